This is an optimization exercise on Yosys and OpenROAD, whose aim is small area, a short achievable clock period and few clock cycles, not a production implementation. RTL that was checked went through simulation tests only; none was proved equivalent to the original. Order is by start time. A run may have started before the one above it ended, and the first run may already hold edits. Some runs may be left out. An edit can pass the tests and still lose a function that they never use. Only the layout flow was run in runs 3, 5 and 13; the RTL was not checked for function there.

==> design.v <==
`timescale 1ns/1ps
`default_nettype none
package mulDivPkg;
	typedef enum logic {
		OpMul = 1'b0,
		OpDiv = 1'b1
	} mulDivOp;
	typedef struct packed {
		logic cyc;
		logic stb;
		logic we;
		logic [4:0] adr;
		logic [32-1:0] datW;
	} wbReq;
	typedef struct packed {
		logic [32-1:0] datR;
		logic ack;
	} wbRsp;
	typedef struct packed {
		logic [32-1:0] hi;
		logic [32-1:0] lo;
	} hiLo;
endpackage
`default_nettype wire
`timescale 1ns/1ps
`default_nettype none
module boothMultiplier (
	input  logic Clock,
	input  logic rstN,
	input  logic start,
	input  logic [32-1:0] multiplicand,
	input  logic [32-1:0] multiplier,
	output logic done,
	output mulDivPkg::hiLo result
);
	localparam int W = 32;
	localparam int CntW = $clog2(32);
	logic [W:0] acc;
	logic [W-1:0] mq;
	logic mqExtra;
	logic [W:0] mcand;
	logic [W:0] sum;
	logic [CntW-1:0] count;
	logic running;
	always_comb begin
		case ({mq[0], mqExtra})
			2'b01: sum = acc + mcand;
			2'b10: sum = acc - mcand;
			default: sum = acc;
		endcase
	end
	always_ff @(posedge Clock) begin
		if (start) begin
			acc <= '0;
			mq <= multiplier;
			mqExtra <= 1'b0;
			mcand <= {multiplicand[W-1], multiplicand};
		end else if (running) begin
			acc <= {sum[W], sum[W:1]};
			mq <= {sum[0], mq[W-1:1]};
			mqExtra <= mq[0];
		end
	end
	always_ff @(posedge Clock) begin
		if (!rstN) begin
			running <= 1'b0;
			count <= '0;
			done <= 1'b0;
		end else begin
			done <= 1'b0;
			if (start) begin
				running <= 1'b1;
				count <= '0;
			end else if (running) begin
				count <= count + 1'b1;
				if (count == CntW'(32 - 1)) begin
					running <= 1'b0;
					done <= 1'b1;
				end
			end
		end
	end
	assign result.hi = acc[W-1:0];
	assign result.lo = mq;
endmodule
`default_nettype wire
`timescale 1ns/1ps
`default_nettype none
module restoringDivider (
	input  logic Clock,
	input  logic rstN,
	input  logic start,
	input  logic [32-1:0] dividend,
	input  logic [32-1:0] divisor,
	output logic done,
	output logic divZero,
	output mulDivPkg::hiLo result
);
	localparam int W = 32;
	localparam int CntW = $clog2(32);
	logic [W-1:0] rem;
	logic [W-1:0] quo;
	logic [W-1:0] dvs;
	logic negQuo;
	logic negRem;
	logic [W:0] shifted;
	logic [W:0] trial;
	logic [W-1:0] resHi;
	logic [W-1:0] resLo;
	logic [CntW-1:0] count;
	logic running;
	logic fixup;
	assign shifted = {rem, quo[W-1]};
	assign trial = shifted - {1'b0, dvs};
	always_ff @(posedge Clock) begin
		if (start) begin
			rem <= '0;
			quo <= dividend[W-1] ? -dividend : dividend;
			dvs <= divisor[W-1] ? -divisor : divisor;
			negQuo <= dividend[W-1] ^ divisor[W-1];
			negRem <= dividend[W-1];
			if (divisor == '0) begin
				resHi <= '0;
				resLo <= '0;
			end
		end else if (running) begin
			if (!trial[W]) begin
				rem <= trial[W-1:0];
				quo <= {quo[W-2:0], 1'b1};
			end else begin
				rem <= shifted[W-1:0];
				quo <= {quo[W-2:0], 1'b0};
			end
		end else if (fixup) begin
			resLo <= negQuo ? -quo : quo;
			resHi <= negRem ? -rem : rem;
		end
	end
	always_ff @(posedge Clock) begin
		if (!rstN) begin
			running <= 1'b0;
			fixup <= 1'b0;
			count <= '0;
			done <= 1'b0;
			divZero <= 1'b0;
		end else begin
			done <= 1'b0;
			divZero <= 1'b0;
			fixup <= 1'b0;
			if (start) begin
				if (divisor == '0) begin
					done <= 1'b1;
					divZero <= 1'b1;
				end else begin
					running <= 1'b1;
					count <= '0;
				end
			end else if (running) begin
				count <= count + 1'b1;
				if (count == CntW'(32 - 1)) begin
					running <= 1'b0;
					fixup <= 1'b1;
				end
			end else if (fixup) begin
				done <= 1'b1;
			end
		end
	end
	assign result.hi = resHi;
	assign result.lo = resLo;
endmodule
`default_nettype wire
`timescale 1ns/1ps
`default_nettype none
module hiLoCombiner (
	input  logic Clock,
	input  logic rstN,
	input  logic start,
	input  logic mulDone,
	input  mulDivPkg::hiLo mulResult,
	input  logic divDone,
	input  mulDivPkg::hiLo divResult,
	input  logic divZero,
	output logic busy,
	output mulDivPkg::hiLo held,
	output logic heldDivZero
);
	always_ff @(posedge Clock) begin
		if (!rstN) begin
			busy <= 1'b0;
		end else if (start) begin
			busy <= 1'b1;
		end else if (mulDone || divDone) begin
			busy <= 1'b0;
		end
	end
	always_ff @(posedge Clock) begin
		if (!rstN) begin
			held <= '0;
			heldDivZero <= 1'b0;
		end else if (mulDone) begin
			held <= mulResult;
			heldDivZero <= 1'b0;
		end else if (divDone) begin
			held <= divResult;
			heldDivZero <= divZero;
		end
	end
endmodule
`default_nettype wire
`timescale 1ns/1ps
`default_nettype none
module mulDivUnit (
	input  logic Clock,
	input  logic rstN,
	input  logic wbCyc,
	input  logic wbStb,
	input  logic wbWe,
	input  logic [4:0] wbAdr,
	input  logic [32-1:0] wbDatW,
	output logic [32-1:0] wbDatR,
	output logic wbAck
);
	mulDivPkg::wbReq wbIn;
	mulDivPkg::wbRsp wbOut;
	assign wbIn.cyc = wbCyc;
	assign wbIn.stb = wbStb;
	assign wbIn.we = wbWe;
	assign wbIn.adr = wbAdr;
	assign wbIn.datW = wbDatW;
	assign wbDatR = wbOut.datR;
	assign wbAck = wbOut.ack;
	localparam int W = 32;
	logic [W-1:0] opA;
	logic [W-1:0] opB;
	logic ack;
	logic [W-1:0] datR;
	logic [W-1:0] rdMux;
	logic [2:0] wordAdr;
	logic reqNew;
	logic wrNew;
	mulDivPkg::mulDivOp op;
	logic start;
	logic startMul;
	logic startDiv;
	logic mulDone;
	logic divDone;
	logic divZero;
	mulDivPkg::hiLo mulResult;
	mulDivPkg::hiLo divResult;
	mulDivPkg::hiLo held;
	logic busy;
	logic heldDivZero;
	assign reqNew = wbIn.cyc && wbIn.stb && !ack;
	assign wrNew = reqNew && wbIn.we;
	assign wordAdr = wbIn.adr[4:2];
	assign op = mulDivPkg::mulDivOp'(wbIn.datW[0]);
	assign start = wrNew && (wordAdr == 3'd2) && !busy;
	assign startMul = start && (op == mulDivPkg::OpMul);
	assign startDiv = start && (op == mulDivPkg::OpDiv);
	always_comb begin
		case (wordAdr)
			3'd0: rdMux = opA;
			3'd1: rdMux = opB;
			3'd3: rdMux = {{(W-2){1'b0}}, heldDivZero, busy};
			3'd4: rdMux = held.lo;
			3'd5: rdMux = held.hi;
			default: rdMux = '0;
		endcase
	end
	always_ff @(posedge Clock) begin
		if (!rstN) begin
			ack <= 1'b0;
			datR <= '0;
			opA <= '0;
			opB <= '0;
		end else begin
			ack <= reqNew;
			if (reqNew && !wbIn.we) begin
				datR <= rdMux;
			end
			if (wrNew && wordAdr == 3'd0) begin
				opA <= wbIn.datW;
			end
			if (wrNew && wordAdr == 3'd1) begin
				opB <= wbIn.datW;
			end
		end
	end
	assign wbOut.datR = datR;
	assign wbOut.ack = ack;
	boothMultiplier boothMultiplier_inst (
		.Clock(Clock),
		.rstN(rstN),
		.start(startMul),
		.multiplicand(opA),
		.multiplier(opB),
		.done(mulDone),
		.result(mulResult)
	);
	restoringDivider restoringDivider_inst (
		.Clock(Clock),
		.rstN(rstN),
		.start(startDiv),
		.dividend(opA),
		.divisor(opB),
		.done(divDone),
		.divZero(divZero),
		.result(divResult)
	);
	hiLoCombiner hiLoCombiner_inst (
		.Clock(Clock),
		.rstN(rstN),
		.start(start),
		.mulDone(mulDone),
		.mulResult(mulResult),
		.divDone(divDone),
		.divResult(divResult),
		.divZero(divZero),
		.busy(busy),
		.held(held),
		.heldDivZero(heldDivZero)
	);
endmodule
`default_nettype wire
==> run.sh <==
#!/bin/bash
# synth_recipe.tcl (not shown) runs the flow's synth.tcl, then flattens the netlist and writes it again
# the make line also repeats each setting of config.mk as NAME=value (left out here)
make -C /OpenROAD-flow-scripts/flow DESIGN_CONFIG=/design/flow/config.mk WORK_HOME=/design/flow/orfs CLKGATE_MAP_FILE= SYNTH_SCRIPT=/design/flow/synth_recipe.tcl finish
==> config.mk <==
export PLATFORM = sky130hd
export DESIGN_NAME = mulDivUnit
export DESIGN_NICKNAME = mulDivUnit
export VERILOG_FILES = /design/flow/design.v
export SDC_FILE = /design/flow/constraint.sdc
export NUM_CORES = 4
export LEC_CHECK = 0
export CAP_MARGIN = 20
export CORE_MARGIN = 2
export CORE_UTILIZATION = 40
export SLEW_MARGIN = 20
==> constraint.sdc <==
create_clock -name core_clock -period 5.5 [get_ports {Clock}]
set_input_delay 1.1000 -clock core_clock [delete_from_list [all_inputs] [get_ports {Clock}]]
set_output_delay 1.1000 -clock core_clock [all_outputs]
set_load 0.01 [all_outputs]
==> run notes, run 1 <==
status no timing/DRC/antenna violations; worst hold endpoint opA[31]; reg2reg start boothMultiplier_inst.mcand[3]; chip height 250 um; hold path depth 2; startpoint types register; Worst-Skew Late Latency 600 ps; largest register by flop count hiLoCombiner_inst.held; DRC viols 0; number of flip-flops in the largest register 64; Tot GR Track Use 0.221; hold path startpoint opA[31]; Die W 250 um; ys async rst share 0; Synth Warn # 4; antenna violations before repair 0; Post-DP HPWL 49.9 mm; postcts setup bufs 0; PortBufs 72; Most used DFF post-synth dfxtp_1; Setup TNS Final 0 ps; Fmax 204 MHz; syn nets 2801; maxcap violations 0; final worst path period share 0.890; post-CTS resize count 0; first-pass iteration count of the detailed router 5; fin. max-slew vios 0; Layout Utilization 0.454; largest net degree at the start of global routing 99; WP data required 5930 ps; htree depth 2; area of the mapped netlist 24200 um^2; R2R depth 17; CTS max path bufs 3; Syn Inst Count 2683; Iteration-0 DRC Markers 1358; Crit. End Element register; EDFF count, synth 194; CP startpoint boothMultiplier_inst.mcand[3]; CTS buffer count 50; Setup Skew 32.9 ps; worst reg2reg path endpoint boothMultiplier_inst.acc[30]; die area 62500 um^2; Avg Cell Area, Syn 9.03 um^2; crit-path max FO 6; drt total wl 70.3 mm; vias per cell 5.63; CTS tree done; row count 90; Final #Nets 2797; critical path arrival 5330 ps; clock-pin transition on the worst setup and hold timing paths 60 ps; share of the yosys chip area belonging to registers 0.442; Layout area overhead 12.7%; post-synth top area cell edfxtp_1; reg-to-reg slack, setup 610 ps; Period minus WS final 4890 ps; CTS Sinks 438; most frequent cell after synthesis nand2_1; RSZ-0062 raised after global routing no; Yosys reg bits 438; DRT antenna net count 0; Rel. slew slack 0.285; Netlist cell types 73; Core ar. 60100 um^2; top cell type's share of synthesized area 0.241; Slew @ Worst Pin 1070 ps; Placer Congestion 0.858; Setup violations, final 0; Hold-fix buffers, CTS 0; vias in the first global route 18.8k; I/O Pins 75; Initial Util 0.403; final hold viol count 0; commonest cells in the synthesized netlist 429 x nand2_1, 244 x dfxtp_1, 221 x o21ai_0; GRT Residual Overflow 0; Hold Crit Class reg2reg; WL/cell 20.1 um; clk root buf clkbuf_16; Crit Path Category reg2reg; share of cells above drive strength 1 0.0562; Synth area leaders edfxtp_1 24%, dfxtp_1 20%, nand2_1 6.6%; via count 19.7k; Antenna diodes 0; global-route wire length before repair 109 mm
-- critical path, stage by stage (launching register included) --
cell      delay, ps
edfxtp_1        420
or3_1           400
or3_1           360
nor3_1          360
and3_1          350
nand2_1          70
nor2_1          280
a21oi_1         140
xnor2_1         170
ha_1            370
nand3_1         100
o211ai_1        120
or4_1           460
o21ai_0         470
o221ai_1        200
a21oi_1         250
or4_1           140
o211ai_1         70
-- how the worst max path moves through the flow --
stage	end	slack [ps]
6_report	boothMultiplier_inst.acc[30]	610
5_1_grt	boothMultiplier_inst.acc[30]	220
4_1_cts	boothMultiplier_inst.acc[30]	640
3_5_place_dp	boothMultiplier_inst.acc[30]	670
3_3_place_gp	boothMultiplier_inst.acc[30]	720
2_1_floorplan	restoringDivider_inst.resHi[0]	1280
-- area by class of cell --
class                           instances  area, um^2
Clock buffer                           66        1390
Clock inverter                         28         295
Fill cell                            5769       32800
Inverter                               80         302
Multi-Input combinational cell       2003       12600
Sequential cell                       438       10700
Tap cell                              782         978
Timing Repair Buffer                  106         998
-- metal layers --
layer | track usage | part of all wire | up-vias | wire, um
met2 | 0.355 | 0.46 | 589 | 32000
met5 | 0 | 0 | - | 0
met3 | 0.0353 | 0.061 | 113 | 4280
li1 | - | - | 9519 | -
met4 | 0.0828 | 0.035 | 0 | 2490
met1 | 0.298 | 0.45 | 9485 | 31500
-- kinds of logic (layout without fill, tap and decap cells) --
family                   count (synthesis)  count (layout)  share of synthesized area
AO/OA/AOI/OAI                          731             731                      0.188
XOR/XNOR                               206             206                     0.0745
AND/OR/NAND/NOR                        877             877                      0.170
adder cells (fa/ha/maj)                 76              76                     0.0399
multiplexers                           113             113                     0.0471
flip-flops                             438             438                      0.442
buffers and inverters                  242             280                     0.0378
-- cell usage in the layout, fill, tap and decap left out, types with 11 or more instances in the layout --
master,instances
mux2i_1,105
nand2_1,428
a21boi_0,68
xor2_1,108
nor2b_1,46
nor2_1,143
buf_4,33
dfxtp_1,241
xnor2_1,98
o41ai_1,20
o31ai_1,34
o21bai_1,12
clkdlybuf4s50_1,71
o21ai_0,221
a211oi_1,18
or4_1,28
inv_1,78
a22oi_1,67
o211ai_1,23
nand3_1,22
a31oi_1,12
and3_1,18
nand4_1,11
ha_1,73
nand2b_1,20
and2_1,78
nor3_1,25
or3_1,16
a21o_1,21
edfxtp_1,194
a21oi_1,182
clkbuf_16,51
-- per-stage QoR --
stage / area (um^2) / hold slack [ps] / setup slack, ps / cells
floorplan: 24200 / 460 / 1280 / 2683
global placement: 25600 / 453 / 721 / 3409
detailed placement: 25600 / 459 / 670 / 3409
CTS: 27300 / 467 / 643 / 3503
global route: 27300 / 494 / 224 / 3503
finish: 27300 / 463 / 606 / 3503
Testbench counts, summed over its fixed seeds: cycles 57,650.
Power of run 1 is not shown: the default activity estimate is doubtful for this run.
==> inputs of run 2 (changes only) <==
==> design.v (replaced) <==
`timescale 1ns/1ps
`default_nettype none
package mulDivPkg;
	typedef enum logic {
		OpMul = 1'b0,
		OpDiv = 1'b1
	} mulDivOp;
	typedef struct packed {
		logic cyc;
		logic stb;
		logic we;
		logic [4:0] adr;
		logic [32-1:0] datW;
	} wbReq;
	typedef struct packed {
		logic [32-1:0] datR;
		logic ack;
	} wbRsp;
	typedef struct packed {
		logic [32-1:0] hi;
		logic [32-1:0] lo;
	} hiLo;
endpackage
`default_nettype wire
`timescale 1ns/1ps
`default_nettype none
module mulDivUnit (
	input  logic Clock,
	input  logic rstN,
	input  logic wbCyc,
	input  logic wbStb,
	input  logic wbWe,
	input  logic [4:0] wbAdr,
	input  logic [32-1:0] wbDatW,
	output logic [32-1:0] wbDatR,
	output logic wbAck
);
	localparam int W = 32;
	localparam logic [2:0] SIdle = 3'd0;
	localparam logic [2:0] SMul = 3'd1;
	localparam logic [2:0] SDiv = 3'd2;
	localparam logic [2:0] SFix1 = 3'd3;
	localparam logic [2:0] SFix2 = 3'd4;
	logic [W-1:0] opA;
	logic [W-1:0] opB;
	logic [W+1:0] hi;      
	logic [W-1:0] lo;      
	logic [W-1:0] dvs;     
	logic booth;           
	logic negA;            
	logic negQ;            
	logic exact;           
	logic divZero;
	logic [2:0] state;
	logic [4:0] count;
	logic req;
	logic wr;
	logic [2:0] word;
	logic start;
	logic last;
	logic busy;
	assign req = wbCyc && wbStb;
	assign wr = req && wbWe;
	assign word = wbAdr[4:2];
	assign wbAck = req;
	assign busy = (state != SIdle);
	assign start = wr && (word == 3'd2) && !busy;
	always_comb begin
		case (state)
			SMul: last = (count[3:0] == 4'd15);
			SDiv: last = (count == 5'd31) && !negA && !dvs[W-1];
			SFix2: last = 1'b1;
			default: last = 1'b0;
		endcase
	end
	always_comb begin
		case (word)
			3'd0: wbDatR = opA;
			3'd1: wbDatR = opB;
			3'd3: wbDatR = {{(W-2){1'b0}}, divZero, busy && !last};
			3'd4: wbDatR = lo;
			3'd5: wbDatR = hi[W-1:0];
			default: wbDatR = '0;
		endcase
	end
	logic [W+1:0] x;
	logic [W+1:0] y;
	logic inv;
	logic cin;
	logic [W+1:0] sum;
	logic useSum;
	logic [W+1:0] r;
	logic bTwo;
	logic bNeg;
	logic bZero;
	assign bTwo = (lo[1] && !lo[0] && !booth) || (!lo[1] && lo[0] && booth);
	assign bNeg = lo[1] && !(lo[0] && booth);
	assign bZero = (lo[1] == lo[0]) && (lo[0] == booth);
	always_comb begin
		x = '0;
		y = {{2{dvs[W-1]}}, dvs};
		inv = 1'b0;
		cin = 1'b0;
		useSum = 1'b1;
		case (state)
			SMul: begin
				x = hi;
				if (bTwo) y = {dvs[W-1], dvs, 1'b0};
				inv = bNeg;
				cin = bNeg;
				useSum = !bZero;
			end
			SDiv: begin
				x = {1'b0, hi[W-1:0], lo[W-1] ^ negA};
				inv = !dvs[W-1];
				cin = !dvs[W-1];
				useSum = !sum[W+1];
			end
			SFix1: begin
				x = {2'b0, hi[W-1:0]};
				inv = !dvs[W-1];
				cin = !dvs[W-1];
			end
			SFix2: begin
				y = {2'b0, lo};
				cin = negQ ^ exact;
			end
			default: ;
		endcase
	end
	assign sum = x + (y ^ {(W+2){inv}}) + {{(W+1){1'b0}}, cin};
	assign r = useSum ? sum : x;
	always_ff @(posedge Clock) begin
		if (!rstN) begin
			state <= SIdle;
			count <= '0;
			hi <= '0;
			lo <= '0;
			divZero <= 1'b0;
			exact <= 1'b0;
		end else begin
			case (state)
				SIdle: begin
					if (start) begin
						hi <= '0;
						count <= '0;
						exact <= 1'b0;
						if (!wbDatW[0]) begin
							lo <= opA;
							divZero <= 1'b0;
							state <= SMul;
						end else if (opB == '0) begin
							lo <= '0;
							divZero <= 1'b1;
						end else begin
							lo <= opA;
							divZero <= 1'b0;
							state <= SDiv;
						end
					end
				end
				SMul: begin
					hi <= {{2{r[W+1]}}, r[W+1:2]};
					lo <= {r[1:0], lo[W-1:2]};
					count <= count + 1'b1;
					if (last) state <= SIdle;
				end
				SDiv: begin
					hi <= {2'b0, r[W-1:0]};
					lo <= {lo[W-2:0], useSum ^ negQ};
					count <= count + 1'b1;
					if (count == 5'd31) begin
						if (negA) state <= SFix1;
						else if (dvs[W-1]) state <= SFix2;
						else state <= SIdle;
					end
				end
				SFix1: begin
					exact <= negA && (sum[W-1:0] == '1);
					hi <= {2'b0, hi[W-1:0] ^ {W{negA}}};
					state <= SFix2;
				end
				SFix2: begin
					lo <= sum[W-1:0];
					if (exact) hi <= '0;
					state <= SIdle;
				end
				default: state <= SIdle;
			endcase
		end
	end
	always_ff @(posedge Clock) begin
		if (state == SIdle) begin
			booth <= 1'b0;
			if (start) begin
				dvs <= opB;
				negA <= opA[W-1];
				negQ <= opA[W-1] ^ opB[W-1];
			end
		end else if (state == SMul) begin
			booth <= lo[1];
		end
	end
	always_ff @(posedge Clock) begin
		if (!rstN) begin
			opA <= '0;
			opB <= '0;
		end else begin
			if (wr && word == 3'd0) opA <= wbDatW;
			if (wr && word == 3'd1) opB <= wbDatW;
		end
	end
endmodule
`default_nettype wire
==> run notes, run 2 <==
largest net degree at the start of global routing 89; WP data required 5890 ps; DRC viols 0; final hold viol count 0; Setup violations, final 0; drt total wl 43.6 mm; Initial Util 0.408; post-synth top area cell dfxtp_1; critical path arrival 5710 ps; post-route cell area 13900 um^2; vias in the first global route 11.3k; share of cells above drive strength 1 0.0818; met1 GRT Util 0.395; Syn Inst Count 1501; hold path startpoint count[3]; first-pass iteration count of the detailed router 8; clk root buf clkbuf_16; postcts setup bufs 0; RSZ-0062 raised after global routing no; final worst path period share 0.967; commonest cells in the synthesized netlist 211 x nand2_1, 144 x a21oi_1, 140 x dfxtp_1; clock-pin transition on the worst setup and hold timing paths 70 ps; Avg Cell Area, Syn 8.07 um^2; vias per cell 6.34; CP startpoint lo[1]; area of the mapped netlist 12100 um^2; Netlist cell types 80; reg-to-reg slack, setup 180 ps; antenna violations before repair 0; GRT busiest layer met2; commonest cells after routing, fill and taps aside 209 x nand2_1, 144 x a21oi_1, 140 x dfxtp_1; htree depth 4; Synth Warn # 1; Hold-fix buffers, CTS 0; PortBufs 72; Post-DP HPWL 32.1 mm; CTS tree done; Yosys reg bits 174; slowest cell on the critical path or4_1; row count 63; Setup TNS Final 0 ps; CTS Sinks 174; dpl cell area 13300 um^2; GRT Residual Overflow 0; crit-path max FO 30; Core ar. 29700 um^2; largest register by flop count hi; Hold Crit Class reg2reg; share of the yosys chip area belonging to registers 0.316; number of flip-flops in the largest register 33; Most used DFF post-synth dfxtp_1; CTS max path bufs 2; EDFF count, synth 34; Crit Path Category reg2reg; leading cell type in the layout, fill and taps excluded nand2_1; global-route wire length before repair 67.0 mm; CP Buf/Inv Count 3; Tot GR Track Use 0.275; chip height 178 um; Worst-Skew Late Latency 450 ps; ys async rst share 0; via count 12.3k; Slew @ Worst Pin 1070 ps; die area 31700 um^2; crit-path cells inv_1, ha_1, mux2i_1, nor2_2, buf_4, nor2_2, buf_4, a21oi_1, xnor2_1, ha_1, a21oi_1, o21ai_0, o21ai_0, o21ai_1, xor2_1, nand4_1, or4_1, or4_1, nand2_1; Fmax 188 MHz; crit-path max cell delay 550 ps; Final #Nets 1609; Layout area overhead 14.8%; Synth area leaders dfxtp_1 23%, edfxtp_1 8.4%, nand2_1 6.5%; Die W 178 um; I/O Pins 75; fin. max-slew vios 0; WL/cell 22.6 um; Placer Congestion 0.931; CP top delay family simple AND/OR/NAND/NOR gates; syn nets 1582; most frequent cell after synthesis nand2_1; Period minus WS final 5320 ps; post-CTS resize count 0; routing usage on met2 0.423; Rel. slew slack 0.284; Antenna diodes 0; DRT antenna net count 0; maxcap violations 0; Crit. End Element register; CTS buffer count 17; Iteration-0 DRC Markers 1513; top cell type's share of synthesized area 0.231; reg2reg start lo[1]; status no timing/DRC/antenna violations; startpoint types register; met3 usage 0.0477; Setup Skew 8.58 ps
[run 2: cell count changes in the layout (fill, tap and decap cells not counted), sizes merged, moves of 57 or more]
cell	change
inv	-57
edfxtp	-160
mux2i	-80
o21ai	-149
a22o	+88
nand2	-218
dfxtp	-104
xor2	-91
[run 2: final timing paths]
check | cells past startpoint | to
min | 1 | count[3]
max reg2reg | 19 | exact
max | 19 | exact
min reg2reg | 1 | count[3]
[run 2: per-layer routing]
metal,share of wire,vias up
li1,-,5686
met1,0.45,5848
met2,0.43,649
met3,0.089,68
met4,0.026,0
met5,0,-
[run 2: per-stage QoR]
step           hold slack, ps  setup WS, ps  utilization  cells
2_1_floorplan             424           688            -   1501
3_3_place_gp              453           422        0.447   1899
3_5_place_dp              457           356        0.447   1899
4_1_cts                   470           320        0.467   1931
5_1_grt                   491          22.9        0.468   1931
6_report                  466           184        0.468   1931
[run 2: worst reg2reg max path: stages, from the launching register on]
cell and delay, ps:
dfxtp_1 530, inv_1 110, ha_1 210, mux2i_1 180, nor2_2 70, buf_4 210
nor2_2 120, buf_4 340, a21oi_1 220, xnor2_1 170, ha_1 480, a21oi_1 140
o21ai_0 380, o21ai_0 170, o21ai_1 400, xor2_1 230, nand4_1 170, or4_1 490
or4_1 550, nand2_1 90
[run 2: layout make-up]
class,count,area [um^2]
inverters,21,78.8
clock inverters,15,184
fillers,2940,15800
multi-input cells,1181,7720
repair buffers,133,1190
clock buffers,17,425
flip-flops and latches,174,3820
well taps,390,488
[run 2: cell families (layout without fill, tap and decap cells)]
group,count (synthesis),in the layout,synth area share
compound gates,601,601,0.352
xor+xnor,65,65,0.0470
fa+ha+maj,39,39,0.0415
buf+inv,146,186,0.0522
flops,174,174,0.316
mux,27,27,0.0235
simple gates,449,449,0.168
Testbench counts for the RTL of run 2, summed over its fixed seeds: cycles 38,341.
Power of run 2 is not shown: the default activity estimate is doubtful for this run.
==> inputs of run 3 (changes only) <==
--- a/design.v
+++ b/design.v
@@ -24,6 +24,38 @@
 `default_nettype wire
 `timescale 1ns/1ps
 `default_nettype none
+module prefixAdder #(
+	parameter int N = 34
+) (
+	input  logic [N-1:0] a,
+	input  logic [N-1:0] b,
+	input  logic ci,
+	output logic [N-1:0] s
+);
+	localparam int L = $clog2(N);
+	logic [N-1:0] g [0:L];
+	logic [N-1:0] p [0:L];
+	logic [N-1:0] p0;
+	assign p0 = a ^ b;
+	assign g[0] = {a[N-1:1] & b[N-1:1], (a[0] & b[0]) | (p0[0] & ci)};
+	assign p[0] = p0;
+	for (genvar l = 0; l < L; l++) begin : gLevel
+		for (genvar i = 0; i < N; i++) begin : gBit
+			if (((i >> l) & 1) == 1) begin : gNode
+				localparam int J = ((i >> l) << l) - 1;
+				assign g[l+1][i] = g[l][i] | (p[l][i] & g[l][J]);
+				assign p[l+1][i] = p[l][i] & p[l][J];
+			end else begin : gPass
+				assign g[l+1][i] = g[l][i];
+				assign p[l+1][i] = p[l][i];
+			end
+		end
+	end
+	assign s = p0 ^ {g[L][N-2:0], ci};
+endmodule
+`default_nettype wire
+`timescale 1ns/1ps
+`default_nettype none
 module mulDivUnit (
 	input  logic Clock,
 	input  logic rstN,
@@ -36,11 +68,10 @@
 	output logic wbAck
 );
 	localparam int W = 32;
-	localparam logic [2:0] SIdle = 3'd0;
-	localparam logic [2:0] SMul = 3'd1;
-	localparam logic [2:0] SDiv = 3'd2;
-	localparam logic [2:0] SFix1 = 3'd3;
-	localparam logic [2:0] SFix2 = 3'd4;
+	localparam logic [1:0] SIdle = 2'd0;
+	localparam logic [1:0] SMul = 2'd1;
+	localparam logic [1:0] SDiv = 2'd2;
+	localparam logic [1:0] SFix = 2'd3;
 	logic [W-1:0] opA;
 	logic [W-1:0] opB;
 	logic [W+1:0] hi;      
@@ -49,9 +80,9 @@
 	logic booth;           
 	logic negA;            
 	logic negQ;            
-	logic exact;           
+	logic zRem;            
 	logic divZero;
-	logic [2:0] state;
+	logic [1:0] state;
 	logic [4:0] count;
 	logic req;
 	logic wr;
@@ -68,8 +99,8 @@
 	always_comb begin
 		case (state)
 			SMul: last = (count[3:0] == 4'd15);
-			SDiv: last = (count == 5'd31) && !negA && !dvs[W-1];
-			SFix2: last = 1'b1;
+			SDiv: last = (count == 5'd31) && !negA && !negQ;
+			SFix: last = 1'b1;
 			default: last = 1'b0;
 		endcase
 	end
@@ -83,6 +114,16 @@
 			default: wbDatR = '0;
 		endcase
 	end
+	logic [1:0] skip;
+	logic bigDvs8;
+	logic bigDvs16;
+	logic bigDvs24;
+	logic unitDvs;
+	assign bigDvs24 = (opB[W-1:25] != {(W-25){opB[W-1]}});
+	assign bigDvs16 = (opB[W-1:17] != {(W-17){opB[W-1]}});
+	assign bigDvs8 = (opB[W-1:9] != {(W-9){opB[W-1]}});
+	assign skip = bigDvs24 ? 2'd3 : bigDvs16 ? 2'd2 : bigDvs8 ? 2'd1 : 2'd0;
+	assign unitDvs = (opB == 32'd1) || (opB == '1);
 	logic [W+1:0] x;
 	logic [W+1:0] y;
 	logic inv;
@@ -93,9 +134,11 @@
 	logic bTwo;
 	logic bNeg;
 	logic bZero;
+	logic exact;
 	assign bTwo = (lo[1] && !lo[0] && !booth) || (!lo[1] && lo[0] && booth);
 	assign bNeg = lo[1] && !(lo[0] && booth);
 	assign bZero = (lo[1] == lo[0]) && (lo[0] == booth);
+	assign exact = negA && zRem;
 	always_comb begin
 		x = '0;
 		y = {{2{dvs[W-1]}}, dvs};
@@ -111,24 +154,24 @@
 				useSum = !bZero;
 			end
 			SDiv: begin
-				x = {1'b0, hi[W-1:0], lo[W-1] ^ negA};
-				inv = !dvs[W-1];
-				cin = !dvs[W-1];
-				useSum = !sum[W+1];
-			end
-			SFix1: begin
-				x = {2'b0, hi[W-1:0]};
-				inv = !dvs[W-1];
-				cin = !dvs[W-1];
-			end
-			SFix2: begin
+				x = {hi[W-1], hi[W-1:0], lo[W-1]};
+				inv = !negQ;
+				cin = !negQ;
+				useSum = (sum[W+1] == negA);
+			end
+			SFix: begin
 				y = {2'b0, lo};
 				cin = negQ ^ exact;
 			end
 			default: ;
 		endcase
 	end
-	assign sum = x + (y ^ {(W+2){inv}}) + {{(W+1){1'b0}}, cin};
+	prefixAdder #(.N(W+2)) adder_inst (
+		.a(x),
+		.b(y ^ {(W+2){inv}}),
+		.ci(cin),
+		.s(sum)
+	);
 	assign r = useSum ? sum : x;
 	always_ff @(posedge Clock) begin
 		if (!rstN) begin
@@ -137,23 +180,40 @@
 			hi <= '0;
 			lo <= '0;
 			divZero <= 1'b0;
-			exact <= 1'b0;
 		end else begin
 			case (state)
 				SIdle: begin
 					if (start) begin
-						hi <= '0;
-						count <= '0;
-						exact <= 1'b0;
 						if (!wbDatW[0]) begin
+							hi <= '0;
 							lo <= opA;
+							count <= '0;
 							divZero <= 1'b0;
 							state <= SMul;
 						end else if (opB == '0) begin
+							hi <= '0;
 							lo <= '0;
 							divZero <= 1'b1;
 						end else begin
-							lo <= opA;
+							case (skip)
+								2'd3: begin
+									hi <= {{(W-22){opA[W-1]}}, opA[W-1:8]};
+									lo <= {opA[7:0], {24{opA[W-1] ^ opB[W-1]}}};
+								end
+								2'd2: begin
+									hi <= {{(W-14){opA[W-1]}}, opA[W-1:16]};
+									lo <= {opA[15:0], {16{opA[W-1] ^ opB[W-1]}}};
+								end
+								2'd1: begin
+									hi <= {{(W-6){opA[W-1]}}, opA[W-1:24]};
+									lo <= {opA[23:0], {8{opA[W-1] ^ opB[W-1]}}};
+								end
+								default: begin
+									hi <= {(W+2){opA[W-1]}};
+									lo <= opA;
+								end
+							endcase
+							count <= {skip, 3'd0};
 							divZero <= 1'b0;
 							state <= SDiv;
 						end
@@ -166,21 +226,12 @@
 					if (last) state <= SIdle;
 				end
 				SDiv: begin
-					hi <= {2'b0, r[W-1:0]};
+					hi <= r;
 					lo <= {lo[W-2:0], useSum ^ negQ};
 					count <= count + 1'b1;
-					if (count == 5'd31) begin
-						if (negA) state <= SFix1;
-						else if (dvs[W-1]) state <= SFix2;
-						else state <= SIdle;
-					end
-				end
-				SFix1: begin
-					exact <= negA && (sum[W-1:0] == '1);
-					hi <= {2'b0, hi[W-1:0] ^ {W{negA}}};
-					state <= SFix2;
-				end
-				SFix2: begin
+					if (count == 5'd31) state <= (negA || negQ) ? SFix : SIdle;
+				end
+				SFix: begin
 					lo <= sum[W-1:0];
 					if (exact) hi <= '0;
 					state <= SIdle;
@@ -196,9 +247,12 @@
 				dvs <= opB;
 				negA <= opA[W-1];
 				negQ <= opA[W-1] ^ opB[W-1];
+				zRem <= unitDvs;
 			end
 		end else if (state == SMul) begin
 			booth <= lo[1];
+		end else if (state == SDiv) begin
+			zRem <= (sum[W-1:0] == '0) || (zRem && !lo[W-1]);
 		end
 	end
 	always_ff @(posedge Clock) begin
--- a/config.mk
+++ b/config.mk
@@ -8,4 +8,5 @@
 export CAP_MARGIN = 20
 export CORE_MARGIN = 2
 export CORE_UTILIZATION = 40
+export SETUP_SLACK_MARGIN = 2.0
 export SLEW_MARGIN = 20
==> run notes, run 3 <==
Antenna diodes 0; met1 GRT Util 0.443; fin. max-slew vios 0; Syn Inst Count 1657; startpoint types register; most frequent cell after synthesis nand2_1; Worst-Skew Late Latency 450 ps; Worst path most repeated cell a21oi_2; final worst path period share 0.984; htree depth 4; PortBufs 72; Period minus WS final 5410 ps; Setup Skew 9.64 ps; WP data required 5840 ps; share of cells above drive strength 1 0.266; area of the mapped netlist 12900 um^2; commonest cells in the synthesized netlist 259 x nand2_1, 179 x a21oi_1, 139 x dfxtp_1; global-route wire length before repair 82.4 mm; critical path arrival 5750 ps; Place WS -10.4 ps; DRT antenna net count 0; leading cell type in the layout, fill and taps excluded nand2_1; Netlist cell types 85; reg2reg start lo[0]; Crit. End Element register; GRT busiest layer met2; Setup WS post-layout 88.9 ps; met3 usage 0.0699; CP top delay family compound AO/OA/AOI/OAI gates; Fmax 185 MHz; Layout area overhead 33.5%; Initial Util 0.407; largest register by flop count hi; syn nets 1747; Slew @ Worst Pin 1180 ps; Most used DFF post-synth dfxtp_1; R2R depth 25; die area 33700 um^2; via count 14.5k; slowest cell on the critical path or3_4; row count 65; vias in the first global route 13.5k; Placer Congestion 0.963; Synth area leaders dfxtp_1 22%, edfxtp_1 8.2%, nand2_1 7.5%; Post-DP HPWL 38.7 mm; largest net degree at the start of global routing 63; CTS tree done; routing usage on met2 0.495; post-synth top area cell dfxtp_1; Rel. slew slack 0.216; Hold Crit Class reg2reg; GRT Residual Overflow 0; drt total wl 55.8 mm; Die W 183 um; Crit Path Category reg2reg; Core ar. 31600 um^2; final hold viol count 0; I/O Pins 75; first-pass iteration count of the detailed router 8; CTS max path bufs 2; reg-to-reg slack, setup 90 ps; CTS Sinks 174; worst reg2reg path endpoint hi[30]; Final #Nets 1877; Tot GR Track Use 0.321; top cell type's share of synthesized area 0.216; share of the yosys chip area belonging to registers 0.298; ys async rst share 0; Synth Warn # 4; EDFF count, synth 35; crit-path max cell delay 400 ps; number of flip-flops in the largest register 34; CP startpoint lo[0]; clock-pin transition on the worst setup and hold timing paths 80 ps; CTS buffer count 17; worst hold endpoint count[0]; commonest cells after routing, fill and taps aside 254 x nand2_1, 142 x a21oi_1, 134 x dfxtp_1; clk root buf clkbuf_16; RSZ-0062 raised after global routing yes; hold path startpoint count[0]; chip height 183 um; antenna violations before repair 0; crit-path max FO 6; WL/cell 25.3 um; status no timing/DRC/antenna violations; Yosys reg bits 174; hold path depth 2; vias per cell 6.59; Setup violations, final 0; maxcap violations 0; Avg Cell Area, Syn 7.77 um^2; Iteration-0 DRC Markers 1974; CP Buf/Inv Count 2; DRC viols 0
==> run 3: changes by cell type in the layout (fill, tap and decap cells not counted), sizes merged, moves of 26 or more <==
cell	delta
o21ai	+35
clkdlybuf4s50	-34
a22oi	+41
xnor2	-30
a21oi	+35
nor2b	+26
a21boi	-33
nand2	+48
a22o	-53
buf	+139
and2	-26
==> run 3: final cells by class <==
type | instances | area, um^2
Tap cell | 402 | 503
Clock buffer | 18 | 450
Fill cell | 2895 | 14400
Sequential cell | 174 | 3850
Clock inverter | 14 | 164
Multi-Input combinational cell | 1322 | 9860
Timing Repair Buffer | 242 | 2240
Inverter | 30 | 123
==> run 3: how the worst max path moves through the flow <==
stage | to | slack, ps | cells past startpoint
2_1_floorplan | hi[16] | 530 | 28
3_3_place_gp | hi[30] | -20 | 26
3_5_place_dp | hi[4] | -10 | 26
4_1_cts | zRem | 200 | 23
5_1_grt | hi[30] | -40 | 25
6_report | hi[30] | 90 | 25
==> run 3: worst register-to-register path, cell delays in order (launching register included) <==
cell and delay (ps):
dfxtp_4 390, inv_2 50, ha_4 190, mux2_4 360, nand2_2 100, a21boi_2 60, a221oi_2 310, xor2_1 210
ha_1 270, a21o_1 210, or3_4 400, o211ai_4 250, and2_4 210, o21bai_4 70, a21oi_2 180, o21ai_2 70
a21oi_2 150, fa_2 200, xnor3_2 310, xnor2_4 190, a21oi_4 240, buf_8 190, mux2i_4 260, o21ai_1 90
a31oi_1 230, a21oi_1 90
==> run 3: cell families (layout without fill, tap and decap cells) <==
kind of cell	after synthesis	count (layout)	synth area share
compound gates	679	679	0.367
buf+inv	164	304	0.0492
mux	15	18	0.0119
simple gates	521	521	0.184
fa+ha+maj	48	48	0.0507
xor+xnor	56	56	0.0391
flops	174	174	0.298
==> run 3: timing repair <==
item                                    CTS  global route
pin swaps                                72            45
hold buffers                              0             0
setup buffers                            35            23
gates cloned                              9             1
resized for setup                       283           113
endpoints found under the setup margin   98            95
==> run 3: stage by stage <==
step                hold WS [ps]  setup TNS (ps)  utilization  std cells  area (um^2)
detailed placement           477           -12.6        0.468       2101        14800
finish                       489               0        0.543       2202        17200
CTS                          487               0        0.521       2177        16500
global placement             470           -15.3        0.468       2101        14800
floorplan                    406               0            -       1657        13300
global route                 514            -113        0.543       2202        17200
==> run 3: metal layers <==
metal / vias up / routed length, um
met5: - / 0
met3: 163 / 6090
met1: 6845 / 23100
met4: 0 / 2150
met2: 963 / 24400
li1: 6534 / -
Power of run 3 is not shown: the default activity estimate is doubtful for this run.
==> inputs of run 4 (changes only) <==
==> design.v (replaced) <==
`timescale 1ns/1ps
`default_nettype none
package mulDivPkg;
	typedef enum logic {
		OpMul = 1'b0,
		OpDiv = 1'b1
	} mulDivOp;
	typedef struct packed {
		logic cyc;
		logic stb;
		logic we;
		logic [4:0] adr;
		logic [32-1:0] datW;
	} wbReq;
	typedef struct packed {
		logic [32-1:0] datR;
		logic ack;
	} wbRsp;
	typedef struct packed {
		logic [32-1:0] hi;
		logic [32-1:0] lo;
	} hiLo;
endpackage
`default_nettype wire
`timescale 1ns/1ps
`default_nettype none
module mulDivUnit (
	input  logic Clock,
	input  logic rstN,
	input  logic wbCyc,
	input  logic wbStb,
	input  logic wbWe,
	input  logic [4:0] wbAdr,
	input  logic [32-1:0] wbDatW,
	output logic [32-1:0] wbDatR,
	output logic wbAck
);
	localparam int W = 32;
	logic [W-1:0] opA;
	logic [W-1:0] opB;
	logic [W+1:0] hi;      
	logic [W-1:0] lo;      
	logic [W-1:0] dvs;     
	logic bTwo;            
	logic bNeg;            
	logic bZero;           
	logic negA;            
	logic negQ;            
	logic exact;           
	logic divZero;
	logic sMul;
	logic sDiv;
	logic sFix1;
	logic sFix2;
	logic [4:0] count;
	logic req;
	logic wr;
	logic [2:0] word;
	logic start;
	logic last;
	logic busy;
	assign req = wbCyc && wbStb;
	assign wr = req && wbWe;
	assign word = wbAdr[4:2];
	assign wbAck = req;
	assign busy = sMul || sDiv || sFix1 || sFix2;
	assign start = wr && (word == 3'd2) && !busy;
	assign last = (sMul && count[3:0] == 4'd15) || (sFix1 && !negA && !negQ) || sFix2;
	always_comb begin
		case (word)
			3'd0: wbDatR = opA;
			3'd1: wbDatR = opB;
			3'd3: wbDatR = {{(W-2){1'b0}}, divZero, busy && !last};
			3'd4: wbDatR = lo;
			3'd5: wbDatR = hi[W-1:0];
			default: wbDatR = '0;
		endcase
	end
	logic [1:0] skip;
	logic bigDvs8;
	logic bigDvs16;
	logic bigDvs24;
	assign bigDvs24 = (opB[W-1:25] != {(W-25){opB[W-1]}});
	assign bigDvs16 = (opB[W-1:17] != {(W-17){opB[W-1]}});
	assign bigDvs8 = (opB[W-1:9] != {(W-9){opB[W-1]}});
	assign skip = bigDvs24 ? 2'd3 : bigDvs16 ? 2'd2 : bigDvs8 ? 2'd1 : 2'd0;
	function automatic logic [2:0] boothDigit(input logic [2:0] b);
		boothDigit[2] = (b == 3'b011) || (b == 3'b100);
		boothDigit[1] = b[2] && !(b[1] && b[0]);
		boothDigit[0] = (b == 3'b000) || (b == 3'b111);
	endfunction
	logic [W+1:0] x;
	logic [W+1:0] y;
	logic inv;
	logic cin;
	logic [W+1:0] sum;
	logic subDvs;          
	logic wrongSide;       
	assign subDvs = !hi[W-1];
	assign wrongSide = hi[W-1] ^ negA;
	always_comb begin
		x = '0;
		y = {{2{dvs[W-1]}}, dvs};
		inv = 1'b0;
		cin = 1'b0;
		if (sMul) begin
			x = hi;
			if (bZero) y = '0;
			else if (bTwo) y = {dvs[W-1], dvs, 1'b0};
			inv = bNeg;
			cin = bNeg;
		end else if (sDiv) begin
			x = {hi[W:0], lo[W-1]};
			inv = subDvs ^ dvs[W-1];
			cin = subDvs ^ dvs[W-1];
		end else if (sFix1) begin
			x = hi;
			inv = subDvs ^ dvs[W-1];
			cin = subDvs ^ dvs[W-1];
		end else if (sFix2) begin
			y = {2'b0, lo};
			cin = negQ ^ exact;
		end
	end
	assign sum = x + (y ^ {(W+2){inv}}) + {{(W+1){1'b0}}, cin};
	always_ff @(posedge Clock) begin
		if (!rstN) begin
			sMul <= 1'b0;
			sDiv <= 1'b0;
			sFix1 <= 1'b0;
			sFix2 <= 1'b0;
			count <= '0;
			hi <= '0;
			lo <= '0;
			divZero <= 1'b0;
		end else begin
			if (start) begin
				if (!wbDatW[0]) begin
					hi <= '0;
					lo <= opA;
					count <= '0;
					divZero <= 1'b0;
					sMul <= 1'b1;
				end else if (opB == '0) begin
					hi <= '0;
					lo <= '0;
					divZero <= 1'b1;
				end else begin
					case (skip)
						2'd3: begin
							hi <= {{(W-22){opA[W-1]}}, opA[W-1:8]};
							lo <= {opA[7:0], {24{opA[W-1] ^ opB[W-1]}}};
						end
						2'd2: begin
							hi <= {{(W-14){opA[W-1]}}, opA[W-1:16]};
							lo <= {opA[15:0], {16{opA[W-1] ^ opB[W-1]}}};
						end
						2'd1: begin
							hi <= {{(W-6){opA[W-1]}}, opA[W-1:24]};
							lo <= {opA[23:0], {8{opA[W-1] ^ opB[W-1]}}};
						end
						default: begin
							hi <= {(W+2){opA[W-1]}};
							lo <= opA;
						end
					endcase
					count <= {skip, 3'd0};
					divZero <= 1'b0;
					sDiv <= 1'b1;
				end
			end
			if (sMul) begin
				hi <= {{2{sum[W+1]}}, sum[W+1:2]};
				lo <= {sum[1:0], lo[W-1:2]};
				count <= count + 1'b1;
				if (count[3:0] == 4'd15) sMul <= 1'b0;
			end
			if (sDiv) begin
				hi <= sum;
				lo <= {lo[W-2:0], sum[W+1] ^ !dvs[W-1]};
				count <= count + 1'b1;
				if (count == 5'd31) begin
					sDiv <= 1'b0;
					sFix1 <= 1'b1;
				end
			end
			if (sFix1) begin
				if (wrongSide) hi <= sum;
				sFix1 <= 1'b0;
				sFix2 <= negA || negQ;
			end
			if (sFix2) begin
				lo <= sum[W-1:0];
				if (exact) hi <= '0;
				sFix2 <= 1'b0;
			end
		end
	end
	always_ff @(posedge Clock) begin
		if (!busy) begin
			{bTwo, bNeg, bZero} <= boothDigit({opA[1:0], 1'b0});
			if (start) begin
				dvs <= opB;
				negA <= opA[W-1];
				negQ <= opA[W-1] ^ opB[W-1];
			end
		end else if (sMul) begin
			{bTwo, bNeg, bZero} <= boothDigit(lo[3:1]);
		end
		if (sFix1) begin
			exact <= negA && (wrongSide ? (hi[W-1:0] == '0) : (sum[W-1:0] == '0));
		end else if (!busy) begin
			exact <= 1'b0;
		end
	end
	always_ff @(posedge Clock) begin
		if (!rstN) begin
			opA <= '0;
			opB <= '0;
		end else begin
			if (wr && word == 3'd0) opA <= wbDatW;
			if (wr && word == 3'd1) opB <= wbDatW;
		end
	end
endmodule
`default_nettype wire
--- a/config.mk
+++ b/config.mk
@@ -8,5 +8,4 @@
 export CAP_MARGIN = 20
 export CORE_MARGIN = 2
 export CORE_UTILIZATION = 40
-export SETUP_SLACK_MARGIN = 2.0
 export SLEW_MARGIN = 20
==> run notes, run 4 <==
Syn Inst Count 1619; WP data required 5720 ps; crit-path max cell delay 550 ps; commonest cells in the synthesized netlist 218 x a21oi_1, 213 x nand2_1, 140 x dfxtp_1; final hold viol count 0; Die W 183 um; leading cell type in the layout, fill and taps excluded a21oi_1; final worst path period share 0.943; Antenna diodes 0; Detail Route met3 WL 4.78 mm; clock-pin transition on the worst setup and hold timing paths 70 ps; first-pass iteration count of the detailed router 6; Initial Util 0.406; commonest cells after routing, fill and taps aside 217 x a21oi_1, 212 x nand2_1, 139 x dfxtp_1; die area 33600 um^2; Period minus WS final 5190 ps; Netlist cell types 88; GRT Residual Overflow 0; startpoint types register; M1 WL 21.7 mm; via count 13.5k; crit-path max FO 17; Fmax 193 MHz; number of flip-flops in the largest register 34; Slew @ Worst Pin 1050 ps; Synth Warn # 1; WL/cell 24.5 um; post-synth top area cell dfxtp_1; row count 65; htree depth 4; Crit Path Category reg2reg; CTS max path bufs 2; Rel. slew slack 0.299; antenna violations before repair 0; clk root buf clkbuf_16; WHS 475 ps; Post-DP HPWL 36.6 mm; top cell type's share of synthesized area 0.218; Hold Crit Class reg2reg; chip height 183 um; PortBufs 72; critical path arrival 5410 ps; routed wl met2 22.0 mm; Worst-Skew Late Latency 440 ps; DRT antenna net count 0; Setup violations, final 0; share of cells above drive strength 1 0.0876; top routing layer in use met4; status no timing/DRC/antenna violations; ys async rst share 0; CTS Sinks 178; global-route wire length before repair 76.7 mm; Synth area leaders dfxtp_1 22%, edfxtp_1 8.9%, a21oi_1 8.5%; I/O Pins 75; Iteration-0 DRC Markers 1795; EDFF count, synth 38; RSZ-0062 raised after global routing no; area of the mapped netlist 12900 um^2; share of the yosys chip area belonging to registers 0.307; fin. max-slew vios 0; post-CTS resize count 0; largest net degree at the start of global routing 75; postcts setup bufs 0; vias in the first global route 12.5k; vias per cell 6.59; slowest cell on the critical path or4_1; CP top delay family simple AND/OR/NAND/NOR gates; crit-path cells xnor2_1, o21ai_0, a21boi_4, buf_4, buf_4, xor2_1, ha_1, inv_1, or3_1, or4_1, a32oi_2, a21boi_1, xnor2_2, or4_1, o41ai_2; Layout area overhead 14.2%; Yosys reg bits 178; Avg Cell Area, Syn 7.94 um^2; largest register by flop count hi; CTS buffer count 17; most frequent cell after synthesis a21oi_1; DRC viols 0; CP Buf/Inv Count 3; maxcap violations 0; Final #Nets 1709; Tot GR Track Use 0.297; Hold-fix buffers, CTS 0; Core ar. 31600 um^2; drt total wl 50.1 mm; Crit. End Element register; syn nets 1698; CTS tree done; Setup TNS Final 0 ps; Setup Skew 10.3 ps; Placer Congestion 0.987; Most used DFF post-synth dfxtp_1
==> run 4: changes by cell type after synthesis, sizes merged, moves of 23 or more <==
cell    before  now
a22oi       57   23
mux2i       13   70
o21ai      114   71
a22o        35   63
nand2      259  213
o22ai       18   70
a221oi      42   13
nand3       14   37
a21oi      180  223
a21boi      33    4
nor2b       37    6
==> run 4: worst reg2reg max path, delay by kind of cell, from the launching register on <==
| family | cells | cell delay (ps) |
|---|---|---|
| flops | 1 | 490 |
| fa+ha+maj | 1 | 370 |
| simple gates | 3 | 1440 |
| xor+xnor | 3 | 630 |
| buf+inv | 3 | 770 |
| compound gates | 5 | 1260 |
==> run 4: through the flow <==
stage | utilization | std cells | worst slack [ps] | cell area (um^2)
detailed placement | 0.444 | 2012 | 445 | 14000
floorplan | - | 1619 | 766 | 12900
global route | 0.464 | 2045 | 126 | 14700
CTS | 0.463 | 2044 | 424 | 14700
global placement | 0.443 | 2011 | 462 | 14000
finish | 0.464 | 2045 | 313 | 14700
==> run 4: per-layer routing <==
| metal | up-vias | GRT usage |
|---|---|---|
| met1 | 6429 | 0.421 |
| met4 | 0 | 0.104 |
| met2 | 793 | 0.456 |
| li1 | 6148 | - |
| met3 | 112 | 0.0510 |
| met5 | - | 0 |
==> run 4: cell families (layout without fill, tap and decap cells) <==
kind of cell | Yosys count | count (layout) | share of synthesized area
multiplexers | 71 | 71 | 0.0554
adder cells (fa/ha/maj) | 37 | 37 | 0.0372
XOR/XNOR | 69 | 69 | 0.0488
flip-flops | 178 | 178 | 0.307
AND/OR/NAND/NOR | 481 | 481 | 0.175
AO/OA/AOI/OAI | 626 | 626 | 0.328
buffers and inverters | 157 | 181 | 0.0483
==> run 4: worst paths after layout <==
check           start        to  slack (ps)  cells past startpoint
max reg2reg   dvs[31]     exact         310                     15
min          count[3]  count[3]         480                      2
max           dvs[31]     exact         310                     15
min reg2reg  count[3]  count[3]         480                      2
==> run 4: area by class of cell <==
cell class,instances,area [um^2]
well taps,402,503
fillers,3100,17000
flip-flops and latches,178,3950
repair buffers,132,1210
clock buffers,24,533
multi-input cells,1284,8330
clock inverters,8,87.6
inverters,17,65.1
Testbench counts for the RTL of run 4, summed over its fixed seeds: cycles 32,091.
Power of run 4 is not shown: the default activity estimate is doubtful for this run.
==> inputs of run 5 (changes only) <==
--- a/design.v
+++ b/design.v
@@ -38,7 +38,7 @@
 	localparam int W = 32;
 	logic [W-1:0] opA;
 	logic [W-1:0] opB;
-	logic [W+1:0] hi;      
+	logic [W-1:0] hi;      
 	logic [W-1:0] lo;      
 	logic [W-1:0] dvs;     
 	logic bTwo;            
@@ -72,7 +72,7 @@
 			3'd1: wbDatR = opB;
 			3'd3: wbDatR = {{(W-2){1'b0}}, divZero, busy && !last};
 			3'd4: wbDatR = lo;
-			3'd5: wbDatR = hi[W-1:0];
+			3'd5: wbDatR = hi;
 			default: wbDatR = '0;
 		endcase
 	end
@@ -98,28 +98,29 @@
 	logic wrongSide;       
 	assign subDvs = !hi[W-1];
 	assign wrongSide = hi[W-1] ^ negA;
+	assign exact = negA && (dvs == '0);
 	always_comb begin
 		x = '0;
 		y = {{2{dvs[W-1]}}, dvs};
 		inv = 1'b0;
 		cin = 1'b0;
 		if (sMul) begin
-			x = hi;
+			x = {{2{hi[W-1]}}, hi};
 			if (bZero) y = '0;
 			else if (bTwo) y = {dvs[W-1], dvs, 1'b0};
 			inv = bNeg;
 			cin = bNeg;
 		end else if (sDiv) begin
-			x = {hi[W:0], lo[W-1]};
+			x = {hi[W-1], hi, lo[W-1]};
 			inv = subDvs ^ dvs[W-1];
 			cin = subDvs ^ dvs[W-1];
 		end else if (sFix1) begin
-			x = hi;
+			x = {{2{hi[W-1]}}, hi};
 			inv = subDvs ^ dvs[W-1];
 			cin = subDvs ^ dvs[W-1];
 		end else if (sFix2) begin
 			y = {2'b0, lo};
-			cin = negQ ^ exact;
+			cin = 1'b1;
 		end
 	end
 	assign sum = x + (y ^ {(W+2){inv}}) + {{(W+1){1'b0}}, cin};
@@ -148,19 +149,19 @@
 				end else begin
 					case (skip)
 						2'd3: begin
-							hi <= {{(W-22){opA[W-1]}}, opA[W-1:8]};
+							hi <= {{8{opA[W-1]}}, opA[W-1:8]};
 							lo <= {opA[7:0], {24{opA[W-1] ^ opB[W-1]}}};
 						end
 						2'd2: begin
-							hi <= {{(W-14){opA[W-1]}}, opA[W-1:16]};
+							hi <= {{16{opA[W-1]}}, opA[W-1:16]};
 							lo <= {opA[15:0], {16{opA[W-1] ^ opB[W-1]}}};
 						end
 						2'd1: begin
-							hi <= {{(W-6){opA[W-1]}}, opA[W-1:24]};
+							hi <= {{24{opA[W-1]}}, opA[W-1:24]};
 							lo <= {opA[23:0], {8{opA[W-1] ^ opB[W-1]}}};
 						end
 						default: begin
-							hi <= {(W+2){opA[W-1]}};
+							hi <= {W{opA[W-1]}};
 							lo <= opA;
 						end
 					endcase
@@ -170,13 +171,13 @@
 				end
 			end
 			if (sMul) begin
-				hi <= {{2{sum[W+1]}}, sum[W+1:2]};
+				hi <= sum[W+1:2];
 				lo <= {sum[1:0], lo[W-1:2]};
 				count <= count + 1'b1;
 				if (count[3:0] == 4'd15) sMul <= 1'b0;
 			end
 			if (sDiv) begin
-				hi <= sum;
+				hi <= sum[W-1:0];
 				lo <= {lo[W-2:0], sum[W+1] ^ !dvs[W-1]};
 				count <= count + 1'b1;
 				if (count == 5'd31) begin
@@ -185,12 +186,12 @@
 				end
 			end
 			if (sFix1) begin
-				if (wrongSide) hi <= sum;
+				if (wrongSide) hi <= sum[W-1:0];
 				sFix1 <= 1'b0;
 				sFix2 <= negA || negQ;
 			end
 			if (sFix2) begin
-				lo <= sum[W-1:0];
+				if (negQ ^ exact) lo <= sum[W-1:0];
 				if (exact) hi <= '0;
 				sFix2 <= 1'b0;
 			end
@@ -208,9 +209,7 @@
 			{bTwo, bNeg, bZero} <= boothDigit(lo[3:1]);
 		end
 		if (sFix1) begin
-			exact <= negA && (wrongSide ? (hi[W-1:0] == '0) : (sum[W-1:0] == '0));
-		end else if (!busy) begin
-			exact <= 1'b0;
+			dvs <= wrongSide ? hi : sum[W-1:0];
 		end
 	end
 	always_ff @(posedge Clock) begin
--- a/config.mk
+++ b/config.mk
@@ -7,5 +7,6 @@
 export LEC_CHECK = 0
 export CAP_MARGIN = 20
 export CORE_MARGIN = 2
-export CORE_UTILIZATION = 40
+export CORE_UTILIZATION = 55
+export SETUP_SLACK_MARGIN = 2.0
 export SLEW_MARGIN = 20
==> run notes, run 5 <==
hold path depth 2; die area 25500 um^2; Hold Crit Class reg2reg; CTS max path bufs 2; Yosys reg bits 175; Core ar. 23600 um^2; Worst-Skew Late Latency 440 ps; row count 56; area of the mapped netlist 13300 um^2; # fillers 1791; vias per cell 7.10; Fmax 237 MHz; Initial Util 0.564; Syn Inst Count 1731; Post-DP HPWL 37.9 mm; R2R depth 20; Placer Congestion 0.982; DRC viols 0; CTS Sinks 175; Crit. End Element register; leading cell type in the layout, fill and taps excluded nand2_1; most frequent cell after synthesis nand2_1; PortBufs 72; reg-to-reg slack, setup 1280 ps; worst hold endpoint divZero; final hold viol count 0; vias in the first global route 13.9k; Layout Utilization 0.730; htree depth 4; WL/cell 26.6 um; CTS tree done; DRT antenna net count 0; area of the multi-input gates 9950 um^2; critical path arrival 4420 ps; Most used DFF post-synth dfxtp_1; largest net degree at the start of global routing 64; worst reg2reg path endpoint dvs[26]; Setup Skew 9.31 ps; Hold-fix buffers, CTS 0; share of cells above drive strength 1 0.225; chip height 160 um; final worst path period share 0.768; clk root buf clkbuf_16; Setup TNS Final 0 ps; commonest cells in the synthesized netlist 265 x nand2_1, 206 x a21oi_1, 138 x dfxtp_1; WP data required 5700 ps; hold path startpoint divZero; first-pass iteration count of the detailed router 6; Period minus WS final 4220 ps; Avg Cell Area, Syn 7.69 um^2; Final #Nets 1918; reg2reg start sFix2; maxcap violations 0; Crit Path Category reg2reg; crit-path max FO 7; commonest cells after routing, fill and taps aside 260 x nand2_1, 191 x a21oi_1, 133 x dfxtp_1; register area 3890 um^2; Setup violations, final 0; top cell type's share of synthesized area 0.208; Synth Warn # 1; ys async rst share 0; Iteration-0 DRC Markers 2392; Die W 160 um; syn nets 1810; startpoint types register; GRT Residual Overflow 0; I/O Pins 75; Netlist cell types 79; antenna violations before repair 0; CTS buffer count 17; fin. max-slew vios 0; Slew @ Worst Pin 1200 ps; Setup WS post-layout 1280 ps; EDFF count, synth 37; share of the yosys chip area belonging to registers 0.291; Synth area leaders dfxtp_1 21%, edfxtp_1 8.3%, a21oi_1 7.7%; status no timing/DRC/antenna violations; Place WS 649 ps; Tot GR Track Use 0.424; drt total wl 57.8 mm; Layout area overhead 29.4%; global-route wire length before repair 84.1 mm; via count 15.4k; clock-pin transition on the worst setup and hold timing paths 80 ps; RSZ-0062 raised after global routing yes; Rel. slew slack 0.200; post-synth top area cell dfxtp_1
run 5: cell count changes in the layout (fill, tap and decap cells not counted), moves of 19 or more:
cell | previous run | this run
clkdlybuf4s50_1 | 72 | 36
buf_4 | 56 | 104
nor2_1 | 83 | 111
a31oi_1 | 9 | 28
a21oi_1 | 217 | 191
nor3_1 | 37 | 11
a22oi_1 | 23 | 3
o22ai_1 | 70 | 43
buf_6 | 0 | 51
nand2_1 | 212 | 260
buf_2 | 0 | 22
run 5: cell families (layout without fill, tap and decap cells):
family,Yosys count,in the layout,share of synthesized area
XOR/XNOR,69,69,0.0454
adder cells (fa/ha/maj),37,37,0.0359
AND/OR/NAND/NOR,531,531,0.179
other,0,1,0
multiplexers,68,68,0.0515
flip-flops,175,175,0.291
buffers and inverters,177,298,0.0511
AO/OA/AOI/OAI,674,674,0.346
run 5: timing repair:
item,4_1_cts,5_1_grt
endpoints found under the hold margin,0,0
resized for setup,270,155
pin swaps,68,72
setup endpoints to repair,126,124
gates cloned,7,1
setup buffers,91,36
run 5: cell type report:
| type | instances | area share |
|---|---|---|
| Antenna cell | 1 | 0.000145 |
| Clock buffer | 18 | 0.0255 |
| Clock inverter | 14 | 0.00857 |
| Inverter | 24 | 0.00574 |
| Multi-Input combinational cell | 1379 | 0.577 |
| Sequential cell | 175 | 0.226 |
| Tap cell | 319 | 0.0232 |
| Timing Repair Buffer | 242 | 0.134 |
run 5: metrics by stage:
step / std cells / cell area [um^2] / hold slack [ps]
after CTS: 2134 / 16400 / 465
after detailed placement: 2004 / 14300 / 453
after floorplan: 1731 / 13500 / 432
final: 2172 / 17200 / 463
after global placement: 2004 / 14300 / 443
after global routing: 2171 / 17200 / 474
run 5: metal layers:
layer,track usage,routed length (um),share of wire,vias up
li1,-,-,-,6733
met1,0.594,22900,0.40,7307
met2,0.606,24200,0.42,1157
met3,0.109,7400,0.13,225
met4,0.204,3270,0.057,0
met5,0,0,0,-
run 5: how the worst max path moves through the flow:
stage,from,end,slack [ps],depth (start not counted)
after floorplan,sFix1,dvs[26],1670,20
after global placement,hi[31],dvs[31],690,15
after detailed placement,hi[31],lo[0],650,15
after CTS,sFix2,dvs[31],1450,18
after global routing,sFix2,dvs[26],1120,20
final,sFix2,dvs[26],1280,20
run 5: critical path, cell delays in order, from the launching register on:
cell,delay [ps]
dfxtp_4,380
inv_6,40
nor3_4,210
buf_6,160
buf_12,120
buf_4,110
buf_4,100
mux2i_1,190
o22ai_1,110
xor2_1,180
ha_2,460
nor2_1,100
o21bai_2,240
o41ai_4,160
a2111oi_4,450
o211ai_1,170
buf_4,190
a21oi_4,200
xnor2_4,170
o211ai_1,130
o21a_1,140
Power of run 5 is not shown: the default activity estimate is doubtful for this run.
==> inputs of run 6 (changes only) <==
--- a/design.v
+++ b/design.v
@@ -38,7 +38,7 @@
 	localparam int W = 32;
 	logic [W-1:0] opA;
 	logic [W-1:0] opB;
-	logic [W-1:0] hi;      
+	logic [W+1:0] hi;      
 	logic [W-1:0] lo;      
 	logic [W-1:0] dvs;     
 	logic bTwo;            
@@ -46,6 +46,7 @@
 	logic bZero;           
 	logic negA;            
 	logic negQ;            
+	logic [3:0] zq;        
 	logic exact;           
 	logic divZero;
 	logic sMul;
@@ -72,7 +73,7 @@
 			3'd1: wbDatR = opB;
 			3'd3: wbDatR = {{(W-2){1'b0}}, divZero, busy && !last};
 			3'd4: wbDatR = lo;
-			3'd5: wbDatR = hi;
+			3'd5: wbDatR = hi[W-1:0];
 			default: wbDatR = '0;
 		endcase
 	end
@@ -98,24 +99,24 @@
 	logic wrongSide;       
 	assign subDvs = !hi[W-1];
 	assign wrongSide = hi[W-1] ^ negA;
-	assign exact = negA && (dvs == '0);
+	assign exact = negA && (zq == 4'hf);
 	always_comb begin
 		x = '0;
 		y = {{2{dvs[W-1]}}, dvs};
 		inv = 1'b0;
 		cin = 1'b0;
 		if (sMul) begin
-			x = {{2{hi[W-1]}}, hi};
+			x = hi;
 			if (bZero) y = '0;
 			else if (bTwo) y = {dvs[W-1], dvs, 1'b0};
 			inv = bNeg;
 			cin = bNeg;
 		end else if (sDiv) begin
-			x = {hi[W-1], hi, lo[W-1]};
+			x = {hi[W:0], lo[W-1]};
 			inv = subDvs ^ dvs[W-1];
 			cin = subDvs ^ dvs[W-1];
 		end else if (sFix1) begin
-			x = {{2{hi[W-1]}}, hi};
+			x = hi;
 			inv = subDvs ^ dvs[W-1];
 			cin = subDvs ^ dvs[W-1];
 		end else if (sFix2) begin
@@ -149,19 +150,19 @@
 				end else begin
 					case (skip)
 						2'd3: begin
-							hi <= {{8{opA[W-1]}}, opA[W-1:8]};
+							hi <= {{(W-22){opA[W-1]}}, opA[W-1:8]};
 							lo <= {opA[7:0], {24{opA[W-1] ^ opB[W-1]}}};
 						end
 						2'd2: begin
-							hi <= {{16{opA[W-1]}}, opA[W-1:16]};
+							hi <= {{(W-14){opA[W-1]}}, opA[W-1:16]};
 							lo <= {opA[15:0], {16{opA[W-1] ^ opB[W-1]}}};
 						end
 						2'd1: begin
-							hi <= {{24{opA[W-1]}}, opA[W-1:24]};
+							hi <= {{(W-6){opA[W-1]}}, opA[W-1:24]};
 							lo <= {opA[23:0], {8{opA[W-1] ^ opB[W-1]}}};
 						end
 						default: begin
-							hi <= {W{opA[W-1]}};
+							hi <= {(W+2){opA[W-1]}};
 							lo <= opA;
 						end
 					endcase
@@ -171,13 +172,13 @@
 				end
 			end
 			if (sMul) begin
-				hi <= sum[W+1:2];
+				hi <= {{2{sum[W+1]}}, sum[W+1:2]};
 				lo <= {sum[1:0], lo[W-1:2]};
 				count <= count + 1'b1;
 				if (count[3:0] == 4'd15) sMul <= 1'b0;
 			end
 			if (sDiv) begin
-				hi <= sum[W-1:0];
+				hi <= sum;
 				lo <= {lo[W-2:0], sum[W+1] ^ !dvs[W-1]};
 				count <= count + 1'b1;
 				if (count == 5'd31) begin
@@ -186,7 +187,7 @@
 				end
 			end
 			if (sFix1) begin
-				if (wrongSide) hi <= sum[W-1:0];
+				if (wrongSide) hi <= sum;
 				sFix1 <= 1'b0;
 				sFix2 <= negA || negQ;
 			end
@@ -209,7 +210,9 @@
 			{bTwo, bNeg, bZero} <= boothDigit(lo[3:1]);
 		end
 		if (sFix1) begin
-			dvs <= wrongSide ? hi : sum[W-1:0];
+			for (int i = 0; i < 4; i++) begin
+				zq[i] <= wrongSide ? (hi[W-1:0] == '0) : (sum[8*i+:8] == '0);
+			end
 		end
 	end
 	always_ff @(posedge Clock) begin
--- a/config.mk
+++ b/config.mk
@@ -7,6 +7,6 @@
 export LEC_CHECK = 0
 export CAP_MARGIN = 20
 export CORE_MARGIN = 2
-export CORE_UTILIZATION = 55
-export SETUP_SLACK_MARGIN = 2.0
+export CORE_UTILIZATION = 40
+export SETUP_SLACK_MARGIN = 1.5
 export SLEW_MARGIN = 20
==> run notes, run 6 <==
vias in the first global route 12.8k; crit-path cells buf_12, o21ai_1, o21ai_4, a21o_1, fa_2, fa_2, a211oi_2, o21ai_2, o311ai_4, nand4_1, a41oi_2, buf_4, xor2_2, nor3b_1, and4_1, a21bo_2; share of the yosys chip area belonging to registers 0.312; area of the mapped netlist 12900 um^2; EDFF count, synth 41; Crit. End Element register; Synth area leaders dfxtp_1 22%, edfxtp_1 9.5%, a21oi_1 8.1%; via count 13.9k; ys async rst share 0; largest family of logic cells by synthesized area compound AO/OA/AOI/OAI gates; Setup violations, final 0; antenna violations before repair 0; RSZ-0062 raised after global routing yes; Placer Congestion 0.980; slowest cell on the critical path fa_2; commonest cells after routing, fill and taps aside 262 x nand2_1, 204 x a21oi_1, 135 x dfxtp_1; Setup TNS Final 0 ps; hold path depth 1; Setup Skew 10.8 ps; R2R depth 16; post-synthesis simple-gate area fraction 0.174; Iteration-0 DRC Markers 1954; clock-pin transition on the worst setup and hold timing paths 80 ps; I/O Pins 75; status no timing/DRC/antenna violations; Worst-Skew Late Latency 450 ps; Hold-fix buffers, CTS 0; Yosys reg bits 181; CTS buffer count 17; crit-path max FO 6; Worst path most repeated cell fa_2; final worst path period share 0.770; Netlist cell types 75; number of flip-flops in the largest register 34; Die W 184 um; maxcap violations 0; chip height 184 um; CTS max path bufs 2; Hold Crit Class reg2reg; global-route wire length before repair 79.0 mm; fin. max-slew vios 0; Core ar. 31700 um^2; row count 65; WP data required 5700 ps; most frequent cell after synthesis nand2_1; CTS Sinks 181; post-synth top area cell dfxtp_1; share of cells above drive strength 1 0.136; Syn Inst Count 1655; Fmax 236 MHz; first-pass iteration count of the detailed router 6; Antenna diodes 0; drt total wl 52.9 mm; Layout area overhead 21.0%; commonest cells in the synthesized netlist 265 x nand2_1, 209 x a21oi_1, 140 x dfxtp_1; adder-cell share of the synthesized area 0.0369; fraction of synthesized area in multiplexers 0.0521; startpoint types register; WL/cell 25.0 um; DRT antenna net count 0; Post-DP HPWL 37.1 mm; XOR/XNOR Fraction of Synth Area 0.0473; crit-path max cell delay 420 ps; htree depth 4; Avg Cell Area, Syn 7.82 um^2; post-synthesis compound-gate area fraction 0.329; top cell type's share of synthesized area 0.216; PortBufs 72; Synth Warn # 1; final hold viol count 0; Period minus WS final 4240 ps; Tot GR Track Use 0.306; leading cell type in the layout, fill and taps excluded nand2_1; GRT Residual Overflow 0; Initial Util 0.408; largest net degree at the start of global routing 53; Crit Path Category reg2reg; die area 33800 um^2; Rel. slew slack 0.186; Slew @ Worst Pin 1210 ps; DRC viols 0; clk root buf clkbuf_16; largest register by flop count hi; vias per cell 6.57; syn nets 1734; critical path arrival 4440 ps; Final #Nets 1785; CTS tree done; Most used DFF post-synth dfxtp_1
==> run 6: worst paths after layout <==
kind | startpoint | end | slack (ps)
min | sFix1 | sFix1 | 460
max reg2reg | sDiv | zq[3] | 1260
min reg2reg | sFix1 | sFix1 | 460
max | sDiv | zq[3] | 1260
==> run 6: worst max-delay path: cells and delay by family, from the launching register on <==
family | cells | cell delay, ps
AO/OA/AOI/OAI | 8 | 1830
adder cells (fa/ha/maj) | 2 | 780
AND/OR/NAND/NOR | 3 | 610
flip-flops | 1 | 390
buffers and inverters | 2 | 290
XOR/XNOR | 1 | 70
==> run 6: logic make-up (layout without fill, tap and decap cells) <==
kind of cell    count (synthesis)  after routing
fa+ha+maj                      37             37
simple gates                  492            492
flops                         181            181
buf+inv                       166            229
compound gates                643            644
xor+xnor                       70             70
mux                            66             66
==> run 6: routing by layer <==
layer	part of all wire	GRT usage
met1	0.42	0.428
met2	0.43	0.476
met3	0.10	0.0527
met4	0.043	0.106
met5	0	0
==> run 6: repair_timing <==
action                     in CTS  in global routing
setup buffers                  34                 25
gates cloned                    2                  2
gates resized for setup        83                 32
pin swaps                      42                 26
setup endpoints to repair      76                 54
==> run 6: final cells by class <==
type | instances | area [um^2]
fillers | 3082 | 16000
multi-input cells | 1309 | 8780
flip-flops and latches | 181 | 4050
repair buffers | 172 | 1630
well taps | 402 | 503
clock buffers | 20 | 500
clock inverters | 12 | 108
inverters | 25 | 100
==> run 6: metrics by stage <==
| step | hold WS (ps) | worst slack (ps) | util | area [um^2] | cells |
|---|---|---|---|---|---|
| 2_1_floorplan | 406 | 1320 | - | 13100 | 1655 |
| 3_3_place_gp | 432 | 599 | 0.442 | 14000 | 2026 |
| 3_5_place_dp | 450 | 499 | 0.442 | 14000 | 2026 |
| 4_1_cts | 499 | 1260 | 0.482 | 15300 | 2094 |
| 5_1_grt | 467 | 1140 | 0.494 | 15700 | 2121 |
| 6_report | 465 | 1260 | 0.494 | 15700 | 2121 |
Testbench counts for the RTL of run 6, summed over its fixed seeds: cycles 32,091.
Power of run 6 is not shown: the default activity estimate is doubtful for this run.
==> inputs of run 7 (changes only) <==
--- a/design.v
+++ b/design.v
@@ -38,15 +38,18 @@
 	localparam int W = 32;
 	logic [W-1:0] opA;
 	logic [W-1:0] opB;
-	logic [W+1:0] hi;      
+	logic [W-1:0] hi;      
 	logic [W-1:0] lo;      
 	logic [W-1:0] dvs;     
-	logic bTwo;            
-	logic bNeg;            
-	logic bZero;           
+	logic selXDiv;         
+	logic selXHi;          
+	logic selYOne;         
+	logic selYTwo;         
+	logic selYLo;          
+	logic inv;             
+	logic cin;
 	logic negA;            
 	logic negQ;            
-	logic [3:0] zq;        
 	logic exact;           
 	logic divZero;
 	logic sMul;
@@ -73,7 +76,7 @@
 			3'd1: wbDatR = opB;
 			3'd3: wbDatR = {{(W-2){1'b0}}, divZero, busy && !last};
 			3'd4: wbDatR = lo;
-			3'd5: wbDatR = hi[W-1:0];
+			3'd5: wbDatR = hi;
 			default: wbDatR = '0;
 		endcase
 	end
@@ -92,37 +95,39 @@
 	endfunction
 	logic [W+1:0] x;
 	logic [W+1:0] y;
-	logic inv;
-	logic cin;
 	logic [W+1:0] sum;
-	logic subDvs;          
 	logic wrongSide;       
-	assign subDvs = !hi[W-1];
 	assign wrongSide = hi[W-1] ^ negA;
-	assign exact = negA && (zq == 4'hf);
-	always_comb begin
-		x = '0;
-		y = {{2{dvs[W-1]}}, dvs};
-		inv = 1'b0;
-		cin = 1'b0;
-		if (sMul) begin
-			x = hi;
-			if (bZero) y = '0;
-			else if (bTwo) y = {dvs[W-1], dvs, 1'b0};
-			inv = bNeg;
-			cin = bNeg;
-		end else if (sDiv) begin
-			x = {hi[W:0], lo[W-1]};
-			inv = subDvs ^ dvs[W-1];
-			cin = subDvs ^ dvs[W-1];
-		end else if (sFix1) begin
-			x = hi;
-			inv = subDvs ^ dvs[W-1];
-			cin = subDvs ^ dvs[W-1];
-		end else if (sFix2) begin
-			y = {2'b0, lo};
-			cin = 1'b1;
-		end
+	assign exact = negA && (dvs == '0);
+	assign x = ({(W+2){selXDiv}} & {hi[W-1], hi, lo[W-1]})
+		| ({(W+2){selXHi}} & {{2{hi[W-1]}}, hi});
+	assign y = ({(W+2){selYOne}} & {{2{dvs[W-1]}}, dvs})
+		| ({(W+2){selYTwo}} & {dvs[W-1], dvs, 1'b0})
+		| ({(W+2){selYLo}} & {2'b0, lo});
+	logic startMul;
+	logic startDiv;
+	logic nMul;
+	logic nDiv;
+	logic nFix1;
+	logic nFix2;
+	logic [2:0] digit;     
+	logic nDivInv;         
+	assign startMul = start && !wbDatW[0];
+	assign startDiv = start && wbDatW[0] && (opB != '0);
+	assign nMul = rstN && (startMul || (sMul && count[3:0] != 4'd15));
+	assign nDiv = rstN && (startDiv || (sDiv && count != 5'd31));
+	assign nFix1 = rstN && sDiv && count == 5'd31;
+	assign nFix2 = rstN && sFix1 && (negA || negQ);
+	assign digit = sMul ? boothDigit(lo[3:1]) : boothDigit({opA[1:0], 1'b0});
+	assign nDivInv = sDiv ? !(sum[W-1] ^ dvs[W-1]) : !(opA[W-1] ^ opB[W-1]);
+	always_ff @(posedge Clock) begin
+		selXDiv <= nDiv;
+		selXHi <= nMul || nFix1;
+		selYOne <= nDiv || nFix1 || (nMul && !digit[2] && !digit[0]);
+		selYTwo <= nMul && digit[2];
+		selYLo <= nFix2;
+		inv <= (nMul && digit[1]) || ((nDiv || nFix1) && nDivInv);
+		cin <= (nMul && digit[1]) || ((nDiv || nFix1) && nDivInv) || nFix2;
 	end
 	assign sum = x + (y ^ {(W+2){inv}}) + {{(W+1){1'b0}}, cin};
 	always_ff @(posedge Clock) begin
@@ -150,19 +155,19 @@
 				end else begin
 					case (skip)
 						2'd3: begin
-							hi <= {{(W-22){opA[W-1]}}, opA[W-1:8]};
+							hi <= {{8{opA[W-1]}}, opA[W-1:8]};
 							lo <= {opA[7:0], {24{opA[W-1] ^ opB[W-1]}}};
 						end
 						2'd2: begin
-							hi <= {{(W-14){opA[W-1]}}, opA[W-1:16]};
+							hi <= {{16{opA[W-1]}}, opA[W-1:16]};
 							lo <= {opA[15:0], {16{opA[W-1] ^ opB[W-1]}}};
 						end
 						2'd1: begin
-							hi <= {{(W-6){opA[W-1]}}, opA[W-1:24]};
+							hi <= {{24{opA[W-1]}}, opA[W-1:24]};
 							lo <= {opA[23:0], {8{opA[W-1] ^ opB[W-1]}}};
 						end
 						default: begin
-							hi <= {(W+2){opA[W-1]}};
+							hi <= {W{opA[W-1]}};
 							lo <= opA;
 						end
 					endcase
@@ -172,13 +177,13 @@
 				end
 			end
 			if (sMul) begin
-				hi <= {{2{sum[W+1]}}, sum[W+1:2]};
+				hi <= sum[W+1:2];
 				lo <= {sum[1:0], lo[W-1:2]};
 				count <= count + 1'b1;
 				if (count[3:0] == 4'd15) sMul <= 1'b0;
 			end
 			if (sDiv) begin
-				hi <= sum;
+				hi <= sum[W-1:0];
 				lo <= {lo[W-2:0], sum[W+1] ^ !dvs[W-1]};
 				count <= count + 1'b1;
 				if (count == 5'd31) begin
@@ -187,7 +192,7 @@
 				end
 			end
 			if (sFix1) begin
-				if (wrongSide) hi <= sum;
+				if (wrongSide) hi <= sum[W-1:0];
 				sFix1 <= 1'b0;
 				sFix2 <= negA || negQ;
 			end
@@ -200,19 +205,14 @@
 	end
 	always_ff @(posedge Clock) begin
 		if (!busy) begin
-			{bTwo, bNeg, bZero} <= boothDigit({opA[1:0], 1'b0});
 			if (start) begin
 				dvs <= opB;
 				negA <= opA[W-1];
 				negQ <= opA[W-1] ^ opB[W-1];
 			end
-		end else if (sMul) begin
-			{bTwo, bNeg, bZero} <= boothDigit(lo[3:1]);
 		end
 		if (sFix1) begin
-			for (int i = 0; i < 4; i++) begin
-				zq[i] <= wrongSide ? (hi[W-1:0] == '0) : (sum[8*i+:8] == '0);
-			end
+			dvs <= wrongSide ? hi : sum[W-1:0];
 		end
 	end
 	always_ff @(posedge Clock) begin
--- a/config.mk
+++ b/config.mk
@@ -8,5 +8,5 @@
 export CAP_MARGIN = 20
 export CORE_MARGIN = 2
 export CORE_UTILIZATION = 40
-export SETUP_SLACK_MARGIN = 1.5
+export SETUP_SLACK_MARGIN = 1.1
 export SLEW_MARGIN = 20
==> run notes, run 7 <==
Crit. End Element primary output; drt total wl 49.9 mm; Most used DFF post-synth dfxtp_1; share of cells above drive strength 1 0.0789; vias per cell 6.46; Synth area leaders dfxtp_1 22%, a21oi_1 8.3%, edfxtp_1 7.8%; most frequent cell after synthesis nand2_1; GRT Residual Overflow 0; first-pass iteration count of the detailed router 6; register area 3930 um^2; Antenna diodes 0; syn nets 1745; crit-path max FO 23; Crit Path Category in2out; PortBufs 72; Rel. slew slack 0.242; Synth Warn # 1; maxcap violations 0; WP data required 4400 ps; crit-path max cell delay 570 ps; clk root buf clkbuf_16; DRT antenna net count 0; startpoint types input pin; via count 13.5k; postcts setup bufs 0; Initial Util 0.404; Setup violations, final 0; Tot GR Track Use 0.290; htree depth 4; chip height 185 um; share of the yosys chip area belonging to registers 0.300; crit-path cells dlygate4sd2_1, nor2b_1, nor2b_2, buf_4, a221o_2, clkdlybuf4s50_1; Hold Crit Class reg2reg; WL/cell 23.9 um; clock-pin transition on the worst setup and hold timing paths 70 ps; Placer Congestion 1.01; # fillers 3306; Setup TNS Final 0 ps; Core ar. 32400 um^2; I/O Pins 75; commonest cells in the synthesized netlist 248 x nand2_1, 218 x a21oi_1, 145 x dfxtp_1; final hold viol count 0; Layout area overhead 11.7%; Fmax 235 MHz; Post-DP HPWL 36.4 mm; EDFF count, synth 34; ys async rst share 0; vias in the first global route 12.1k; critical path arrival 3150 ps; CTS Sinks 179; Yosys reg bits 179; CTS buffer count 17; leading cell type in the layout, fill and taps excluded nand2_1; area of the multi-input gates 8500 um^2; global-route wire length before repair 75.1 mm; top cell type's share of synthesized area 0.222; status no timing/DRC/antenna violations; CTS tree done; RSZ-0062 raised after global routing yes; antenna violations before repair 0; Final #Nets 1713; Syn Inst Count 1666; die area 34100 um^2; Die W 185 um; post-synth top area cell dfxtp_1; area of the mapped netlist 13100 um^2; largest net degree at the start of global routing 86; slowest cell on the critical path clkdlybuf4s50_1; Period minus WS final 4250 ps; Avg Cell Area, Syn 7.85 um^2; CTS max path bufs 2; final worst path period share 0.773; fin. max-slew vios 0; row count 66; Worst-Skew Late Latency 450 ps; DRC viols 0; commonest cells after routing, fill and taps aside 246 x nand2_1, 217 x a21oi_1, 139 x dfxtp_1; Iteration-0 DRC Markers 1930; Netlist cell types 91; Slew @ Worst Pin 1130 ps; Setup Skew 11.5 ps
==> run 7: changes by cell type in the layout (fill, tap and decap cells not counted), sizes merged, moves of 21 or more <==
cell,before,now
a221o,12,39
buf,99,30
a22oi,64,5
mux2i,64,19
nor2,75,127
a22o,35,61
xnor2,25,54
nor3b,6,27
a222oi,0,31
xor2,45,15
o22ai,37,16
==> run 7: repair_timing <==
item / in CTS / in global routing
setup endpoints to repair: 12 / 9
hold buffers: 0 / 0
resized for setup: 5 / 4
==> run 7: path summary, 6_finish.rpt <==
check | start | to | slack, ps | cells past startpoint
worst max-delay path | wbAdr[2] | wbDatR[26] | 1250 | 6
worst max register to register | opB[31] | lo[30] | 1340 | 9
worst min-delay path | count[3] | count[3] | 480 | 2
worst min register to register | count[3] | count[3] | 480 | 2
==> run 7: stage by stage <==
step	area (um^2)	hold slack [ps]	instances	util	setup WS (ps)
after detailed placement	14000	471	2057	0.433	912
after CTS	14600	482	2089	0.450	1270
after global routing	14600	511	2089	0.451	1100
final	14600	484	2089	0.451	1250
after global placement	14000	460	2057	0.433	905
after floorplan	13100	403	1666	-	1860
==> run 7: cell type report <==
class	count	share of cell area
multi-input cells	1307	0.582
flip-flops and latches	179	0.269
repair buffers	102	0.0654
well taps	442	0.0379
clock buffers	20	0.0314
clock inverters	12	0.00720
inverters	27	0.00694
==> run 7: per-layer routing <==
metal,vias to the layer above,GRT usage,routed length (um)
met5,-,0,0
met4,0,0.101,1620
met3,83,0.0533,5620
met2,807,0.423,20900
met1,6381,0.425,21700
li1,6219,-,-
==> run 7: kinds of logic (layout without fill, tap and decap cells) <==
| logic type | Yosys count | after routing | synth area share |
|---|---|---|---|
| XOR/XNOR | 69 | 69 | 0.0468 |
| flip-flops | 179 | 179 | 0.300 |
| adder cells (fa/ha/maj) | 37 | 37 | 0.0366 |
| buffers and inverters | 180 | 161 | 0.0557 |
| AO/OA/AOI/OAI | 645 | 645 | 0.351 |
| multiplexers | 23 | 23 | 0.0180 |
| AND/OR/NAND/NOR | 533 | 533 | 0.191 |
==> run 7: worst max-delay path: cells and delay by family <==
family | cells | cell delay (ps)
compound gates | 1 | 310
buf+inv | 3 | 1300
simple gates | 2 | 430
Testbench counts for the RTL of run 7, summed over its fixed seeds: cycles 32,091.
Power of run 7 is not shown: the default activity estimate is doubtful for this run.
==> inputs of run 8 (changes only) <==
--- a/config.mk
+++ b/config.mk
@@ -8,5 +8,5 @@
 export CAP_MARGIN = 20
 export CORE_MARGIN = 2
 export CORE_UTILIZATION = 40
-export SETUP_SLACK_MARGIN = 1.1
+export SETUP_SLACK_MARGIN = 1.6
 export SLEW_MARGIN = 20
==> run notes, run 8 <==
Antenna diodes 0; row count 66; share of the yosys chip area belonging to registers 0.300; Fmax 259 MHz; vias in the first global route 12.2k; top cell type's share of synthesized area 0.222; crit-path cells buf_2, and3b_1, buf_6, a22o_1, a221o_1, clkdlybuf4s50_1; Die W 185 um; clk root buf clkbuf_16; first-pass iteration count of the detailed router 8; leading cell type in the layout, fill and taps excluded nand2_1; PortBufs 72; Core ar. 32400 um^2; Tot GR Track Use 0.292; CTS tree done; drt total wl 51.0 mm; crit-path max FO 31; via count 13.7k; Synth Warn # 1; Avg Cell Area, Syn 7.85 um^2; clock-pin transition on the worst setup and hold timing paths 70 ps; critical path arrival 2760 ps; vias per cell 6.49; area of the mapped netlist 13100 um^2; largest net degree at the start of global routing 86; commonest cells after routing, fill and taps aside 246 x nand2_1, 212 x a21oi_1, 139 x dfxtp_1; EDFF count, synth 34; CTS max path bufs 2; Netlist cell types 91; DRC viols 0; WL/cell 24.2 um; final worst path period share 0.701; maxcap violations 0; Hold Crit Class reg2reg; Setup WS post-layout 1640 ps; post-synth top area cell dfxtp_1; Hold-fix buffers, CTS 0; Slew @ Worst Pin 942 ps; DRT antenna net count 0; CP startpoint wbAdr[3]; CTS Sinks 179; Layout area overhead 15.3%; Worst-Skew Late Latency 450 ps; Crit Path Category in2out; Post-DP HPWL 36.4 mm; fin. max-slew vios 0; status no timing/DRC/antenna violations; CP Buf/Inv Count 3; hold path depth 2; WP data required 4400 ps; antenna violations before repair 0; Setup Skew 9.64 ps; Setup violations, final 0; syn nets 1745; Period minus WS final 3860 ps; ys async rst share 0; GRT Residual Overflow 0; share of cells above drive strength 1 0.110; CTS buffer count 17; commonest cells in the synthesized netlist 248 x nand2_1, 218 x a21oi_1, 145 x dfxtp_1; # fillers 3271; slowest cell on the critical path clkdlybuf4s50_1; htree depth 4; final hold viol count 0; global-route wire length before repair 75.6 mm; R2R depth 14; Iteration-0 DRC Markers 1882; die area 34100 um^2; Setup TNS Final 0 ps; reg-to-reg slack, setup 1740 ps; RSZ-0062 raised after global routing yes; Worst path depth 6; worst reg2reg path endpoint dvs[23]; reg2reg start selYLo; Placer Congestion 1.01; most frequent cell after synthesis nand2_1; Final #Nets 1733; Most used DFF post-synth dfxtp_1; crit-path max cell delay 500 ps; chip height 185 um; Syn Inst Count 1666; Initial Util 0.404; I/O Pins 75; Place WS 912 ps; Critical Path End wbDatR[21]; CP top delay family buffers and inverters; Rel. slew slack 0.372; Crit. End Element primary output; Synth area leaders dfxtp_1 22%, a21oi_1 8.3%, edfxtp_1 7.8%; startpoint types input pin; Yosys reg bits 179
-- run 8: cell count changes in the layout (fill, tap and decap cells not counted), sizes merged --
cell	delta
dlymetal6s2s	+7
clkdlybuf4s50	-26
buf	+22
nor2b	+1
dlygate4sd2	+16
-- run 8: worst min-delay path by stage --
stage,start,to,slack [ps]
3_5_place_dp,count[3],count[3],470
3_3_place_gp,count[3],count[3],460
6_report,count[3],count[3],480
2_1_floorplan,opA[31],negA,400
4_1_cts,count[3],count[3],480
5_1_grt,count[3],count[3],510
-- run 8: logic make-up after synthesis --
group | synth area share
xor+xnor | 0.0468
buf+inv | 0.0557
mux | 0.0180
fa+ha+maj | 0.0366
flops | 0.300
compound gates | 0.351
simple gates | 0.191
-- run 8: layout make-up --
class / instances / area [um^2] / share of cell area
Timing Repair Buffer: 121 / 1150 / 0.0762
Tap cell: 442 / 553 / 0.0367
Clock buffer: 20 / 458 / 0.0304
Inverter: 27 / 101 / 0.00672
Sequential cell: 179 / 3930 / 0.261
Multi-Input combinational cell: 1308 / 8770 / 0.582
Clock inverter: 12 / 105 / 0.00697
-- run 8: timing repair --
item	4_1_cts	5_1_grt
gates cloned	1	1
pin swaps	5	28
setup buffers	5	13
gates resized for setup	62	43
endpoints found under the setup margin	88	72
hold endpoints to repair	0	0
-- run 8: stage by stage --
stage	hold slack (ps)	util	instances	area, um^2
6_report	483	0.466	2109	15100
5_1_grt	511	0.466	2109	15100
4_1_cts	482	0.455	2095	14700
3_5_place_dp	471	0.433	2057	14000
3_3_place_gp	460	0.433	2057	14000
2_1_floorplan	403	-	1666	13100
-- run 8: per-layer routing --
metal	global-route usage	routed length [um]	part of all wire	vias up
met5	0	0	0	-
met1	0.427	21600	0.42	6471
met4	0.109	2060	0.040	0
met3	0.0529	5840	0.11	108
met2	0.426	21400	0.42	850
li1	-	-	-	6262
-- run 8: worst min-delay path: stages, from the launching register on --
cell     delay [ps]
dfxtp_1         320
nand2_1          60
a21oi_1          60
Power of run 8 is not shown: the default activity estimate is doubtful for this run.
==> inputs of run 9 (changes only) <==
--- a/config.mk
+++ b/config.mk
@@ -8,5 +8,5 @@
 export CAP_MARGIN = 20
 export CORE_MARGIN = 2
 export CORE_UTILIZATION = 40
-export SETUP_SLACK_MARGIN = 1.6
+export SETUP_SLACK_MARGIN = 2.1
 export SLEW_MARGIN = 20
==> run notes, run 9 <==
CTS buffer count 17; Setup Skew 16.0 ps; top cell type's share of synthesized area 0.222; fin. max-slew vios 0; clock-pin transition on the worst setup and hold timing paths 70 ps; leading cell type in the layout, fill and taps excluded nand2_1; Post-DP HPWL 36.7 mm; Avg Cell Area, Syn 7.85 um^2; WP data required 5670 ps; Layout area overhead 31.0%; ys async rst share 0; WHS 492 ps; Initial Util 0.404; chip height 185 um; Die W 185 um; Worst-Skew Late Latency 450 ps; final hold viol count 0; PortBufs 72; area of the mapped netlist 13100 um^2; GRT Residual Overflow 0; register area 3940 um^2; commonest cells after routing, fill and taps aside 243 x nand2_1, 197 x a21oi_1, 135 x dfxtp_1; largest net degree at the start of global routing 75; htree depth 4; first-pass iteration count of the detailed router 7; area of the multi-input gates 9610 um^2; WL/cell 25.7 um; CTS Sinks 179; final worst path period share 0.668; antenna violations before repair 0; Crit. End Element register; Place WS 922 ps; status no timing/DRC/antenna violations; via count 14.6k; Setup violations, final 0; Core ar. 32400 um^2; vias in the first global route 13.2k; # fillers 3051; drt total wl 57.2 mm; Synth Warn # 1; critical path arrival 3840 ps; maxcap violations 0; most frequent cell after synthesis nand2_1; Period minus WS final 3670 ps; commonest cells in the synthesized netlist 248 x nand2_1, 218 x a21oi_1, 145 x dfxtp_1; I/O Pins 75; global-route wire length before repair 81.4 mm; Rel. slew slack 0.446; vias per cell 6.54; Synth area leaders dfxtp_1 22%, a21oi_1 8.3%, edfxtp_1 7.8%; RSZ-0062 raised after global routing yes; Hold Crit Class reg2reg; Fmax 272 MHz; Setup TNS Final 0 ps; Tot GR Track Use 0.316; Placer Congestion 0.994; Final #Nets 1851; Antenna diodes 0; syn nets 1745; row count 66; Setup WS post-layout 1830 ps; CTS tree done; Iteration-0 DRC Markers 2342; share of cells above drive strength 1 0.243; EDFF count, synth 34; DRC viols 0; crit-path max FO 21; Most used DFF post-synth dfxtp_1; Syn Inst Count 1666; Crit Path Category reg2reg; clk root buf clkbuf_16; Netlist cell types 91; Hold-fix buffers, CTS 0; CTS max path bufs 2; DRT antenna net count 0; post-synth top area cell dfxtp_1; Yosys reg bits 179; die area 34100 um^2; Slew @ Worst Pin 831 ps; share of the yosys chip area belonging to registers 0.300; startpoint types register
run 9: repair_timing:
item	in CTS	in global routing
endpoints found under the hold margin	0	0
setup buffers	79	42
endpoints found under the setup margin	156	154
pin swaps	111	96
cloned	11	6
resized for setup	303	117
run 9: area by class of cell:
| cell class | instances | area share |
|---|---|---|
| multi-input combinational | 1313 | 0.561 |
| sequential | 179 | 0.230 |
| tap | 442 | 0.0323 |
| clock inverter | 13 | 0.00928 |
| timing repair buffer | 234 | 0.135 |
| clock buffer | 19 | 0.0253 |
| inverter | 27 | 0.00606 |
run 9: kinds of logic after synthesis:
group                      after synthesis  synth area share
AOI/OAI and AO/OA                      645             0.351
and+or+nand+nor                        533             0.191
buffers and inverters                  180            0.0557
DFF                                    179             0.300
xor gates and xnor gates                69            0.0468
adders and majority gates               37            0.0366
muxes                                   23            0.0180
run 9: worst paths after layout:
kind | from | end | slack [ps] | cells after the start
setup / recovery | selYTwo | dvs[25] | 1830 | 14
hold / removal | count[3] | count[3] | 490 | 2
setup reg to reg | selYTwo | dvs[25] | 1830 | 14
hold reg to reg | count[3] | count[3] | 490 | 2
run 9: through the flow:
step	util	instance area, um^2	cells
4_1_cts	0.499	16200	2179
3_5_place_dp	0.433	14000	2057
2_1_floorplan	-	13100	1666
3_3_place_gp	0.433	14000	2057
6_report	0.529	17100	2227
5_1_grt	0.529	17100	2227
run 9: metal layers:
layer  track usage  up-vias  part of all wire
met1         0.433     6878              0.41
met4         0.163        0             0.063
met3        0.0669      203              0.11
met2         0.467      975              0.43
li1              -     6502                 -
met5             0        -                 0
run 9: worst max-delay path: stages (launching register included):
cell and delay [ps]:
dfxtp_4 390, buf_6 180, a222oi_1 560, xnor2_1 160, ha_1 370, inv_1 160, nor3_2 240, nand4_1 220
buf_4 210, o211ai_1 280, xnor2_2 150, buf_6 150, nor2_1 40, a21oi_1 160, a21oi_1 100
Power of run 9 is not shown: the default activity estimate is doubtful for this run.
==> inputs of run 10 (changes only) <==
==> flow/run.sh (new file) <==
#!/bin/bash
# The standard layout (standard.sh: the standard synthesis, floorplan, power
# grid, placement, clock tree, routing), with one change: the buffers that
# buffer_ports puts on every input and output port are sky130_fd_sc_hd__buf_2
# cells instead of the delay buffers it picks by default, which are larger and
# slower. The full make output goes to standard_make.log in the work folder.
set -euo pipefail
bash standard.sh "BUFFER_PORTS_ARGS=-buffer_cell sky130_fd_sc_hd__buf_2" finish > standard_make.log 2>&1
test -f out/final.def
==> standard.sh (new file) <==
#!/bin/bash
# synth_recipe.tcl (not shown) runs the flow's synth.tcl, then flattens the netlist and writes it again
# the make line also repeats each setting of config.mk as NAME=value (left out here)
make -C /OpenROAD-flow-scripts/flow DESIGN_CONFIG=/design/flow/config.mk WORK_HOME=/design/flow/orfs CLKGATE_MAP_FILE= SYNTH_SCRIPT=/design/flow/synth_recipe.tcl "${@:-finish}"
--- a/config.mk
+++ b/config.mk
@@ -8,5 +8,5 @@
 export CAP_MARGIN = 20
 export CORE_MARGIN = 2
 export CORE_UTILIZATION = 40
-export SETUP_SLACK_MARGIN = 2.1
+export SETUP_SLACK_MARGIN = 1.6
 export SLEW_MARGIN = 20
removed: run.sh
==> run notes, run 10 <==
status no timing/DRC/antenna violations; ys async rst share 0; most frequent cell after synthesis nand2_1; crit-path max FO 22; GRT Residual Overflow 0; Die W 185 um; CTS Sinks 179; share of cells above drive strength 1 0.160; Setup Skew 14.2 ps; CTS max path bufs 2; leading cell type in the layout, fill and taps excluded nand2_1; clk root buf clkbuf_16; PortBufs 72; CTS buffer count 17; Netlist cell types 91; chip height 185 um; WL/cell 23.9 um; Core ar. 32400 um^2; Worst-Skew Late Latency 450 ps; Hold Crit Class reg2reg; RSZ-0062 raised after global routing yes; global-route wire length before repair 74.9 mm; Rel. slew slack 0.302; crit-path max cell delay 910 ps; Final #Nets 1736; die area 34100 um^2; Setup violations, final 0; first-pass iteration count of the detailed router 7; clock-pin transition on the worst setup and hold timing paths 70 ps; Placer Congestion 0.975; CTS tree done; Initial Util 0.404; share of the yosys chip area belonging to registers 0.300; crit-path cells nor4_1, nand4_1, nor4_1, and4_1, xnor2_1, nand2b_2, o211ai_1, and3_1; Crit Path Category reg2reg; vias per cell 6.45; via count 13.6k; Syn Inst Count 1666; commonest cells in the synthesized netlist 248 x nand2_1, 218 x a21oi_1, 145 x dfxtp_1; Setup TNS Final 0 ps; Synth Warn # 1; antenna violations before repair 0; row count 66; Avg Cell Area, Syn 7.85 um^2; fin. max-slew vios 0; final hold viol count 0; CP top delay family simple AND/OR/NAND/NOR gates; largest net degree at the start of global routing 75; Period minus WS final 3880 ps; WP data required 5840 ps; Synth area leaders dfxtp_1 22%, a21oi_1 8.3%, edfxtp_1 7.8%; I/O Pins 75; final worst path period share 0.706; drt total wl 50.6 mm; maxcap violations 0; startpoint types register; area of the mapped netlist 13100 um^2; Slew @ Worst Pin 1040 ps; vias in the first global route 12.1k; EDFF count, synth 34; DRT antenna net count 0; post-synth top area cell dfxtp_1; GRT busiest layer met1; commonest cells after routing, fill and taps aside 246 x nand2_1, 210 x a21oi_1, 139 x dfxtp_1; met3 usage 0.0417; htree depth 4; slowest cell on the critical path nor4_1; Iteration-0 DRC Markers 2180; syn nets 1745; Most used DFF post-synth dfxtp_1; Tot GR Track Use 0.289; critical path arrival 4220 ps; Crit. End Element register; Layout area overhead 13.2%; Worst path most repeated cell nor4_1; Hold-fix buffers, CTS 0; routing usage on met2 0.415; CP Buf/Inv Count 0; DRC viols 0; met1 GRT Util 0.430; top cell type's share of synthesized area 0.222; Fmax 258 MHz; Post-DP HPWL 36.6 mm; Yosys reg bits 179; Antenna diodes 0
-- run 10: layer usage --
| metal | share of wire | up-vias |
|---|---|---|
| met5 | 0 | - |
| met4 | 0.040 | 0 |
| met3 | 0.10 | 99 |
| met2 | 0.42 | 771 |
| met1 | 0.44 | 6477 |
| li1 | - | 6265 |
-- run 10: final timing paths --
| kind | cells past startpoint | slack (ps) | startpoint | end |
|---|---|---|---|---|
| hold reg to reg | 2 | 480 | count[3] | count[3] |
| setup / recovery | 8 | 1620 | dvs[3] | lo[9] |
| setup reg to reg | 8 | 1620 | dvs[3] | lo[9] |
| hold / removal | 2 | 480 | count[3] | count[3] |
-- run 10: what timing repair did --
action | in CTS | in global routing
setup endpoints to repair | 46 | 71
cloned | 0 | 2
setup buffers | 2 | 18
gates resized for setup | 17 | 57
pin swaps | 3 | 32
-- run 10: area by class of cell --
class / instances / area (um^2)
fillers: 3359 / 17600
multi-input cells: 1309 / 8860
flip-flops and latches: 179 / 3930
repair buffers: 123 / 781
well taps: 442 / 553
clock buffers: 20 / 437
clock inverters: 12 / 134
inverters: 27 / 101
-- run 10: worst reg2reg max path: stages, from the launching register on --
cell,delay (ps)
edfxtp_1,420
nor4_1,910
nand4_1,250
nor4_1,550
and4_1,340
xnor2_1,330
nand2b_2,600
o211ai_1,170
and3_1,220
-- run 10: stage by stage --
stage | instance area [um^2] | instances | worst slack (ps) | utilization | hold WS (ps)
floorplan | 13100 | 1666 | 1860 | - | 403
global route | 14800 | 2112 | 1540 | 0.457 | 507
CTS | 14300 | 2092 | 1550 | 0.442 | 487
detailed placement | 13600 | 2058 | 1390 | 0.421 | 477
global placement | 13600 | 2058 | 1400 | 0.421 | 460
finish | 14800 | 2112 | 1620 | 0.457 | 481
-- run 10: cell families (layout without fill, tap and decap cells) --
| logic type | after synthesis | count (layout) | share of synthesized area |
|---|---|---|---|
| compound gates | 645 | 646 | 0.351 |
| xor+xnor | 69 | 69 | 0.0468 |
| fa+ha+maj | 37 | 37 | 0.0366 |
| buf+inv | 180 | 182 | 0.0557 |
| flops | 179 | 179 | 0.300 |
| mux | 23 | 23 | 0.0180 |
| simple gates | 533 | 534 | 0.191 |
Power of run 10 is not shown: the default activity estimate is doubtful for this run.
==> inputs of run 11 (changes only) <==
==> run.sh (new file) <==
#!/bin/bash
# synth_recipe.tcl (not shown) runs the flow's synth.tcl, then flattens the netlist and writes it again
# the make line also repeats each setting of config.mk as NAME=value (left out here)
make -C /OpenROAD-flow-scripts/flow DESIGN_CONFIG=/design/flow/config.mk WORK_HOME=/design/flow/orfs CLKGATE_MAP_FILE= SYNTH_SCRIPT=/design/flow/synth_recipe.tcl finish
--- a/config.mk
+++ b/config.mk
@@ -8,5 +8,6 @@
 export CAP_MARGIN = 20
 export CORE_MARGIN = 2
 export CORE_UTILIZATION = 40
+export CTS_BUF_LIST = sky130_fd_sc_hd__clkbuf_4 sky130_fd_sc_hd__clkbuf_8
 export SETUP_SLACK_MARGIN = 1.6
 export SLEW_MARGIN = 20
removed: flow/run.sh
removed: standard.sh
==> run notes, run 11 <==
status no timing/DRC/antenna violations; Rel. slew slack 0.246; Initial Util 0.404; vias per cell 6.50; die area 34100 um^2; Synth Warn # 1; Layout area overhead 13.3%; crit-path max FO 31; hold path startpoint count[3]; Placer Congestion 1.01; Crit Path Category in2out; CTS tree done; CTS Sinks 179; reg2reg start selYOne; final hold viol count 0; I/O Pins 75; final worst path period share 0.700; Setup TNS Final 0 ps; WL/cell 24.1 um; clk root buf clkbuf_8; row count 66; Worst-Skew Late Latency 510 ps; Final #Nets 1727; global-route wire length before repair 75.4 mm; Most used DFF post-synth dfxtp_1; Setup violations, final 0; maxcap violations 0; largest net degree at the start of global routing 86; post-synth top area cell dfxtp_1; Post-DP HPWL 36.4 mm; fin. max-slew vios 0; DRT antenna net count 0; commonest cells after routing, fill and taps aside 245 x nand2_1, 212 x a21oi_1, 139 x dfxtp_1; drt total wl 50.6 mm; critical path arrival 2750 ps; Hold-fix buffers, CTS 0; CTS max path bufs 2; Synth area leaders dfxtp_1 22%, a21oi_1 8.3%, edfxtp_1 7.8%; Placed Cells incl. Taps 2057; leading cell type in the layout, fill and taps excluded nand2_1; Period minus WS final 3850 ps; top cell type's share of synthesized area 0.222; Antenna diodes 0; via count 13.7k; RSZ-0062 raised after global routing yes; syn nets 1745; WP data required 4400 ps; hold path depth 2; Crit. End Element primary output; Finished Layout Cells 2103; Tot GR Track Use 0.292; htree depth 4; startpoint types input pin; Die W 185 um; commonest cells in the synthesized netlist 248 x nand2_1, 218 x a21oi_1, 145 x dfxtp_1; chip height 185 um; DRC viols 0; CTS buffer count 17; area of the mapped netlist 13100 um^2; worst reg2reg path endpoint dvs[27]; share of the yosys chip area belonging to registers 0.300; Setup Skew 21.7 ps; GRT Residual Overflow 0; Fmax 260 MHz; Core ar. 32400 um^2; Syn Inst Count 1666; Avg Cell Area, Syn 7.85 um^2; Iteration-0 DRC Markers 2037; EDFF count, synth 34; vias in the first global route 12.2k; PortBufs 72; share of cells above drive strength 1 0.110; first-pass iteration count of the detailed router 7; antenna violations before repair 0; ys async rst share 0; Netlist cell types 91; worst hold endpoint count[3]; most frequent cell after synthesis nand2_1; R2R depth 13; clock-pin transition on the worst setup and hold timing paths 90 ps; Slew @ Worst Pin 1130 ps; reg-to-reg slack, setup 1660 ps; Yosys reg bits 179; Hold Crit Class reg2reg
-- run 11: layout make-up --
type	count	area (um^2)
multi-input cells	1307	8750
flip-flops and latches	179	3930
repair buffers	116	1090
clock buffers	19	249
clock inverters	13	135
fillers	3295	17600
inverters	27	101
well taps	442	553
-- run 11: critical path, cell delays in order --
cell and delay, ps:
buf_2 220, and3b_1 220, buf_6 180, a22o_1 220, a221o_1 300, clkdlybuf4s50_1 490
-- run 11: logic make-up (layout without fill, tap and decap cells) --
family	count (synthesis)	after routing	share of synthesized area
buffers and inverters	180	175	0.0557
flip-flops	179	179	0.300
XOR/XNOR	69	69	0.0468
multiplexers	23	23	0.0180
adder cells (fa/ha/maj)	37	37	0.0366
AND/OR/NAND/NOR	533	533	0.191
AO/OA/AOI/OAI	645	645	0.351
-- run 11: what timing repair did --
| action | 4_1_cts | 5_1_grt |
|---|---|---|
| setup buffers | 4 | 9 |
| pin swaps | 5 | 24 |
| gates resized for setup | 60 | 46 |
| gates cloned | 1 | 0 |
| setup endpoints to repair | 88 | 67 |
-- run 11: per-layer routing --
metal  vias to the layer above  GRT usage  routed length [um]
met1                      6514      0.427               22200
met4                         0      0.108                1850
met2                       801      0.423               21200
met5                         -          0                   0
li1                       6242          -                   -
met3                       104     0.0537                5260
-- run 11: through the flow --
stage / instance area [um^2] / setup WS [ps] / hold WS [ps] / util
6_report: 14800 / 1650 / 489 / 0.458
3_5_place_dp: 14000 / 912 / 471 / 0.433
2_1_floorplan: 13100 / 1860 / 403 / -
5_1_grt: 14800 / 1480 / 509 / 0.458
4_1_cts: 14500 / 1590 / 485 / 0.449
3_3_place_gp: 14000 / 905 / 460 / 0.433
-- run 11: worst max-delay path by stage --
stage,cells after the start,to,from,slack [ps]
2_1_floorplan,17,dvs[30],selYOne,1860
3_5_place_dp,6,wbDatR[26],wbAdr[2],910
3_3_place_gp,6,wbDatR[26],wbAdr[2],900
5_1_grt,14,dvs[27],selYLo,1480
6_report,6,wbDatR[21],wbAdr[3],1650
4_1_cts,5,wbDatR[11],wbAdr[4],1590
Power of run 11 is not shown: the default activity estimate is doubtful for this run.
==> inputs of run 12 (changes only) <==
--- a/config.mk
+++ b/config.mk
@@ -8,6 +8,6 @@
 export CAP_MARGIN = 20
 export CORE_MARGIN = 2
 export CORE_UTILIZATION = 40
-export CTS_BUF_LIST = sky130_fd_sc_hd__clkbuf_4 sky130_fd_sc_hd__clkbuf_8
 export SETUP_SLACK_MARGIN = 1.6
 export SLEW_MARGIN = 20
+export TNS_END_PERCENT = 5
==> run notes, run 12 <==
status no timing/DRC/antenna violations; post-route cell area 14900 um^2; dpl cell area 14000 um^2; Setup Skew 9.81 ps; critical path arrival 2910 ps; commonest cells after routing, fill and taps aside 245 x nand2_1, 213 x a21oi_1, 139 x dfxtp_1; post-synth top area cell dfxtp_1; Hold-fix buffers, CTS 0; Synth Warn # 1; Most used DFF post-synth dfxtp_1; fraction of synthesized area in multiplexers 0.0180; PortBufs 72; clk root buf clkbuf_16; EDFF count, synth 34; syn nets 1745; startpoint types input pin; WP data required 4400 ps; Crit. End Element primary output; Netlist cell types 91; row count 66; WL/cell 24.0 um; share of the yosys chip area belonging to registers 0.300; CTS buffer count 17; global-route wire length before repair 75.2 mm; antenna violations before repair 0; Initial Util 0.404; htree depth 4; via count 13.6k; I/O Pins 75; DRT antenna net count 0; Post-DP HPWL 36.4 mm; CTS Sinks 179; vias per cell 6.46; GRT Residual Overflow 0; DRC viols 0; Core ar. 32400 um^2; Placer Congestion 1.01; Yosys reg bits 179; crit-path max FO 8; share of cells above drive strength 1 0.101; vias in the first global route 12.1k; Tot GR Track Use 0.290; post-synthesis simple-gate area fraction 0.191; XOR/XNOR Fraction of Synth Area 0.0468; top cell type's share of synthesized area 0.222; drt total wl 50.5 mm; Rel. slew slack 0.222; final hold viol count 0; most frequent cell after synthesis nand2_1; adder-cell share of the synthesized area 0.0366; CTS tree done; maxcap violations 0; first-pass iteration count of the detailed router 8; Setup WS post-layout 1490 ps; Setup TNS Final 0 ps; largest net degree at the start of global routing 86; Antenna diodes 0; clock-pin transition on the worst setup and hold timing paths 70 ps; fin. max-slew vios 0; Hold Crit Class reg2reg; Die W 185 um; Layout area overhead 14.1%; Worst-Skew Late Latency 450 ps; ys async rst share 0; chip height 185 um; Period minus WS final 4010 ps; Place WS 912 ps; leading cell type in the layout, fill and taps excluded nand2_1; die area 34100 um^2; Slew @ Worst Pin 1160 ps; Avg Cell Area, Syn 7.85 um^2; final worst path period share 0.728; area of the mapped netlist 13100 um^2; CTS max path bufs 2; Iteration-0 DRC Markers 2055; commonest cells in the synthesized netlist 248 x nand2_1, 218 x a21oi_1, 145 x dfxtp_1; largest family of logic cells by synthesized area compound AO/OA/AOI/OAI gates; Synth area leaders dfxtp_1 22%, a21oi_1 8.3%, edfxtp_1 7.8%; Final #Nets 1723; Syn Inst Count 1666; Setup violations, final 0; post-synthesis compound-gate area fraction 0.351; reg-to-reg slack, setup 1660 ps; RSZ-0062 raised after global routing yes; Fmax 250 MHz; Crit Path Category in2out
[run 12: path summary, 6_finish.rpt]
path / start / endpoint / cells past startpoint
max reg2reg: dvs[3] / lo[8] / 8
min reg2reg: count[3] / count[3] / 2
max: wbAdr[2] / wbDatR[19] / 7
min: count[3] / count[3] / 2
[run 12: cells by family (layout without fill, tap and decap cells)]
group                    count (synthesis)  in the layout
AO/OA/AOI/OAI                          645            645
AND/OR/NAND/NOR                        533            533
buffers and inverters                  180            171
flip-flops                             179            179
XOR/XNOR                                69             69
adder cells (fa/ha/maj)                 37             37
multiplexers                            23             23
[run 12: what timing repair did]
action                     4_1_cts  5_1_grt
setup buffers                    1        7
pin swaps                        1       14
setup endpoints to repair       88       98
gates resized for setup         21       48
hold endpoints to repair         0        0
gates cloned                     0        2
[run 12: through the flow]
step / util / hold slack [ps] / cells
floorplan: - / 403 / 1666
global placement: 0.433 / 460 / 2057
detailed placement: 0.433 / 471 / 2057
CTS: 0.452 / 482 / 2090
global route: 0.461 / 511 / 2099
finish: 0.461 / 484 / 2099
[run 12: area by class of cell]
cell class	count	area, um^2
tap	442	553
inverter	27	101
multi-input combinational	1307	8700
timing repair buffer	112	1060
clock inverter	12	105
sequential	179	3930
fill	3273	17500
clock buffer	20	458
[run 12: worst max-delay path, cell delays in order]
cell,delay [ps]
clkdlybuf4s18_2,280
nor3b_4,260
buf_4,180
buf_4,190
a22o_1,170
a221o_1,160
clkdlybuf4s50_1,550
[run 12: layer usage]
| metal | vias up | GRT usage | share of wire | routed length, um |
|---|---|---|---|---|
| li1 | 6234 | - | - | - |
| met1 | 6443 | 0.424 | 0.44 | 22000 |
| met2 | 803 | 0.426 | 0.43 | 21500 |
| met3 | 79 | 0.0541 | 0.11 | 5410 |
| met4 | 0 | 0.0978 | 0.031 | 1570 |
| met5 | - | 0 | 0 | 0 |
Power of run 12 is not shown: the default activity estimate is doubtful for this run.
==> inputs of run 13 (changes only) <==
--- a/design.v
+++ b/design.v
@@ -81,13 +81,15 @@
 		endcase
 	end
 	logic [1:0] skip;
+	logic opBZero;
+	logic [1:0] skipW;
 	logic bigDvs8;
 	logic bigDvs16;
 	logic bigDvs24;
-	assign bigDvs24 = (opB[W-1:25] != {(W-25){opB[W-1]}});
-	assign bigDvs16 = (opB[W-1:17] != {(W-17){opB[W-1]}});
-	assign bigDvs8 = (opB[W-1:9] != {(W-9){opB[W-1]}});
-	assign skip = bigDvs24 ? 2'd3 : bigDvs16 ? 2'd2 : bigDvs8 ? 2'd1 : 2'd0;
+	assign bigDvs24 = (wbDatW[W-1:25] != {(W-25){wbDatW[W-1]}});
+	assign bigDvs16 = (wbDatW[W-1:17] != {(W-17){wbDatW[W-1]}});
+	assign bigDvs8 = (wbDatW[W-1:9] != {(W-9){wbDatW[W-1]}});
+	assign skipW = bigDvs24 ? 2'd3 : bigDvs16 ? 2'd2 : bigDvs8 ? 2'd1 : 2'd0;
 	function automatic logic [2:0] boothDigit(input logic [2:0] b);
 		boothDigit[2] = (b == 3'b011) || (b == 3'b100);
 		boothDigit[1] = b[2] && !(b[1] && b[0]);
@@ -113,7 +115,7 @@
 	logic [2:0] digit;     
 	logic nDivInv;         
 	assign startMul = start && !wbDatW[0];
-	assign startDiv = start && wbDatW[0] && (opB != '0);
+	assign startDiv = start && wbDatW[0] && !opBZero;
 	assign nMul = rstN && (startMul || (sMul && count[3:0] != 4'd15));
 	assign nDiv = rstN && (startDiv || (sDiv && count != 5'd31));
 	assign nFix1 = rstN && sDiv && count == 5'd31;
@@ -148,7 +150,7 @@
 					count <= '0;
 					divZero <= 1'b0;
 					sMul <= 1'b1;
-				end else if (opB == '0) begin
+				end else if (opBZero) begin
 					hi <= '0;
 					lo <= '0;
 					divZero <= 1'b1;
@@ -219,9 +221,15 @@
 		if (!rstN) begin
 			opA <= '0;
 			opB <= '0;
+			skip <= 2'd0;
+			opBZero <= 1'b1;
 		end else begin
 			if (wr && word == 3'd0) opA <= wbDatW;
-			if (wr && word == 3'd1) opB <= wbDatW;
+			if (wr && word == 3'd1) begin
+				opB <= wbDatW;
+				skip <= skipW;
+				opBZero <= (wbDatW == '0);
+			end
 		end
 	end
 endmodule
--- a/config.mk
+++ b/config.mk
@@ -10,4 +10,3 @@
 export CORE_UTILIZATION = 40
 export SETUP_SLACK_MARGIN = 1.6
 export SLEW_MARGIN = 20
-export TNS_END_PERCENT = 5
==> run notes, run 13 <==
status no timing/DRC/antenna violations; most frequent cell after synthesis nand2_1; WP data required 4400 ps; Hold-fix buffers, CTS 0; area of the mapped netlist 13500 um^2; vias per cell 6.67; htree depth 4; top cell type's share of synthesized area 0.219; Fmax 260 MHz; clk root buf clkbuf_16; global-route wire length before repair 81.0 mm; Slew @ Worst Pin 1020 ps; Syn Inst Count 1765; Final #Nets 1838; CP Buf/Inv Count 3; Tot GR Track Use 0.297; largest net degree at the start of global routing 90; Avg Cell Area, Syn 7.67 um^2; Worst path depth 6; register area 4000 um^2; CTS tree done; startpoint types input pin; commonest cells in the synthesized netlist 274 x nand2_1, 198 x a21oi_1, 148 x dfxtp_1; Crit. End Element primary output; EDFF count, synth 34; Synth Warn # 1; Most used DFF post-synth dfxtp_1; area of the multi-input gates 9080 um^2; Yosys reg bits 182; share of the yosys chip area belonging to registers 0.294; CTS Sinks 182; Layout area overhead 15.6%; PortBufs 72; RSZ-0062 raised after global routing yes; die area 35300 um^2; CTS buffer count 17; ys async rst share 0; Initial Util 0.405; reg2reg start selYLo; reg-to-reg slack, setup 1680 ps; DRC viols 0; worst reg2reg path endpoint dvs[28]; drt total wl 54.4 mm; CP startpoint wbAdr[3]; Placer Congestion 0.936; # fillers 3350; GRT Residual Overflow 0; Worst-Skew Late Latency 450 ps; vias in the first global route 13.1k; Core ar. 33400 um^2; CP top delay family buffers and inverters; crit-path cells clkbuf_4, and3b_1, buf_8, a22o_1, a221o_1, clkdlybuf4s50_1; I/O Pins 75; Iteration-0 DRC Markers 2203; crit-path max cell delay 490 ps; Die W 188 um; share of cells above drive strength 1 0.0931; Antenna diodes 0; Post-DP HPWL 39.0 mm; slowest cell on the critical path clkdlybuf4s50_1; first-pass iteration count of the detailed router 6; Period minus WS final 3840 ps; fin. max-slew vios 0; maxcap violations 0; Setup TNS Final 0 ps; via count 14.8k; antenna violations before repair 0; post-synth top area cell dfxtp_1; critical path arrival 2740 ps; R2R depth 12; Crit Path Category in2out; final hold viol count 0; syn nets 1844; Rel. slew slack 0.318; clock-pin transition on the worst setup and hold timing paths 70 ps; Setup violations, final 0; CTS max path bufs 2; Hold Crit Class reg2reg; crit-path max FO 31; row count 67; chip height 188 um; Synth area leaders dfxtp_1 22%, nand2_1 7.6%, edfxtp_1 7.5%; Netlist cell types 80; DRT antenna net count 0; WL/cell 24.5 um; leading cell type in the layout, fill and taps excluded nand2_1; Setup Skew 11.3 ps; commonest cells after routing, fill and taps aside 272 x nand2_1, 193 x a21oi_1, 143 x nor2_1; Critical Path End wbDatR[17]; final worst path period share 0.699
## run 13: how the worst min path moves through the flow
stage,startpoint,end,slack (ps),cells past startpoint
floorplan,opA[31],negA,410,0
global placement,count[3],count[3],450,2
detailed placement,count[3],count[3],460,2
CTS,divZero,divZero,480,2
global route,divZero,divZero,510,2
finish,count[3],count[3],470,2
## run 13: kinds of logic after synthesis
logic type / Yosys count / share of synthesized area
compound gates: 634 / 0.331
xor+xnor: 57 / 0.0380
fa+ha+maj: 37 / 0.0353
buf+inv: 192 / 0.0544
flops: 182 / 0.294
mux: 39 / 0.0356
simple gates: 624 / 0.212
## run 13: worst reg2reg max path: stages (launching register included)
cell and delay (ps):
dfxtp_4 400, buf_12 150, a222oi_1 460, xnor2_1 140, ha_1 380, a21o_1 220, a211oi_2 320, a211oi_2 190
o2111a_1 310, o211ai_1 300, nand2_1 170, a211oi_4 350, o221ai_1 150
## run 13: repair_timing
action / in CTS / in global routing
setup endpoints to repair: 69 / 74
pin swaps: 15 / 24
setup buffers: 7 / 16
resized for setup: 44 / 36
cloned: 1 / 3
## run 13: layout make-up
cell class              instances  share of cell area
multi-input cells            1391               0.580
flip-flops and latches        182               0.256
repair buffers                138              0.0828
well taps                     448              0.0358
clock buffers                  19              0.0297
clock inverters                13             0.00896
inverters                      29             0.00696
## run 13: stage by stage
| step | setup WS [ps] | std cells | cell area [um^2] | util | hold WS (ps) |
|---|---|---|---|---|---|
| 2_1_floorplan | 1830 | 1765 | 13500 | - | 406 |
| 3_3_place_gp | 927 | 2161 | 14500 | 0.434 | 451 |
| 3_5_place_dp | 939 | 2161 | 14500 | 0.434 | 461 |
| 4_1_cts | 1550 | 2201 | 15300 | 0.459 | 476 |
| 5_1_grt | 1580 | 2220 | 15600 | 0.468 | 506 |
| 6_report | 1660 | 2220 | 15600 | 0.468 | 473 |
## run 13: routing by layer
layer	global-route usage	vias to the layer above	routed length (um)
met5	0	-	0
met4	0.129	0	2650
met3	0.0633	167	6270
met2	0.441	972	23100
met1	0.415	7019	22400
li1	-	6656	-
Power of run 13 is not shown: the default activity estimate is doubtful for this run.
==> inputs of run 14 (changes only) <==
--- a/design.v
+++ b/design.v
@@ -81,15 +81,13 @@
 		endcase
 	end
 	logic [1:0] skip;
-	logic opBZero;
-	logic [1:0] skipW;
 	logic bigDvs8;
 	logic bigDvs16;
 	logic bigDvs24;
-	assign bigDvs24 = (wbDatW[W-1:25] != {(W-25){wbDatW[W-1]}});
-	assign bigDvs16 = (wbDatW[W-1:17] != {(W-17){wbDatW[W-1]}});
-	assign bigDvs8 = (wbDatW[W-1:9] != {(W-9){wbDatW[W-1]}});
-	assign skipW = bigDvs24 ? 2'd3 : bigDvs16 ? 2'd2 : bigDvs8 ? 2'd1 : 2'd0;
+	assign bigDvs24 = (opB[W-1:25] != {(W-25){opB[W-1]}});
+	assign bigDvs16 = (opB[W-1:17] != {(W-17){opB[W-1]}});
+	assign bigDvs8 = (opB[W-1:9] != {(W-9){opB[W-1]}});
+	assign skip = bigDvs24 ? 2'd3 : bigDvs16 ? 2'd2 : bigDvs8 ? 2'd1 : 2'd0;
 	function automatic logic [2:0] boothDigit(input logic [2:0] b);
 		boothDigit[2] = (b == 3'b011) || (b == 3'b100);
 		boothDigit[1] = b[2] && !(b[1] && b[0]);
@@ -115,7 +113,7 @@
 	logic [2:0] digit;     
 	logic nDivInv;         
 	assign startMul = start && !wbDatW[0];
-	assign startDiv = start && wbDatW[0] && !opBZero;
+	assign startDiv = start && wbDatW[0] && (opB != '0);
 	assign nMul = rstN && (startMul || (sMul && count[3:0] != 4'd15));
 	assign nDiv = rstN && (startDiv || (sDiv && count != 5'd31));
 	assign nFix1 = rstN && sDiv && count == 5'd31;
@@ -150,7 +148,7 @@
 					count <= '0;
 					divZero <= 1'b0;
 					sMul <= 1'b1;
-				end else if (opBZero) begin
+				end else if (opB == '0) begin
 					hi <= '0;
 					lo <= '0;
 					divZero <= 1'b1;
@@ -221,15 +219,9 @@
 		if (!rstN) begin
 			opA <= '0;
 			opB <= '0;
-			skip <= 2'd0;
-			opBZero <= 1'b1;
 		end else begin
 			if (wr && word == 3'd0) opA <= wbDatW;
-			if (wr && word == 3'd1) begin
-				opB <= wbDatW;
-				skip <= skipW;
-				opBZero <= (wbDatW == '0);
-			end
+			if (wr && word == 3'd1) opB <= wbDatW;
 		end
 	end
 endmodule
==> flow/run.sh (new file) <==
#!/bin/bash
# The standard layout (standard.sh: the standard synthesis, floorplan, power
# grid, placement, clock tree, routing), with one change: the buffers that
# buffer_ports puts on every input and output port are sky130_fd_sc_hd__buf_2
# cells instead of the delay buffers it picks by default, which are larger and
# slower. The full make output goes to standard_make.log in the work folder.
set -euo pipefail
bash standard.sh "BUFFER_PORTS_ARGS=-buffer_cell sky130_fd_sc_hd__buf_1" finish > standard_make.log 2>&1
test -f out/final.def
==> standard.sh (new file) <==
#!/bin/bash
# synth_recipe.tcl (not shown) runs the flow's synth.tcl, then flattens the netlist and writes it again
# the make line also repeats each setting of config.mk as NAME=value (left out here)
make -C /OpenROAD-flow-scripts/flow DESIGN_CONFIG=/design/flow/config.mk WORK_HOME=/design/flow/orfs CLKGATE_MAP_FILE= SYNTH_SCRIPT=/design/flow/synth_recipe.tcl "${@:-finish}"
--- a/config.mk
+++ b/config.mk
@@ -8,5 +8,6 @@
 export CAP_MARGIN = 20
 export CORE_MARGIN = 2
 export CORE_UTILIZATION = 40
+export CTS_BUF_LIST = sky130_fd_sc_hd__clkbuf_4 sky130_fd_sc_hd__clkbuf_8
 export SETUP_SLACK_MARGIN = 1.6
 export SLEW_MARGIN = 20
removed: run.sh
==> run notes, run 14 <==
status no timing/DRC/antenna violations; maxcap violations 0; PortBufs 72; WP data required 5840 ps; clock-pin transition on the worst setup and hold timing paths 90 ps; Worst-Skew Late Latency 500 ps; syn nets 1745; Synth area leaders dfxtp_1 22%, a21oi_1 8.3%, edfxtp_1 7.8%; Slew @ Worst Pin 1020 ps; Period minus WS final 3810 ps; share of cells above drive strength 1 0.115; global-route wire length before repair 75.8 mm; Netlist cell types 91; Avg Cell Area, Syn 7.85 um^2; clk root buf clkbuf_8; I/O Pins 75; Hold-fix buffers, CTS 0; reg2reg start selYLo; Most used DFF post-synth dfxtp_1; GRT Residual Overflow 0; # fillers 3346; chip height 185 um; final worst path period share 0.692; via count 13.6k; ys async rst share 0; vias in the first global route 12.2k; row count 66; Hold Crit Class reg2reg; Antenna diodes 0; hold path startpoint count[3]; Synth Warn # 1; Setup Skew 18.1 ps; first-pass iteration count of the detailed router 9; area of the mapped netlist 13100 um^2; Syn Inst Count 1666; drt total wl 50.7 mm; Fmax 263 MHz; Post-DP HPWL 36.5 mm; crit-path max FO 27; vias per cell 6.44; most frequent cell after synthesis nand2_1; Rel. slew slack 0.320; WL/cell 24.0 um; critical path arrival 4140 ps; Tot GR Track Use 0.293; Core ar. 32400 um^2; share of the yosys chip area belonging to registers 0.300; die area 34100 um^2; DRC viols 0; hold path depth 2; CTS tree done; RSZ-0062 raised after global routing yes; CTS Sinks 179; Placer Congestion 0.960; DRT antenna net count 0; Setup TNS Final 0 ps; leading cell type in the layout, fill and taps excluded nand2_1; Initial Util 0.404; top cell type's share of synthesized area 0.222; Yosys reg bits 179; CTS buffer count 17; reg-to-reg slack, setup 1690 ps; CTS max path bufs 2; Die W 185 um; largest net degree at the start of global routing 71; R2R depth 14; commonest cells after routing, fill and taps aside 246 x nand2_1, 210 x a21oi_1, 140 x dfxtp_1; Layout area overhead 11.5%; Iteration-0 DRC Markers 2050; Setup violations, final 0; htree depth 4; fin. max-slew vios 0; EDFF count, synth 34; Final #Nets 1736; worst reg2reg path endpoint dvs[27]; final hold viol count 0; commonest cells in the synthesized netlist 248 x nand2_1, 218 x a21oi_1, 145 x dfxtp_1; worst hold endpoint count[3]; antenna violations before repair 0; post-synth top area cell dfxtp_1; Crit Path Category reg2reg; startpoint types register; Crit. End Element register
## run 14: cell count changes after synthesis, moves of 15 or more
cell / before / now
nand2_1: 274 / 248
nor3_1: 36 / 21
nor2_1: 143 / 125
and3_1: 36 / 12
a2111oi_0: 20 / 3
clkbuf_1: 144 / 118
a21oi_1: 198 / 218
nor3b_1: 9 / 26
## run 14: how the worst max path moves through the flow
stage / startpoint / endpoint / depth (start not counted)
after CTS: selYOne / dvs[30] / 16
after global placement: selYOne / dvs[30] / 16
final: selYLo / dvs[27] / 14
after floorplan: selYOne / dvs[30] / 17
after detailed placement: selYOne / dvs[30] / 16
after global routing: selYLo / dvs[27] / 14
## run 14: layout make-up
cell class                      instances  area [um^2]  area share
Timing Repair Buffer                  124          693      0.0475
Clock buffer                           24          312      0.0214
Multi-Input combinational cell       1308         8820       0.605
Inverter                               27          101     0.00695
Tap cell                              442          553      0.0379
Clock inverter                          8          170      0.0117
Sequential cell                       179         3930       0.270
## run 14: per-layer routing
layer,part of all wire,GRT usage,wire [um],vias up
li1,-,-,-,6257
met1,0.43,0.428,21900,6397
met2,0.42,0.424,21400,835
met3,0.10,0.0368,5160,106
met4,0.043,0.142,2200,0
met5,0,0,0,-
## run 14: repair_timing
| item | CTS | global route |
|---|---|---|
| pin swaps | 3 | 27 |
| resized for setup | 20 | 46 |
| endpoints found under the setup margin | 60 | 59 |
| cloned | 1 | 0 |
| setup buffers | 1 | 20 |
## run 14: logic make-up after synthesis
| group | after synthesis | share of synthesized area |
|---|---|---|
| AO/OA/AOI/OAI | 645 | 0.351 |
| AND/OR/NAND/NOR | 533 | 0.191 |
| buffers and inverters | 180 | 0.0557 |
| flip-flops | 179 | 0.300 |
| XOR/XNOR | 69 | 0.0468 |
| adder cells (fa/ha/maj) | 37 | 0.0366 |
| multiplexers | 23 | 0.0180 |
## run 14: through the flow
stage               std cells   util  hold slack, ps  setup slack (ps)  area [um^2]
floorplan                1666      -             403              1860        13100
global placement         2058  0.419             460              1370        13600
detailed placement       2058  0.419             463              1370        13600
CTS                      2092  0.438             476              1590        14200
global route             2112  0.450             507              1550        14600
finish                   2112  0.450             481              1690        14600
## run 14: critical path: stages (launching register included)
cell and delay [ps]:
dfxtp_1 410, buf_6 220, a222oi_1 440, xnor2_1 120, ha_1 450, and4_1 320
nand2_1 100, a311oi_1 320, o21a_1 200, o21bai_2 100, o21ai_4 140, o41ai_2 130
xnor2_2 350, mux2i_1 130, a21oi_1 210
Testbench counts for the RTL of run 14, summed over its fixed seeds: cycles 32,091.
Power of run 14 is not shown: the default activity estimate is doubtful for this run.
==> inputs of run 15 (changes only) <==
--- a/flow/run.sh
+++ b/flow/run.sh
@@ -5,5 +5,5 @@
 # cells instead of the delay buffers it picks by default, which are larger and
 # slower. The full make output goes to standard_make.log in the work folder.
 set -euo pipefail
-bash standard.sh "BUFFER_PORTS_ARGS=-buffer_cell sky130_fd_sc_hd__buf_1" finish > standard_make.log 2>&1
+bash standard.sh "BUFFER_PORTS_ARGS=-buffer_cell sky130_fd_sc_hd__buf_2" finish > standard_make.log 2>&1
 test -f out/final.def
==> run notes, run 15 <==
reg2reg start dvs[3]; I/O Pins 75; routed wl met2 21.2 mm; CTS max path bufs 2; Hold Crit Class reg2reg; EDFF count, synth 34; M1 WL 22.3 mm; Yosys reg bits 179; Syn Inst Count 1666; Iteration-0 DRC Markers 2124; post-synthesis compound-gate area fraction 0.351; post-synth top area cell dfxtp_1; share of cells above drive strength 1 0.162; share of the yosys chip area belonging to registers 0.300; post-synthesis simple-gate area fraction 0.191; CTS buffer count 17; CTS Sinks 179; clk root buf clkbuf_8; Placer Congestion 0.975; R2R depth 8; fraction of synthesized area in multiplexers 0.0180; Initial Util 0.404; maxcap violations 0; WP data required 5880 ps; Worst-Skew Late Latency 490 ps; adder-cell share of the synthesized area 0.0366; antenna violations before repair 0; Crit. End Element register; Post-DP HPWL 36.6 mm; DRC viols 0; crit-path max FO 22; largest family of logic cells by synthesized area compound AO/OA/AOI/OAI gates; Setup Skew 20.4 ps; worst reg2reg path endpoint lo[15]; area of the mapped netlist 13100 um^2; Setup TNS Final 0 ps; critical path arrival 4250 ps; # fillers 3391; Synth Warn # 1; WHS 488 ps; post-route cell area 14600 um^2; clock-pin transition on the worst setup and hold timing paths 90 ps; chip height 185 um; hold path startpoint count[3]; row count 66; die area 34100 um^2; largest net degree at the start of global routing 75; vias in the first global route 12.1k; vias per cell 6.47; Fmax 259 MHz; Rel. slew slack 0.287; commonest cells in the synthesized netlist 248 x nand2_1, 218 x a21oi_1, 145 x dfxtp_1; Slew @ Worst Pin 1060 ps; top routing layer in use met4; Detail Route met3 WL 5.00 mm; global-route wire length before repair 75.0 mm; Layout area overhead 11.7%; syn nets 1745; Avg Cell Area, Syn 7.85 um^2; status no timing/DRC/antenna violations; most frequent cell after synthesis nand2_1; dpl cell area 13600 um^2; Antenna diodes 0; GRT Residual Overflow 0; Core ar. 32400 um^2; Synth area leaders dfxtp_1 22%, a21oi_1 8.3%, edfxtp_1 7.8%; Tot GR Track Use 0.289; Placed Cells incl. Taps 2058; worst hold endpoint count[3]; Final #Nets 1734; Most used DFF post-synth dfxtp_1; Period minus WS final 3870 ps; XOR/XNOR Fraction of Synth Area 0.0468; via count 13.7k; fin. max-slew vios 0; Setup violations, final 0; drt total wl 50.6 mm; final worst path period share 0.703; DRT antenna net count 0; CTS tree done; final hold viol count 0; reg-to-reg slack, setup 1630 ps; PortBufs 72; Crit Path Category reg2reg; RSZ-0062 raised after global routing yes; Die W 185 um; Finished Layout Cells 2110; htree depth 4; leading cell type in the layout, fill and taps excluded nand2_1; hold path depth 2; startpoint types register; first-pass iteration count of the detailed router 10; top cell type's share of synthesized area 0.222; WL/cell 24.0 um; ys async rst share 0; commonest cells after routing, fill and taps aside 247 x nand2_1, 209 x a21oi_1, 139 x dfxtp_1; Netlist cell types 91
-- run 15: per-layer routing --
layer	up-vias	track usage
met3	106	0.0440
met5	-	0
met2	781	0.415
met1	6513	0.432
met4	0	0.112
li1	6252	-
-- run 15: area by class of cell --
| class | instances | area, um^2 | area share |
|---|---|---|---|
| inverter | 27 | 101 | 0.00694 |
| clock inverter | 12 | 134 | 0.00917 |
| tap | 442 | 553 | 0.0379 |
| timing repair buffer | 121 | 766 | 0.0525 |
| multi-input combinational | 1309 | 8860 | 0.607 |
| sequential | 179 | 3930 | 0.269 |
| clock buffer | 20 | 256 | 0.0176 |
-- run 15: cell families (layout without fill, tap and decap cells) --
| family | Yosys count | in the layout |
|---|---|---|
| AO/OA/AOI/OAI | 645 | 646 |
| flip-flops | 179 | 179 |
| AND/OR/NAND/NOR | 533 | 534 |
| multiplexers | 23 | 23 |
| buffers and inverters | 180 | 180 |
| adder cells (fa/ha/maj) | 37 | 37 |
| XOR/XNOR | 69 | 69 |
-- run 15: metrics by stage --
step,setup WS (ps),utilization
global route,1550,0.451
CTS,1560,0.437
finish,1630,0.451
global placement,1400,0.421
floorplan,1860,-
detailed placement,1390,0.421
-- run 15: repair_timing --
action | 4_1_cts | 5_1_grt
resized for setup | 17 | 57
pin swaps | 5 | 27
hold buffers | 0 | 0
cloned | 0 | 2
setup buffers | 3 | 15
endpoints found under the setup margin | 47 | 73
-- run 15: how the worst max path moves through the flow --
stage	start	to	slack (ps)	cells past startpoint
2_1_floorplan	selYOne	dvs[30]	1860	17
3_3_place_gp	wbWe	lo[4]	1400	11
3_5_place_dp	wbWe	lo[4]	1390	11
4_1_cts	selYLo	dvs[28]	1560	16
5_1_grt	selYTwo	dvs[29]	1550	13
6_report	dvs[3]	lo[15]	1630	8
-- run 15: worst max-delay path, cell delays in order (launching register included) --
cell	delay [ps]
edfxtp_1	430
nor4_1	920
nand4_1	230
nor4_1	540
and4_1	340
xnor2_1	340
nand2b_2	600
o211ai_1	160
and3_1	210
Power of run 15 is not shown: the default activity estimate is doubtful for this run.
==> inputs of run 16 (changes only) <==
--- a/config.mk
+++ b/config.mk
@@ -7,7 +7,7 @@
 export LEC_CHECK = 0
 export CAP_MARGIN = 20
 export CORE_MARGIN = 2
-export CORE_UTILIZATION = 40
+export CORE_UTILIZATION = 50
 export CTS_BUF_LIST = sky130_fd_sc_hd__clkbuf_4 sky130_fd_sc_hd__clkbuf_8
 export SETUP_SLACK_MARGIN = 1.6
 export SLEW_MARGIN = 20
==> run notes, run 16 <==
status no timing/DRC/antenna violations; CTS tree done; register area 3940 um^2; Synth area leaders dfxtp_1 22%, a21oi_1 8.3%, edfxtp_1 7.8%; final worst path period share 0.692; crit-path max cell delay 360 ps; Netlist cell types 91; final hold viol count 0; Placer Congestion 0.976; row count 59; first-pass iteration count of the detailed router 9; Tot GR Track Use 0.356; Setup violations, final 0; Core ar. 25800 um^2; Synth Warn # 1; # fillers 2554; Post-DP HPWL 36.2 mm; maxcap violations 0; most frequent cell after synthesis nand2_1; Setup TNS Final 0 ps; chip height 166 um; share of the yosys chip area belonging to registers 0.300; vias in the first global route 12.2k; hold path startpoint count[3]; crit-path max FO 29; top cell type's share of synthesized area 0.222; Iteration-0 DRC Markers 2181; drt total wl 50.8 mm; EDFF count, synth 34; Final #Nets 1732; Period minus WS final 3810 ps; reg2reg start opB[31]; CP startpoint wbAdr[2]; ys async rst share 0; syn nets 1745; slowest cell on the critical path a221o_1; Crit Path Category in2out; startpoint types input pin; commonest cells in the synthesized netlist 248 x nand2_1, 218 x a21oi_1, 145 x dfxtp_1; I/O Pins 75; RSZ-0062 raised after global routing yes; Layout Utilization 0.557; Avg Cell Area, Syn 7.85 um^2; CTS Sinks 179; vias per cell 6.80; commonest cells after routing, fill and taps aside 246 x nand2_1, 212 x a21oi_1, 138 x dfxtp_1; WP data required 4400 ps; Rel. slew slack 0.296; Crit. End Element primary output; die area 27500 um^2; Most used DFF post-synth dfxtp_1; clk root buf clkbuf_8; leading cell type in the layout, fill and taps excluded nand2_1; Hold-fix buffers, CTS 0; Initial Util 0.506; DRC viols 0; Layout area overhead 9.99%; PortBufs 72; global-route wire length before repair 76.4 mm; share of cells above drive strength 1 0.154; largest net degree at the start of global routing 75; Setup Skew 19.8 ps; CTS max path bufs 2; Die W 166 um; fin. max-slew vios 0; CTS buffer count 17; clock-pin transition on the worst setup and hold timing paths 100 ps; post-synth top area cell dfxtp_1; crit-path cells buf_2, nor2b_1, nor2b_2, buf_6, a221o_1, buf_2; DRT antenna net count 0; Slew @ Worst Pin 1050 ps; antenna violations before repair 1; Syn Inst Count 1666; htree depth 4; critical path arrival 2710 ps; area of the multi-input gates 8740 um^2; area of the mapped netlist 13100 um^2; Worst-Skew Late Latency 480 ps; via count 13.6k; Yosys reg bits 179; WL/cell 25.4 um; Worst path most repeated cell buf_2; Fmax 263 MHz; GRT Residual Overflow 0; Hold Crit Class reg2reg
-- run 16: cell counts after synthesis --
Identical to the previous run, type by type.
-- run 16: per-layer routing --
| layer | share of wire | vias to the layer above | track usage |
|---|---|---|---|
| met5 | 0 | - | 0 |
| met4 | 0.035 | 0 | 0.129 |
| met3 | 0.12 | 94 | 0.0836 |
| met2 | 0.40 | 869 | 0.485 |
| met1 | 0.45 | 6416 | 0.542 |
| li1 | - | 6244 | - |
-- run 16: final cells by class --
type,count,area share
Antenna cell,2,0.000348
Clock buffer,20,0.0183
Clock inverter,11,0.0106
Inverter,27,0.00705
Multi-Input combinational cell,1307,0.608
Sequential cell,179,0.274
Tap cell,335,0.0292
Timing Repair Buffer,121,0.0526
-- run 16: cells by family after synthesis --
family                   share of synthesized area
adder cells (fa/ha/maj)                     0.0366
flip-flops                                   0.300
XOR/XNOR                                    0.0468
AND/OR/NAND/NOR                              0.191
AO/OA/AOI/OAI                                0.351
multiplexers                                0.0180
buffers and inverters                       0.0557
-- run 16: worst paths after layout --
kind | endpoint | cells past startpoint | slack [ps]
worst min register to register | count[3] | 2 | 470
worst max-delay path | wbDatR[26] | 6 | 1690
worst max register to register | lo[30] | 9 | 1740
worst min-delay path | count[3] | 2 | 470
-- run 16: metrics by stage --
| stage | area (um^2) | setup WS (ps) | instances | hold slack [ps] |
|---|---|---|---|---|
| finish | 14400 | 1690 | 2002 | 475 |
| global route | 14400 | 1570 | 2000 | 505 |
| CTS | 14000 | 1570 | 1984 | 474 |
| detailed placement | 13500 | 1090 | 1952 | 459 |
| global placement | 13500 | 1160 | 1952 | 462 |
| floorplan | 13100 | 1860 | 1666 | 403 |
-- run 16: worst max-delay path: cells and delay by family --
family / cells / cell delay [ps]
compound gates: 1 / 360
buf+inv: 3 / 700
simple gates: 2 / 530
-- run 16: timing repair --
action	CTS	global route
setup buffers	1	15
pin swaps	1	19
gates resized for setup	10	46
endpoints found under the hold margin	0	0
endpoints found under the setup margin	62	55
Power of run 16 is not shown: the default activity estimate is doubtful for this run.

-- afterwards: timing with drivers on the ports --
In the flow no input, the clock included, has a driving cell. The finished layouts below were timed again as built, in two steps.
Step 1 assumes that a clkbuf_16 drives the clock port and a buf_2 every other input.
Step 2, shift: input delay + t, output delay - t, t = (earliest + latest rising clock arrival at the registers) / 2. This alone moves slack from input paths to output paths.
Slacks: no drivers / after step 1 / after step 2; pairs: no drivers / after step 1.
run	shift t [ns]	slack for setup (ns)	worst setup path at the end	clock arrival spread, ns	worst data-port slew with drivers (ns)
run 1	0.641	0.606 / 0.606 / 0.606	register to register	0.034 / 0.034	0.05
run 2	0.487	0.184 / 0.184 / 0.184	register to register	0.008 / 0.009	0.06
run 3	0.500	0.089 / 0.089 / 0.089	register to register	0.009 / 0.010	0.07
run 4	0.486	0.313 / 0.313 / 0.313	register to register	0.011 / 0.011	0.04
run 5	0.481	1.276 / 1.276 / 1.276	register to register	0.010 / 0.010	0.07
run 6	0.496	1.264 / 1.264 / 1.264	register to register	0.011 / 0.011	0.04
run 7	0.498	1.248 / 1.227 / 1.203	input to register	0.012 / 0.012	0.04
run 8	0.496	1.644 / 1.621 / 1.316	input to register	0.010 / 0.010	0.04
run 9	0.488	1.829 / 1.826 / 1.723	input to register	0.016 / 0.016	0.06
run 10	0.492	1.619 / 1.619 / 1.305	input to register	0.015 / 0.015	0.04
run 11	0.550	1.649 / 1.626 / 1.249	input to register	0.022 / 0.021	0.04
run 12	0.496	1.494 / 1.472 / 1.234	input to register	0.010 / 0.010	0.04
run 13	0.495	1.655 / 1.630 / 1.266	input to register	0.012 / 0.012	0.03
run 14	0.539	1.692 / 1.669 / 1.335	input to register	0.018 / 0.018	0.04
run 15	0.533	1.634 / 1.634 / 1.301	input to register	0.021 / 0.020	0.04
run 16	0.517	1.692 / 1.672 / 1.267	input to register	0.020 / 0.020	0.04
After both steps setup and hold are still met in every run listed. The setup slack of run 16, which loses most, moves by -0.020 ns with the drivers and by -0.425 ns with both steps.
